This design comes from an exercise in tuning for small area on the open sky130 flow, not from production work. At most, simulation tests tie the RTL to the original design; equivalence was not proved. Order is by start time. A run may have started before the one above it ended, and the first run may already hold edits. Not every run is shown, and edits may drop behaviour that the tests do not exercise. The RTL of runs 4, 5 and 11 to 13 was laid out without a check of its function. No activity file was given, so power comes from the tool's default toggle rates.

$ cat design/flow/design.v
`default_nettype none
module rob_top (
  input  wire                    clk,
  input  wire                    rst,
  input  wire                    dispatch_valid,
  input  wire                    dispatch_reg_write_en,
  input  wire [5-1:0]  dispatch_reg_write_addr,
  input  wire [31:0]             dispatch_pc,
  input  wire [4-1:0]       dispatch_exc,
  output logic                   rob_full,
  output logic [3-1:0]  dispatch_tag,
  input  wire                    wb_valid,
  input  wire [3-1:0]   wb_tag,
  input  wire [32-1:0]      wb_data,
  input  wire [4-1:0]       wb_exc,
  output logic                   commit_valid,
  output logic [3-1:0]  commit_tag,
  output logic                   commit_reg_write_en,
  output logic [5-1:0] commit_reg_write_addr,
  output logic [32-1:0]     commit_data,
  output logic [31:0]            commit_pc,
  output logic [4-1:0]      commit_exc,
  output logic                   flush
);
  localparam int N  = 8;
  localparam int TW = 3;
  localparam int EW = (1 + 5 + 32);
  localparam int DW = 32;
  logic [TW-1:0]   cptr;      
  logic [TW-1:0]   tail;      
  logic            full;
  logic [N-1:0]    done;
  logic [N*EW-1:0] ent_q;
  logic [N*DW-1:0] data_q;
  logic [4-1:0] rcode;
  logic [TW-1:0]     rtag;
  logic              rdec;
  logic [TW-1:0] head;
  logic          empty;
  logic          retire;
  logic          alloc;
  logic          rv;
  assign head   = cptr + 1'b1;
  assign empty  = (head == tail) && !full;
  assign retire = !empty && done[head] && !flush;
  assign alloc  = dispatch_valid && !full && !flush;
  assign rv     = |rcode;
  logic [TW-1:0] wb_age;
  logic [TW-1:0] r_age;
  logic          wb_take;
  logic          al_take;
  assign wb_age  = wb_tag - head;
  assign r_age   = rtag - head;
  assign wb_take = wb_valid && (|wb_exc) && (!rv || wb_age < r_age);
  assign al_take = alloc && (|dispatch_exc) && !rv;
  always_ff @(posedge clk) begin
    if (!rst || flush) begin
      rcode <= '0;
    end else if (wb_take) begin
      rcode <= wb_exc;
    end else if (al_take) begin
      rcode <= dispatch_exc;
    end
  end
  always_ff @(posedge clk) begin
    if (wb_take) begin
      rtag <= wb_tag;
      rdec <= 1'b0;
    end else if (al_take) begin
      rtag <= tail;
      rdec <= 1'b1;
    end
  end
  always_ff @(posedge clk) begin
    if (!rst || flush) begin
      cptr <= TW'(N - 1);
      tail <= '0;
      full <= 1'b0;
    end else begin
      if (retire) cptr <= head;
      if (alloc)  tail <= tail + 1'b1;
      full <= !retire && (full || (alloc && tail == cptr));
    end
  end
  always_ff @(posedge clk) begin
    if (!rst) begin
      commit_valid <= 1'b0;
      flush        <= 1'b0;
    end else begin
      commit_valid <= retire;
      flush        <= retire && rv && (rtag == head);
    end
  end
  for (genvar i = 0; i < N; i++) begin : g_line
    logic tsel;
    logic wsel;
    assign tsel = (tail == TW'(i)) && !full;
    assign wsel = wb_valid && (wb_tag == TW'(i));
    always_ff @(posedge clk) begin
      if (tsel) ent_q[i*EW +: EW] <= {dispatch_reg_write_en, dispatch_reg_write_addr, dispatch_pc};
      if (wsel) data_q[i*DW +: DW] <= wb_data;
      if (tsel || wsel) done[i] <= wsel || (|dispatch_exc);
    end
  end
  logic [EW-1:0] c_ent;
  logic [DW-1:0] c_data;
  logic          dzero;
  assign dzero = flush && rdec;
  always_comb begin
    c_ent  = '0;
    c_data = '0;
    for (int i = 0; i < N; i++) begin
      if (cptr == TW'(i)) begin
        c_ent = c_ent | ent_q[i*EW +: EW];
        if (!dzero) c_data = c_data | data_q[i*DW +: DW];
      end
    end
  end
  assign rob_full     = full;
  assign dispatch_tag = tail;
  assign commit_tag   = cptr;
  assign {commit_reg_write_en, commit_reg_write_addr, commit_pc} = c_ent;
  assign commit_data  = c_data;
  assign commit_exc   = flush ? rcode : '0;
endmodule
`default_nettype wire
$ cat design/flow/run.sh
#!/bin/bash
# synth_recipe.tcl (not shown) runs the flow's synth.tcl, then flattens the netlist and writes it again
# the make line also repeats each setting of config.mk as NAME=value (left out here)
make -C /OpenROAD-flow-scripts/flow DESIGN_CONFIG=/design/flow/config.mk WORK_HOME=/design/flow/orfs CLKGATE_MAP_FILE= SYNTH_SCRIPT=/design/flow/synth_recipe.tcl finish
$ cat design/flow/config.mk
export PLATFORM = sky130hd
export DESIGN_NAME = rob_top
export DESIGN_NICKNAME = rob_top
export VERILOG_FILES = /design/flow/design.v
export SDC_FILE = /design/flow/constraint.sdc
export NUM_CORES = 4
export LEC_CHECK = 0
export CAP_MARGIN = 20
export CORE_MARGIN = 2
export CORE_UTILIZATION = 40
export SLEW_MARGIN = 20
$ cat design/flow/constraint.sdc
create_clock -name core_clock -period 4.0 [get_ports {clk}]
set_input_delay 0.8000 -clock core_clock [delete_from_list [all_inputs] [get_ports {clk}]]
set_output_delay 0.8000 -clock core_clock [all_outputs]
set_load 0.01 [all_outputs]
==> results.toml, run 1 <==
[clock_tree]
cts_tree = "built"
clockBufferDepth = 3
numCtsBuffers = 58
cts_sinks = 585
cts.root.buffer_cell = "clkbuf_16"
ctsHoldBuffers = 0
cts_max_level = 2
clkLatencyLatePin_ps = 620
clk_pin_slew_ps = 70

[die]
initial_core_util_pct = 40.39
die_w_um = 237.1
die_area_mm2 = 0.05622
rows = 85
die_h_um = 237.1
core_region_area_mm2 = 0.05381
io_pins = 168

[sta]
timing.hold.ws_ps = 489.6
hold_viol = 0
worstMarginPinSlew_ps = 815.9
final.min_clock_period_ps = 3840
relSlewSlack_pct = 45.61
rsz0062_at_grt = "true"
finalCritPeriodShare_pct = 95.99
finalSetupViolations = 0
fmax_mhz = 260.4
slew_violations = 0
skew_ps = 13.99

[critical_path]
cp-end-kind = "primary output"
critPathMaxFanout = 36
reg2reg_slack_ps = 1180
required_ps = 3200
startpoint_type = "register"
reg2reg_to = "rtag[2]"
path_class = "reg -> out"
arrival_ps = 3040
ff2ff_path_depth = 9
r2r_start = "cptr[1]"
cp-startpoint = "cptr[1]"
crit_end = "commit_data[0]"

[place]
dp_cells = 1974
port_buffers = 167
post-dp-hpwl_mm = 28.05
place_congestion = 0.7821
placed_area_mm2 = 0.02446

[power_and_ir_drop]
p_switching_w = 0.005361
p_int_w = 0.01286
seqPwrFrac_pct = 40.7
ir_drop_mv = 0.4288
power.density_mw_per_mm2 = 691.6
clkPwrFrac_pct = 28.7
leakage_nw = 8.506
swShare_pct = 29.42
power.combinational.fraction_pct = 30.6

[finish]
drive_gt1_share_pct = 12.55
fin_nets = 1445
n_fill_cell = 4407
syn_to_final_growth_pct = 21.19
layoutNonFillerInstCount = 2085
fin_area_mm2 = 0.02634

[yosys]
ys_seq_area_share_pct = 80.17
netlist_area_mm2 = 0.02174
postSynthAreaPerCell_um2 = 18.97
yosysWarnings = 1
syn_nets = 1250
yosysUniqueCellTypes = 47
synthesis.instances = 1146
ys_ff_latch = 585

[global_routing]
grt_pass1_vias = 12227
antenna_found_initial = 7
grt_use_total_pct = 18.11
grt_max_degree = 69
grt_pass1_wl_mm = 76.82
overflow = 0

[hold_path]
hp-class = "reg -> reg"

[detailed_routing]
antenna_left = 0
vias = 11994
drt-initial-drc-count = 1275
route.detailed.drc = 0
wl_per_cell_um = 24.64
dr.pass1.iters = 6
viasPerCell = 5.753
routed_wirelength_mm = 51.37

[job]
maxCapViolCount = 0

[run_status]
status = "finished clean"
[worst min-delay path by stage]
| stage | slack (ps) | cells past startpoint | start | endpoint |
|---|---|---|---|---|
| after CTS | 480 | 1 | rdec | rdec |
| after floorplan | 430 | 1 | rdec | rdec |
| after global routing | 500 | 1 | rdec | rdec |
| final | 490 | 1 | rdec | rdec |
| after detailed placement | 460 | 1 | rdec | rdec |
| after global placement | 500 | 1 | rdec | rdec |
[Yosys cell counts, drive strengths merged]
library cell | count | area share (%)
nand3 | 5 | 0.12
nor3b | 3 | 0.10
o21ai | 1 | 0.023
a221o | 38 | 1.7
o21bai | 1 | 0.052
ha | 17 | 0.98
nand4 | 1 | 0.029
or2 | 15 | 0.43
mux2i | 41 | 1.9
a32o | 4 | 0.18
a22oi | 15 | 0.52
a211o | 1 | 0.040
a211oi | 2 | 0.092
nor4 | 4 | 0.21
nor2 | 20 | 0.35
nor3 | 2 | 0.046
o22ai | 1 | 0.029
mux2 | 3 | 0.16
nand2 | 16 | 0.28
or4 | 1 | 0.035
o21a | 2 | 0.069
o211ai | 5 | 0.17
xor2 | 3 | 0.12
nand2b | 11 | 0.32
nor2b | 7 | 0.20
xnor2 | 7 | 0.28
a221oi | 16 | 0.64
buf | 18 | 0.39
inv | 20 | 0.35
edfxtp | 571 | 79
a31oi | 21 | 0.60
a222oi | 141 | 6.5
fa | 2 | 0.18
a21o | 16 | 0.55
mux4 | 1 | 0.10
a21oi | 17 | 0.39
dfxtp | 14 | 1.3
clkbuf | 64 | 1.1
and2 | 14 | 0.40
or3 | 5 | 0.14
[stage by stage]
| stage | power, W | setup WS [ps] | utilization (%) | setup TNS (ps) |
|---|---|---|---|---|
| 2_1_floorplan | 0.01050 | 897.2 | - | 0 |
| 3_3_place_gp | 0.01310 | 324.9 | 45.45 | 0 |
| 3_5_place_dp | 0.01313 | 313.4 | 45.45 | 0 |
| 4_1_cts | 0.01843 | 2.993 | 48.90 | 0 |
| 5_1_grt | 0.01906 | -3.130 | 48.94 | -3.130 |
| 6_report | 0.01822 | 160.4 | 48.95 | 0 |
[flip-flops by register name (all words and copies together), names as in the netlist]
register      cells
flush             1
cptr              3
done              8
rdec              1
full              1
tail              3
data_q          256
commit_valid      1
ent_q           304
rtag              3
rcode             4
[area by class of cell]
| class | instances | area (um^2) | share of cell area (%) |
|---|---|---|---|
| diodes | 3 | 7.507 | 0.02850 |
| clock buffers | 76 | 1583 | 6.008 |
| clock inverters | 29 | 242.7 | 0.9214 |
| inverters | 20 | 75.07 | 0.2850 |
| multi-input cells | 459 | 3984 | 15.12 |
| flip-flops and latches | 585 | 17430 | 66.17 |
| well taps | 696 | 870.8 | 3.306 |
| repair buffers | 217 | 2148 | 8.155 |
[layout by cell type (no fill, tap or decap), drive strengths merged, types with 16 or more instances in the layout]
master / Yosys / routed
a21o: 16 / 16
a222oi: 141 / 141
a31oi: 21 / 21
buf: 18 / 50
nor2: 20 / 20
mux2i: 41 / 41
clkbuf: 64 / 76
inv: 20 / 21
ha: 17 / 17
clkinv: 0 / 22
clkdlybuf4s50: 0 / 166
edfxtp: 571 / 571
a21oi: 17 / 17
a221o: 38 / 38
a221oi: 16 / 16
nand2: 16 / 16
[worst max-delay path: stages, from the launching register on]
cell	delay [ps]
dfxtp_4	380
inv_1	150
ha_4	330
buf_12	260
a222oi_1	120
or2_2	300
a31oi_2	270
clkdlybuf4s50_1	600
[power by group through the flow]
stage	combinational, W	sequential, W	clock, W
2_1_floorplan	0.00300	0.00750	0
3_3_place_gp	0.00558	0.00752	0
3_5_place_dp	0.00559	0.00754	0
4_1_cts	0.00566	0.00741	0.00536
5_1_grt	0.00602	0.00745	0.00559
6_report	0.00558	0.00741	0.00523
[logic make-up (layout without fill, tap and decap cells)]
group | Yosys count | in the layout | share of synthesized area, %
muxes | 45 | 45 | 2.147
DFF | 585 | 585 | 80.17
and+or+nand+nor | 104 | 104 | 2.659
AOI/OAI and AO/OA | 281 | 281 | 11.62
other | 0 | 3 | 0
xor gates and xnor gates | 10 | 10 | 0.4030
buffers and inverters | 102 | 342 | 1.842
adders and majority gates | 19 | 19 | 1.163
[layer usage]
layer	vias to the layer above	wire, um	GRT usage [%]
li1	5343	-	-
met1	6139	21350	23.76
met2	424	25500	30.71
met3	80	3486	3.661
met4	8	981	5.089
met5	-	54	0
[what timing repair did]
| action | CTS | global route |
|---|---|---|
| setup buffers | 2 | 1 |
| gates resized for setup | 2 | 5 |
| pin swaps | 1 | 3 |
| endpoints found under the setup margin | 51 | 37 |
==> run 2: changes to the inputs <==
==> design/flow/flow/run.sh (new file) <==
#!/bin/bash
# Standard layout, with smaller port buffers and a clock tree without dummy loads.
set -euo pipefail
export BUFFER_PORTS_ARGS="-buffer_cell sky130_fd_sc_hd__buf_1"
export CTS_ARGS="-sink_clustering_enable -repair_clock_nets -dont_use_dummy_load -buf_list sky130_fd_sc_hd__clkbuf_4"
bash standard.sh > standard_flow.log 2>&1
==> design/flow/standard.sh (new file) <==
#!/bin/bash
# synth_recipe.tcl (not shown) runs the flow's synth.tcl, then flattens the netlist and writes it again
# the make line also repeats each setting of config.mk as NAME=value (left out here)
make -C /OpenROAD-flow-scripts/flow DESIGN_CONFIG=/design/flow/config.mk WORK_HOME=/design/flow/orfs CLKGATE_MAP_FILE= SYNTH_SCRIPT=/design/flow/synth_recipe.tcl "${@:-finish}"
removed: design/flow/run.sh
==> results.toml, run 2 <==
[run_status]
status = "finished clean"

[detailed_routing]
route.detailed.drc = 0
wl_per_cell_um = 23.89
drt-initial-drc-count = 1165
viasPerCell = 5.761
dr.pass1.iters = 6
antenna_left = 0
routed_wirelength_mm = 50.99
vias = 12295

[die]
rows = 85
die_h_um = 237.1
core_region_area_mm2 = 0.05381
die_w_um = 237.1
die_area_mm2 = 0.05622
initial_core_util_pct = 40.39
io_pins = 168

[sta]
hold_viol = 0
fmax_mhz = 264.1
setup_tns_ps = 0
slew_violations = 0
final.min_clock_period_ps = 3786
skew_ps = 48.63
relSlewSlack_pct = 36.32
finalSetupViolations = 0
rsz0062_at_grt = "false"
worstMarginPinSlew_ps = 947.3
finalCritPeriodShare_pct = 94.65

[yosys]
muxShareOfSynthArea_pct = 2.147
synthXorXnorAreaFrac_pct = 0.4029
ys_ff_latch = 585
synthTopCellsByArea = "edfxtp_1 79%, a222oi_1 6.5%, mux2i_1 1.9%, a221o_1 1.7%, dfxtp_1 1.3%"
netlist.area_leader.share_pct = 78.88
synth_compound_area_share_pct = 11.62
synthesis.instances = 1146
syn_nets = 1250
async_reset_ff_share_pct = 0
synth-edff-count = 571
ys_seq_area_share_pct = 80.17
synth_comb_area_leader = "compound AO/OA/AOI/OAI gates"
yosysUniqueCellTypes = 47
yosys.area_share.adder_pct = 1.163
synth_top_cell_by_area = "edfxtp_1"
synth-simple-area-share_pct = 2.659
synthTopCellsByCount = "571 x edfxtp_1, 141 x a222oi_1, 63 x clkbuf_1, 41 x mux2i_1, 38 x a221o_1"
netlist_area_mm2 = 0.02174
postSynthAreaPerCell_um2 = 18.97
synth_most_common_cell = "edfxtp_1"
ys.flop_type = "edfxtp_1"
yosysWarnings = 1

[finish]
top_regs = "ent_q: 304 flops, data_q: 256 flops, done: 8 flops"
final_common_cell = "edfxtp_1"
final_cell_mix = "571 x edfxtp_1, 167 x buf_1, 151 x clkbuf_4, 141 x a222oi_1, 41 x mux2i_1"
fin_nets = 1539
largest-register = "ent_q"
ff_latch_area_mm2 = 0.01743
syn_to_final_growth_pct = 13.41
largest_reg_flops = 304
drive_gt1_share_pct = 16.82
multi_input_area_mm2 = 0.003985
n_fill_cell = 4673

[critical_path]
arrival_ps = 2990
cp-end-kind = "primary output"
path_class = "reg -> out"
startpoint_type = "register"
required_ps = 3200
critPathMaxFanout = 41

[hold_path]
hp-class = "in -> reg"

[clock_tree]
cts_tree = "built"
ctsHoldBuffers = 0
cts_max_level = 4
cts_sinks = 585
clkLatencyLatePin_ps = 930
clk_pin_slew_ps = 60
cts.root.buffer_cell = "clkbuf_4"
numCtsBuffers = 151
clockBufferDepth = 3

[place]
place_congestion = 0.7731
port_buffers = 167
post-dp-hpwl_mm = 27.64

[global_routing]
overflow = 0
grt_pass1_vias = 13048
grt_use_total_pct = 18.47
grt_max_degree = 71
antenna_found_initial = 9
grt_pass1_wl_mm = 76.98

[power_and_ir_drop]
power.total_w = 0.01596
power.density_mw_per_mm2 = 647.4
ir_drop_mv = 0.3357
leakage_nw = 7.867

[job]
maxCapViolCount = 0
-- run 2: changes by cell type in the layout (fill, tap and decap cells not counted), moves of 3 or more --
| cell | change |
|---|---|
| buf_8 | +3 |
| clkbuf_16 | -61 |
| buf_1 | +167 |
| clkdlybuf4s50_1 | -166 |
| clkbuf_4 | +151 |
| buf_6 | -3 |
| clkbuf_1 | -15 |
| clkinv_2 | -12 |
| clkinv_1 | -9 |
| bufinv_16 | -4 |
-- run 2: repair_timing --
item / CTS / global route
setup buffers: 5 / 6
endpoints found under the setup margin: 66 / 12
gates resized for setup: 1 / 3
pin swaps: 2 / 4
cloned: 0 / 0
-- run 2: routing by layer --
metal	vias up	routed length, um	global-route usage (%)
li1	5540	-	-
met1	6170	20580	22.54
met2	504	25230	30.55
met3	71	4210	5.526
met4	10	901	8.024
met5	-	63	0
-- run 2: cell families after synthesis --
group	Yosys count
muxes	45
adders and majority gates	19
and+or+nand+nor	104
AOI/OAI and AO/OA	281
DFF	585
xor gates and xnor gates	10
buffers and inverters	102
-- run 2: cell type report --
cell class	instances	area share [%]
inverter	20	0.3096
timing repair buffer	218	4.644
clock buffer	151	4.599
antenna	5	0.05076
sequential	585	70.70
multi-input combinational	459	16.17
tap	696	3.533
-- run 2: power breakdown --
group          total [W]  switching, W  leakage (nW)  internal [W]
clock            0.00373       0.00202         0.695       0.00171
sequential       0.00741      0.000156          5.33       0.00725
combinational    0.00482       0.00299          1.85       0.00184
total             0.0160       0.00516          7.87        0.0108
-- run 2: worst paths after layout --
kind	startpoint	end	slack [ps]	depth (start not counted)
worst min-delay path	dispatch_pc[23]	ent_q[175]	200	1
worst min register to register	rdec	rdec	470	1
worst max-delay path	cptr[0]	commit_data[23]	210	7
worst max register to register	cptr[0]	rtag[2]	940	9
-- run 2: per-stage QoR --
stage / std cells / cell area [um^2] / utilization (%) / hold slack [ps] / setup slack [ps]
3_5_place_dp: 1967 / 23350 / 43.39 / 450.7 / 465.8
6_report: 2134 / 24650 / 45.81 / 195.4 / 214.1
4_1_cts: 2123 / 24560 / 45.65 / 75.99 / 11.59
2_1_floorplan: 1146 / 21740 / - / 432.2 / 897.2
5_1_grt: 2132 / 24650 / 45.80 / 151.2 / 53.94
3_3_place_gp: 1967 / 23350 / 43.39 / 463.7 / 542.4
-- run 2: worst max-delay path, stage by stage, from the launching register on --
cell,delay (ps)
dfxtp_1,350
buf_4,190
ha_1,240
ha_2,230
buf_12,240
a222oi_1,150
a21oi_1,390
buf_1,200
==> run 3: changes to the inputs <==
==> design/flow/run.sh (new file) <==
#!/bin/bash
# synth_recipe.tcl (not shown) runs the flow's synth.tcl, then flattens the netlist and writes it again
# the make line also repeats each setting of config.mk as NAME=value (left out here)
make -C /OpenROAD-flow-scripts/flow DESIGN_CONFIG=/design/flow/config.mk WORK_HOME=/design/flow/orfs CLKGATE_MAP_FILE= SYNTH_SCRIPT=/design/flow/synth_recipe.tcl finish
--- a/design/flow/config.mk
+++ b/design/flow/config.mk
@@ -8,4 +8,5 @@
 export CAP_MARGIN = 20
 export CORE_MARGIN = 2
 export CORE_UTILIZATION = 40
+export CTS_BUF_LIST = sky130_fd_sc_hd__clkbuf_4
 export SLEW_MARGIN = 20
removed: design/flow/flow/run.sh
removed: design/flow/standard.sh
==> results.toml, run 3 <==
[critical_path]
cpPeakStageDelay_ps = 400
crit_buf_inv = 3
crit_family = "buffers and inverters"
crit_chain = "buf_4 > ha_2 > ha_4 > buf_12 > a222oi_1 > a31oi_2 > dlygate4sd2_1"
required_ps = 3200
startpoint_type = "register"
arrival_ps = 3060
crit_slowest_cell = "a222oi_1"
path_class = "reg -> out"
r2r_start = "cptr[0]"
critPathMaxFanout = 16
cp-startpoint = "cptr[0]"
cp-end-kind = "primary output"

[power_and_ir_drop]
power.total_w = 0.01784
leakage_nw = 8.998
ir_drop_mv = 0.3129
power.density_mw_per_mm2 = 671.0

[finish]
largest_reg_flops = 304
largest-register = "ent_q"
drive_gt1_share_pct = 23.06
n_fill_cell = 4519
syn_to_final_growth_pct = 22.32
fin_nets = 1554
layoutNonFillerInstCount = 2250
top_regs = "ent_q: 304 flops, data_q: 256 flops, done: 8 flops"
final_cell_mix = "571 x edfxtp_1, 223 x clkbuf_4, 141 x a222oi_1, 98 x clkdlybuf4s50_1, 57 x dlygate4sd2_1"
final_common_cell = "edfxtp_1"

[detailed_routing]
drt-initial-drc-count = 1300
wl_per_cell_um = 23.98
routed_wirelength_mm = 53.95
route.detailed.drc = 0
vias = 12638
antenna_left = 0
dr.pass1.iters = 6
viasPerCell = 5.617

[sta]
fmax_mhz = 259.1
timing.hold.ws_ps = 486.0
relSlewSlack_pct = 43.65
final.min_clock_period_ps = 3860
fin_ws_ps = 140.1
slew_violations = 0
finalSetupViolations = 0
worstMarginPinSlew_ps = 845.3
hold_viol = 0
skew_ps = 36.01
finalCritPeriodShare_pct = 96.50

[yosys]
syn_nets = 1250
synthesis.instances = 1146
netlist.area_leader.share_pct = 78.88
ys.flop_type = "edfxtp_1"
async_reset_ff_share_pct = 0
synthTopCellsByArea = "edfxtp_1 79%, a222oi_1 6.5%, mux2i_1 1.9%, a221o_1 1.7%, dfxtp_1 1.3%"
yosysUniqueCellTypes = 47
postSynthAreaPerCell_um2 = 18.97
ys_ff_latch = 585
ys_seq_area_share_pct = 80.17
synth_top_cell_by_area = "edfxtp_1"
synthTopCellsByCount = "571 x edfxtp_1, 141 x a222oi_1, 63 x clkbuf_1, 41 x mux2i_1, 38 x a221o_1"
yosysWarnings = 1
netlist_area_mm2 = 0.02174
synth-edff-count = 571
synth_most_common_cell = "edfxtp_1"

[place]
pre_cts_slack_ps = 313.4
dp_cells = 1974
post-dp-hpwl_mm = 28.05
port_buffers = 167
place_congestion = 0.7821

[global_routing]
grt_pass1_wl_mm = 78.94
grt_use_total_pct = 18.98
overflow = 0
grt_max_degree = 69
antenna_found_initial = 9
grt_pass1_vias = 13067

[die]
io_pins = 168
die_area_mm2 = 0.05622
die_w_um = 237.1
core_region_area_mm2 = 0.05381
rows = 85
initial_core_util_pct = 40.39
die_h_um = 237.1

[hold_path]
worstHoldStart = "rdec"
hp-class = "reg -> reg"

[clock_tree]
clkLatencyLatePin_ps = 990
numCtsBuffers = 152
cts.root.buffer_cell = "clkbuf_4"
cts_max_level = 4
clockBufferDepth = 3
clk_pin_slew_ps = 70
cts_sinks = 585
cts_tree = "built"

[job]
maxCapViolCount = 0

[run_status]
status = "finished clean"
## run 3: report_power, final
| group | leakage [nW] | total [W] | switching (W) | internal (W) |
|---|---|---|---|---|
| sequential | 5.33 | 0.00741 | 0.000157 | 0.00725 |
| clock | 1.12 | 0.00493 | 0.00229 | 0.00265 |
| combinational | 2.56 | 0.00550 | 0.00309 | 0.00241 |
| total | 9.00 | 0.0178 | 0.00554 | 0.0123 |
## run 3: metrics by stage
stage	instance area [um^2]	util, %	setup TNS [ps]
after detailed placement	24460	45.45	0
after floorplan	21740	-	0
after CTS	26430	49.12	-1587
final	26590	49.41	0
after global placement	24460	45.45	0
after global routing	26570	49.38	-23.65
## run 3: cell families after synthesis
family,synth area share (%)
xor gates and xnor gates,0.4030
muxes,2.147
and+or+nand+nor,2.659
DFF,80.17
buffers and inverters,1.842
adders and majority gates,1.163
AOI/OAI and AO/OA,11.62
## run 3: timing repair
action | 4_1_cts | 5_1_grt
hold buffers | 0 | 0
endpoints found under the setup margin | 70 | 34
gates cloned | 1 | 4
pin swaps | 23 | 13
setup buffers | 13 | 0
gates resized for setup | 91 | 20
## run 3: routing by layer
metal  GRT usage [%]  part of all wire, %
met1           23.40                   40
met2           31.42                   50
met3           5.829                  8.5
met4           7.376                  1.7
met5               0                 0.10
## run 3: final cells by class
| cell class | instances | area, um^2 | share of cell area [%] |
|---|---|---|---|
| Inverter | 20 | 77.57 | 0.2918 |
| Clock buffer | 223 | 1674 | 6.296 |
| Sequential cell | 585 | 17440 | 65.57 |
| Multi-Input combinational cell | 459 | 4033 | 15.17 |
| Clock inverter | 25 | 150.1 | 0.5647 |
| Tap cell | 696 | 870.8 | 3.275 |
| Antenna cell | 10 | 25.02 | 0.09411 |
| Timing Repair Buffer | 232 | 2323 | 8.738 |
## run 3: final timing paths
kind | slack (ps) | to | depth (start not counted)
worst max-delay path | 140 | commit_data[0] | 7
worst min-delay path | 490 | rdec | 1
worst max register to register | 1270 | rtag[2] | 9
worst min register to register | 490 | rdec | 1
==> run 4: changes to the inputs <==
--- a/design/flow/design.v
+++ b/design/flow/design.v
@@ -30,6 +30,7 @@
   logic [TW-1:0]   tail;      
   logic            full;
   logic [N-1:0]    done;
+  logic [N-1:0]    csel;      
   logic [N*EW-1:0] ent_q;
   logic [N*DW-1:0] data_q;
   logic [4-1:0] rcode;
@@ -74,10 +75,12 @@
   always_ff @(posedge clk) begin
     if (!rst || flush) begin
       cptr <= TW'(N - 1);
+      csel <= N'(1) << (N - 1);
       tail <= '0;
       full <= 1'b0;
     end else begin
       if (retire) cptr <= head;
+      if (retire) csel <= {csel[N-2:0], csel[N-1]};
       if (alloc)  tail <= tail + 1'b1;
       full <= !retire && (full || (alloc && tail == cptr));
     end
@@ -110,7 +113,7 @@
     c_ent  = '0;
     c_data = '0;
     for (int i = 0; i < N; i++) begin
-      if (cptr == TW'(i)) begin
+      if (csel[i]) begin
         c_ent = c_ent | ent_q[i*EW +: EW];
         if (!dzero) c_data = c_data | data_q[i*DW +: DW];
       end
==> design/flow/flow/run.sh (new file) <==
#!/bin/bash
# Standard layout, with the smallest buffer on every port and a clock tree of
# small buffers clustered by count, without dummy loads.
set -euo pipefail
# denser core: shorter wires
export BUFFER_PORTS_ARGS="-buffer_cell sky130_fd_sc_hd__buf_1"
export CTS_ARGS="-sink_clustering_enable -repair_clock_nets -dont_use_dummy_load -buf_list sky130_fd_sc_hd__clkbuf_4 -sink_clustering_size 10 -sink_clustering_max_diameter 50"
bash standard.sh > standard_flow.log 2>&1
==> design/flow/standard.sh (new file) <==
#!/bin/bash
# synth_recipe.tcl (not shown) runs the flow's synth.tcl, then flattens the netlist and writes it again
# the make line also repeats each setting of config.mk as NAME=value (left out here)
make -C /OpenROAD-flow-scripts/flow DESIGN_CONFIG=/design/flow/config.mk WORK_HOME=/design/flow/orfs CLKGATE_MAP_FILE= SYNTH_SCRIPT=/design/flow/synth_recipe.tcl "${@:-finish}"
--- a/design/flow/config.mk
+++ b/design/flow/config.mk
@@ -7,6 +7,5 @@
 export LEC_CHECK = 0
 export CAP_MARGIN = 20
 export CORE_MARGIN = 2
-export CORE_UTILIZATION = 40
-export CTS_BUF_LIST = sky130_fd_sc_hd__clkbuf_4
+export CORE_UTILIZATION = 65
 export SLEW_MARGIN = 20
removed: design/flow/run.sh
==> results.toml, run 4 <==
[detailed_routing]
wl_per_cell_um = 26.13
routed_wirelength_mm = 47.69
viasPerCell = 6.561
route.detailed.drc = 0
antenna_left = 0
vias = 11973
drt-initial-drc-count = 1248
dr.pass1.iters = 5

[power_and_ir_drop]
p_int_w = 0.009228
p_switching_w = 0.004052
swShare_pct = 30.51
power.density_mw_per_mm2 = 567.8
power.combinational.fraction_pct = 21.9
ir_drop_mv = 0.3423
clkPwrFrac_pct = 19.1
leakage_nw = 7.155
seqPwrFrac_pct = 59.1

[die]
die_area_mm2 = 0.03476
rows = 66
initial_core_util_pct = 66.32
io_pins = 168
die_h_um = 186.4
core_region_area_mm2 = 0.03262
die_w_um = 186.4

[yosys]
ys.flop_type = "edfxtp_1"
synthTopCellsByCount = "571 x edfxtp_1, 282 x a22oi_1, 71 x clkbuf_1, 39 x nand4_1, 32 x a41oi_1"
synthesis.instances = 1186
postSynthAreaPerCell_um2 = 18.24
syn_nets = 1285
synth_top_cell_by_area = "edfxtp_1"
yosys.area_share.adder_pct = 0.8791
muxShareOfSynthArea_pct = 0.3123
synth-edff-count = 571
synthXorXnorAreaFrac_pct = 0.5552
synth_comb_area_leader = "compound AO/OA/AOI/OAI gates"
netlist_area_mm2 = 0.02163
ys_seq_area_share_pct = 81.30
synth_most_common_cell = "edfxtp_1"
ys_ff_latch = 593
synth-simple-area-share_pct = 3.285
netlist.area_leader.share_pct = 79.26
yosysWarnings = 1
synth_compound_area_share_pct = 11.93
synthTopCellsByArea = "edfxtp_1 79%, a22oi_1 9.8%, dfxtp_1 2.0%, a41oi_1 1.3%, clkbuf_1 1.2%"
yosysUniqueCellTypes = 42
async_reset_ff_share_pct = 0

[hold_path]
worstHoldEndpoint = "rcode[0]"
hp-class = "in -> reg"
holdPathStages = 3
worstHoldStart = "wb_exc[0]"

[critical_path]
reg2reg_slack_ps = 950
cp-end-kind = "primary output"
arrival_ps = 2640
reg2reg_to = "rtag[1]"
r2r_start = "cptr[0]"
critPathMaxFanout = 65
startpoint_type = "register"
ff2ff_path_depth = 10
path_class = "reg -> out"
required_ps = 3200

[sta]
fmax_mhz = 290.3
relSlewSlack_pct = 29.78
hold_viol = 0
finalCritPeriodShare_pct = 86.10
slew_violations = 0
skew_ps = 66.28
worstMarginPinSlew_ps = 1053
setup_tns_ps = 0
finalSetupViolations = 0
final.min_clock_period_ps = 3444
rsz0062_at_grt = "false"

[finish]
syn_to_final_growth_pct = 8.109
largest-register = "ent_q"
fin_util_pct = 71.70
top_regs = "ent_q: 304 flops, data_q: 256 flops"
final_cell_mix = "571 x edfxtp_1, 282 x a22oi_1, 167 x buf_1, 69 x clkbuf_4, 39 x nand4_1"
largest_reg_flops = 304
drive_gt1_share_pct = 9.420
fin_nets = 1481
final_common_cell = "edfxtp_1"

[place]
place_congestion = 0.8812
port_buffers = 167
post-dp-hpwl_mm = 24.71

[clock_tree]
cts-resized-gates = 0
clkLatencyLatePin_ps = 750
ctsHoldBuffers = 0
cts_sinks = 593
cts.root.buffer_cell = "clkbuf_4"
numCtsBuffers = 69
clk_pin_slew_ps = 110
cts_max_level = 3
clockBufferDepth = 3
cts_tree = "built"
postCtsSetupRepairBufs = 0

[global_routing]
overflow = 0
grt_pass1_wl_mm = 71.53
grt_pass1_vias = 12120
grt_most_used_layer = "met2"
use_met2_pct = 46.15
global_route.usage.met1_pct = 36.87
use_met3_pct = 5.623
grt_use_total_pct = 27.63
antenna_found_initial = 4
grt_max_degree = 66

[run_status]
status = "finished clean"

[job]
maxCapViolCount = 0
## run 4: layout make-up
type                            count  area [um^2]
Antenna cell                        3        7.507
Clock buffer                       69        518.0
Fill cell                        2105         9231
Inverter                           18        67.56
Multi-Input combinational cell    499         3692
Sequential cell                   593        17620
Tap cell                          442        553.0
Timing Repair Buffer              201        932.1
## run 4: worst max-delay path by stage
stage	from	end	depth (start not counted)
final	csel[3]	commit_data[22]	3
after global routing	csel[3]	commit_data[17]	3
after CTS	csel[3]	commit_data[17]	3
after detailed placement	wb_tag[0]	rtag[1]	12
after global placement	wb_tag[0]	rtag[2]	10
after floorplan	tail[1]	done[3]	4
## run 4: per-layer routing
layer  wire (um)  vias to the layer above
met1       18730                     6078
li1            -                     5301
met3        4207                       77
met2       23650                      513
met5          23                        -
met4        1067                        4
## run 4: logic make-up after synthesis
| group | after synthesis |
|---|---|
| compound gates | 343 |
| xor+xnor | 12 |
| fa+ha+maj | 14 |
| buf+inv | 94 |
| flops | 593 |
| mux | 4 |
| simple gates | 126 |
## run 4: stage by stage
step / cells / cell area [um^2] / setup slack (ps) / hold WS [ps] / total power, W
floorplan: 1186 / 21630 / 814.0 / 432.3 / 0.009704
finish: 1825 / 23390 / 555.9 / 344.0 / 0.01328
CTS: 1822 / 23380 / 539.2 / 287.7 / 0.01338
global placement: 1753 / 22860 / 784.1 / 448.6 / 0.01084
global route: 1824 / 23380 / 445.9 / 342.4 / 0.01391
detailed placement: 1753 / 22860 / 684.6 / 468.7 / 0.01091
## run 4: power by group through the flow
stage | combinational, W | clock (W) | sequential, W
finish | 0.00290 | 0.00253 | 0.00785
global placement | 0.00287 | 0 | 0.00798
CTS | 0.00292 | 0.00260 | 0.00785
detailed placement | 0.00291 | 0 | 0.00800
floorplan | 0.00209 | 0 | 0.00761
global route | 0.00320 | 0.00281 | 0.00791
## run 4: critical path, stage by stage, from the launching register on
cell	delay, ps
dfxtp_4	1060
a22oi_1	240
a41oi_1	380
buf_1	190
==> run 5: changes to the inputs <==
==> design/flow/flow/run.sh (replaced) <==
#!/bin/bash
# Standard layout, with the smallest buffer on every port and a clock tree of
# small buffers clustered by count, without dummy loads.
set -euo pipefail
export BUFFER_PORTS_ARGS="-buffer_cell sky130_fd_sc_hd__buf_1"
export CTS_ARGS="-sink_clustering_enable -repair_clock_nets -dont_use_dummy_load -buf_list sky130_fd_sc_hd__clkbuf_4 -sink_clustering_size 10 -sink_clustering_max_diameter 50"
bash standard.sh > standard_flow.log 2>&1
--- a/design/flow/config.mk
+++ b/design/flow/config.mk
@@ -7,5 +7,5 @@
 export LEC_CHECK = 0
 export CAP_MARGIN = 20
 export CORE_MARGIN = 2
-export CORE_UTILIZATION = 65
+export CORE_UTILIZATION = 40
 export SLEW_MARGIN = 20
==> results.toml, run 5 <==
[critical_path]
critPathMaxFanout = 49
cpPeakStageDelay_ps = 900
required_ps = 3200
ff2ff_path_depth = 10
crit_slowest_cell = "dfxtp_4"
cp-end-kind = "primary output"
path_class = "reg -> out"
arrival_ps = 2610
startpoint_type = "register"
crit_chain = "buf_4 > a22oi_1 > nand4_1 > buf_1"

[yosys]
netlist_area_mm2 = 0.02163
synth_most_common_cell = "edfxtp_1"
ys_ff_latch = 593
synthesis.instances = 1186
ys_seq_area_share_pct = 81.30
ys.flop_type = "edfxtp_1"
postSynthAreaPerCell_um2 = 18.24
yosysUniqueCellTypes = 42
netlist.area_leader.share_pct = 79.26
syn_nets = 1285
yosysWarnings = 1
async_reset_ff_share_pct = 0
synth_top_cell_by_area = "edfxtp_1"
synth-edff-count = 571
synthTopCellsByArea = "edfxtp_1 79%, a22oi_1 9.8%, dfxtp_1 2.0%, a41oi_1 1.3%, clkbuf_1 1.2%"
synthTopCellsByCount = "571 x edfxtp_1, 282 x a22oi_1, 71 x clkbuf_1, 39 x nand4_1, 32 x a41oi_1"

[finish]
top_regs = "ent_q: 304 flops, data_q: 256 flops"
final_cell_mix = "571 x edfxtp_1, 282 x a22oi_1, 167 x buf_1, 74 x clkbuf_4, 39 x nand4_1"
fin_nets = 1489
syn_to_final_growth_pct = 9.902
final_common_cell = "edfxtp_1"
drive_gt1_share_pct = 9.942
largest_reg_flops = 304
largest-register = "ent_q"

[sta]
final.min_clock_period_ps = 3415
fmax_mhz = 292.9
slew_violations = 0
skew_ps = 83.94
rsz0062_at_grt = "false"
setup_tns_ps = 0
worstMarginPinSlew_ps = 1040
hold_viol = 0
finalCritPeriodShare_pct = 85.37
relSlewSlack_pct = 30.64
timing.hold.ws_ps = 235.7
finalSetupViolations = 0

[die]
initial_core_util_pct = 40.36
die_h_um = 236.6
rows = 85
die_area_mm2 = 0.05596
die_w_um = 236.6
io_pins = 168
core_region_area_mm2 = 0.05360

[hold_path]
hp-class = "in -> reg"
holdPathStages = 3

[power_and_ir_drop]
leakage_nw = 7.194
ir_drop_mv = 0.3179
power.density_mw_per_mm2 = 569.8
power.total_w = 0.01355

[global_routing]
grt_pass1_wl_mm = 78.00
overflow = 0
antenna_found_initial = 7
grt_pass1_vias = 12238
grt_use_total_pct = 18.80
grt_max_degree = 50

[clock_tree]
clockBufferDepth = 3
postCtsSetupRepairBufs = 0
cts.root.buffer_cell = "clkbuf_4"
numCtsBuffers = 74
clk_pin_slew_ps = 120
cts_sinks = 593
cts_max_level = 3
clkLatencyLatePin_ps = 830
cts_tree = "built"
ctsHoldBuffers = 0
cts-resized-gates = 0

[detailed_routing]
route.detailed.drc = 0
antenna_left = 0
vias = 12052
wl_per_cell_um = 25.29
routed_wirelength_mm = 52.75
drt-initial-drc-count = 794
viasPerCell = 5.778
dr.pass1.iters = 5

[job]
maxCapViolCount = 0

[place]
place_congestion = 0.7971
post-dp-hpwl_mm = 27.88
port_buffers = 167

[run_status]
status = "finished clean"
## run 5: cell counts after synthesis
Identical to the previous run, type by type.
## run 5: where the power goes
group | total (W) | switching (W) | internal (W)
sequential | 0.00782 | 0.000474 | 0.00735
combinational | 0.00304 | 0.00195 | 0.00109
clock | 0.00268 | 0.00183 | 0.000852
## run 5: worst paths after layout
path              slack [ps]       endpoint       from
setup reg to reg        1050        rtag[0]    cptr[0]
hold reg to reg          510           rdec       rdec
hold / removal           240       rcode[3]  wb_exc[3]
setup / recovery         590  commit_pc[21]    csel[2]
## run 5: through the flow
| stage | util, % | setup WS (ps) | area (um^2) | cells |
|---|---|---|---|---|
| floorplan | - | 814.0 | 21630 | 1186 |
| global placement | 43.31 | 785.5 | 23210 | 2010 |
| detailed placement | 43.31 | 706.5 | 23210 | 2010 |
| CTS | 44.35 | 489.8 | 23770 | 2084 |
| global route | 44.36 | 431.9 | 23780 | 2086 |
| finish | 44.36 | 585.3 | 23780 | 2086 |
## run 5: logic make-up (layout without fill, tap and decap cells)
family | count (synthesis) | in the layout | share of synthesized area [%]
AOI/OAI and AO/OA | 343 | 343 | 11.93
xor gates and xnor gates | 12 | 12 | 0.5553
adders and majority gates | 14 | 14 | 0.8791
buffers and inverters | 94 | 296 | 1.741
DFF | 593 | 593 | 81.30
muxes | 4 | 4 | 0.3123
other | 0 | 2 | 0
and+or+nand+nor | 126 | 126 | 3.285
## run 5: final cells by class
| class | instances | area (um^2) |
|---|---|---|
| clock buffer | 74 | 555.5 |
| antenna | 2 | 5.005 |
| sequential | 593 | 17620 |
| timing repair buffer | 204 | 967.2 |
| multi-input combinational | 499 | 3692 |
| fill | 4766 | 29830 |
| tap | 696 | 870.8 |
| inverter | 18 | 67.56 |
## run 5: routing by layer
metal | wire [um] | part of all wire [%] | vias to the layer above | GRT usage (%)
li1 | - | - | 5318 | -
met1 | 21990 | 42 | 6186 | 24.78
met2 | 25280 | 48 | 438 | 30.52
met3 | 4068 | 7.7 | 100 | 4.815
met4 | 1354 | 2.6 | 10 | 6.233
met5 | 60 | 0.11 | - | 0
## run 5: worst max-delay path: cells and delay by family, from the launching register on
family	cells	cell delay, ps
AND/OR/NAND/NOR	1	100
buffers and inverters	2	650
AO/OA/AOI/OAI	1	130
flip-flops	1	900
==> run 6: changes to the inputs <==
--- a/design/flow/design.v
+++ b/design/flow/design.v
@@ -30,7 +30,6 @@
   logic [TW-1:0]   tail;      
   logic            full;
   logic [N-1:0]    done;
-  logic [N-1:0]    csel;      
   logic [N*EW-1:0] ent_q;
   logic [N*DW-1:0] data_q;
   logic [4-1:0] rcode;
@@ -75,12 +74,10 @@
   always_ff @(posedge clk) begin
     if (!rst || flush) begin
       cptr <= TW'(N - 1);
-      csel <= N'(1) << (N - 1);
       tail <= '0;
       full <= 1'b0;
     end else begin
       if (retire) cptr <= head;
-      if (retire) csel <= {csel[N-2:0], csel[N-1]};
       if (alloc)  tail <= tail + 1'b1;
       full <= !retire && (full || (alloc && tail == cptr));
     end
@@ -113,7 +110,7 @@
     c_ent  = '0;
     c_data = '0;
     for (int i = 0; i < N; i++) begin
-      if (csel[i]) begin
+      if (cptr == TW'(i)) begin
         c_ent = c_ent | ent_q[i*EW +: EW];
         if (!dzero) c_data = c_data | data_q[i*DW +: DW];
       end
==> design/flow/flow/run.sh (replaced) <==
#!/bin/bash
# Layout of the version: the standard flow (standard.sh) with
#  - synthesis mapped by an area-oriented ABC script (flow/my_synth.tcl),
#  - the smallest buffer (buf_1) on every input and output port,
#  - a clock tree of clkbuf_4 buffers, at most 8 sinks each, without dummy loads.
set -euo pipefail
work=$(pwd)
export FLOW_SYNTH_TCL="$work/synth_recipe.tcl"
sed "s#SYNTH_SCRIPT=[^ ]*#SYNTH_SCRIPT=$work/flow/my_synth.tcl#" standard.sh > my_standard.sh
grep -q "SYNTH_SCRIPT=$work/flow/my_synth.tcl" my_standard.sh
export BUFFER_PORTS_ARGS="-buffer_cell sky130_fd_sc_hd__buf_1"
export CTS_ARGS="-sink_clustering_enable -repair_clock_nets -dont_use_dummy_load -buf_list sky130_fd_sc_hd__clkbuf_4 -sink_clustering_size 8 -sink_clustering_max_diameter 40"
bash my_standard.sh > flow_make.log 2>&1
==> design/flow/flow/area.abc (new file) <==
strash
&get -n
&fraig -x
&put
scorr
dc2
dretime
strash
&get -n
&dch -f
&nf -R 1000
&put
==> design/flow/flow/my_synth.tcl (new file) <==
# The standard flow's synthesis (synth_recipe.tcl), with ABC mapping the logic with an
# area-oriented script (area.abc) instead of ORFS's speed script.
set ::area_abc_script [file normalize [file join [file dirname [info script]] area.abc]]
proc abc {args} {
  set i [lsearch -exact $args -script]
  if {$i >= 0} { lset args [expr {$i + 1}] $::area_abc_script }
  yosys abc {*}$args
}
source $::env(FLOW_SYNTH_TCL)
--- a/design/flow/config.mk
+++ b/design/flow/config.mk
@@ -7,5 +7,5 @@
 export LEC_CHECK = 0
 export CAP_MARGIN = 20
 export CORE_MARGIN = 2
-export CORE_UTILIZATION = 40
+export CORE_UTILIZATION = 65
 export SLEW_MARGIN = 20
==> results.toml, run 6 <==
[run_status]
status = "finished clean"

[finish]
final_cell_mix = "571 x edfxtp_1, 167 x buf_1, 140 x a222oi_1, 84 x clkbuf_4, 71 x a22oi_1"
top_regs = "ent_q: 304 flops, data_q: 256 flops, done: 8 flops"
largest-register = "ent_q"
fin_nets = 1427
final_common_cell = "edfxtp_1"
layoutNonFillerInstCount = 1730
drive_gt1_share_pct = 10.98
syn_to_final_growth_pct = 11.15
largest_reg_flops = 304

[clock_tree]
cts_tree = "built"
cts_max_level = 3
numCtsBuffers = 84
postCtsSetupRepairBufs = 0
clkLatencyLatePin_ps = 730
cts-resized-gates = 1
clk_pin_slew_ps = 90
cts_sinks = 585
clockBufferDepth = 3
ctsHoldBuffers = 0
cts.root.buffer_cell = "clkbuf_4"

[global_routing]
grt_use_total_pct = 28.57
global_route.usage.met1_pct = 42.07
overflow = 0
grt_most_used_layer = "met2"
grt_max_degree = 71
use_met3_pct = 5.103
use_met2_pct = 44.59
antenna_found_initial = 6
grt_pass1_vias = 11929
grt_pass1_wl_mm = 70.24

[sta]
hold_viol = 0
rsz0062_at_grt = "false"
finalCritPeriodShare_pct = 94.95
worstMarginPinSlew_ps = 1023
setup_tns_ps = 0
fmax_mhz = 263.3
skew_ps = 58.57
fin_ws_ps = 201.9
slew_violations = 0
timing.hold.ws_ps = 381.6
relSlewSlack_pct = 31.67
finalSetupViolations = 0
final.min_clock_period_ps = 3798

[yosys]
netlist.area_leader.share_pct = 82.54
async_reset_ff_share_pct = 0
postSynthAreaPerCell_um2 = 20.19
ys_ff_latch = 585
ys_seq_area_share_pct = 83.89
synthesis.instances = 1029
ys.flop_type = "edfxtp_1"
synth_most_common_cell = "edfxtp_1"
synth_top_cell_by_area = "edfxtp_1"
netlist_area_mm2 = 0.02077
yosysWarnings = 1
syn_nets = 1133
synthTopCellsByCount = "571 x edfxtp_1, 140 x a222oi_1, 71 x a22oi_1, 42 x nand3_1, 32 x a31oi_1"
yosysUniqueCellTypes = 28
synthTopCellsByArea = "edfxtp_1 83%, a222oi_1 6.7%, a22oi_1 2.6%, dfxtp_1 1.3%, ha_1 1.0%"
synth-edff-count = 571

[critical_path]
crit_chain = "buf_4 > ha_1 > ha_4 > buf_12 > a222oi_1 > a31oi_1 > buf_1"
ff2ff_path_depth = 12
arrival_ps = 3000
cp-end-kind = "primary output"
crit_family = "adder cells"
crit_slowest_cell = "ha_4"
startpoint_type = "register"
crit_buf_inv = 3
cp.depth = 7
critPathMaxFanout = 43
required_ps = 3200
path_class = "reg -> out"
cpPeakStageDelay_ps = 650

[detailed_routing]
drt-initial-drc-count = 1778
antenna_left = 0
route.detailed.drc = 0
dr.pass1.iters = 6
viasPerCell = 6.843
wl_per_cell_um = 27.11
vias = 11838
routed_wirelength_mm = 46.91

[power_and_ir_drop]
power.density_mw_per_mm2 = 624.7
leakage_nw = 7.131
ir_drop_mv = 0.5068

[die]
initial_core_util_pct = 66.00
rows = 65
die_h_um = 182.8
die_area_mm2 = 0.03340
die_w_um = 182.8
io_pins = 168
core_region_area_mm2 = 0.03147

[hold_path]
hp-class = "in -> reg"
holdPathStages = 1

[place]
dp_cells = 1638
place_congestion = 0.8120
pre_cts_slack_ps = 224.6
post-dp-hpwl_mm = 24.71
port_buffers = 167

[job]
maxCapViolCount = 0
run 6: cell families after synthesis:
family                   share of synthesized area, %
flip-flops                                      83.89
multiplexers                                   0.2168
adder cells (fa/ha/maj)                         1.217
AO/OA/AOI/OAI                                   11.29
XOR/XNOR                                       0.3373
buffers and inverters                          0.4337
AND/OR/NAND/NOR                                 2.614
run 6: worst paths after layout:
kind	slack, ps	startpoint	end
worst min register to register	490	rcode[3]	rcode[3]
worst max-delay path	200	cptr[0]	commit_data[26]
worst min-delay path	380	wb_data[22]	data_q[118]
worst max register to register	660	cptr[1]	rcode[1]
run 6: power by group:
part / leakage [nW] / total (W) / internal, W / switching [W]
clock: 0.387 / 0.00273 / 0.000965 / 0.00177
combinational: 1.42 / 0.00419 / 0.00146 / 0.00274
sequential: 5.32 / 0.00750 / 0.00732 / 0.000184
run 6: area by class of cell:
cell class / count / area (um^2)
Antenna cell: 7 / 17.52
Clock buffer: 84 / 630.6
Fill cell: 1992 / 8386
Inverter: 24 / 90.09
Multi-Input combinational cell: 420 / 3390
Sequential cell: 585 / 17430
Tap cell: 402 / 503.0
Timing Repair Buffer: 208 / 1030
run 6: per-layer routing:
| metal | up-vias | wire [um] |
|---|---|---|
| met4 | 0 | 1022 |
| li1 | 5170 | - |
| met3 | 89 | 4889 |
| met1 | 5916 | 18710 |
| met2 | 663 | 22280 |
| met5 | - | 0 |
run 6: metrics by stage:
stage / total power (W) / utilization, % / instance area, um^2
2_1_floorplan: 0.01001 / - / 20780
3_3_place_gp: 0.01176 / 71.17 / 22400
3_5_place_dp: 0.01183 / 71.17 / 22400
4_1_cts: 0.01450 / 73.18 / 23030
5_1_grt: 0.01513 / 73.32 / 23080
6_report: 0.01442 / 73.36 / 23090
==> run 7: changes to the inputs <==
--- a/design/flow/config.mk
+++ b/design/flow/config.mk
@@ -5,7 +5,7 @@
 export SDC_FILE = /design/flow/constraint.sdc
 export NUM_CORES = 4
 export LEC_CHECK = 0
-export CAP_MARGIN = 20
+export CAP_MARGIN = 5
 export CORE_MARGIN = 2
 export CORE_UTILIZATION = 65
-export SLEW_MARGIN = 20
+export SLEW_MARGIN = 5
==> results.toml, run 7 <==
[run_status]
status = "finished clean"

[yosys]
synth-simple-area-share_pct = 2.614
synth_comb_area_leader = "compound AO/OA/AOI/OAI gates"
synthesis.instances = 1029
synth-edff-count = 571
synth_most_common_cell = "edfxtp_1"
synthTopCellsByCount = "571 x edfxtp_1, 140 x a222oi_1, 71 x a22oi_1, 42 x nand3_1, 32 x a31oi_1"
postSynthAreaPerCell_um2 = 20.19
yosysUniqueCellTypes = 28
syn_nets = 1133
async_reset_ff_share_pct = 0
muxShareOfSynthArea_pct = 0.2168
netlist_area_mm2 = 0.02077
synth_top_cell_by_area = "edfxtp_1"
synth_compound_area_share_pct = 11.29
yosys.area_share.adder_pct = 1.217
netlist.area_leader.share_pct = 82.54
ys_ff_latch = 585
ys_seq_area_share_pct = 83.89
ys.flop_type = "edfxtp_1"
synthTopCellsByArea = "edfxtp_1 83%, a222oi_1 6.7%, a22oi_1 2.6%, dfxtp_1 1.3%, ha_1 1.0%"
yosysWarnings = 1
synthXorXnorAreaFrac_pct = 0.3373

[sta]
hold_viol = 0
relSlewSlack_pct = 23.12
worstMarginPinSlew_ps = 1146
fmax_mhz = 264.8
slew_violations = 0
final.min_clock_period_ps = 3777
finalSetupViolations = 0
setup_tns_ps = 0
skew_ps = 51.31
rsz0062_at_grt = "false"
finalCritPeriodShare_pct = 94.41

[place]
place_congestion = 0.8120
post-dp-hpwl_mm = 24.71
dp_cells = 1638
port_buffers = 167

[critical_path]
cpPeakStageDelay_ps = 640
critPathMaxFanout = 43
arrival_ps = 2980
startpoint_type = "register"
path_class = "reg -> out"
crit_chain = "buf_4 > ha_1 > ha_4 > buf_12 > a222oi_1 > a31oi_1 > buf_1"
required_ps = 3200
crit_slowest_cell = "ha_4"
cp-end-kind = "primary output"

[global_routing]
grt_pass1_wl_mm = 70.24
grt_pass1_vias = 11929
overflow = 0
grt_use_total_pct = 28.57
grt_max_degree = 71
antenna_found_initial = 6

[clock_tree]
clkLatencyLatePin_ps = 680
postCtsSetupRepairBufs = 0
numCtsBuffers = 84
clk_pin_slew_ps = 90
clockBufferDepth = 3
cts-resized-gates = 1
cts_max_level = 3
cts_sinks = 585
cts_tree = "built"
cts.root.buffer_cell = "clkbuf_4"
ctsHoldBuffers = 0

[finish]
largest_reg_flops = 304
fin_nets = 1426
largest-register = "ent_q"
final_common_cell = "edfxtp_1"
final_cell_mix = "571 x edfxtp_1, 167 x buf_1, 140 x a222oi_1, 84 x clkbuf_4, 71 x a22oi_1"
drive_gt1_share_pct = 10.91
n_fill_cell = 1997
syn_to_final_growth_pct = 10.95
top_regs = "ent_q: 304 flops, data_q: 256 flops, done: 8 flops"
layoutNonFillerInstCount = 1728

[detailed_routing]
routed_wirelength_mm = 46.65
wl_per_cell_um = 26.99
dr.pass1.iters = 7
antenna_left = 0
drt-initial-drc-count = 1709
vias = 11809
viasPerCell = 6.834
route.detailed.drc = 0

[power_and_ir_drop]
ir_drop_mv = 0.5053
leakage_nw = 7.115
power.density_mw_per_mm2 = 624.2

[die]
die_area_mm2 = 0.03340
io_pins = 168
core_region_area_mm2 = 0.03147
die_w_um = 182.8
rows = 65
die_h_um = 182.8
initial_core_util_pct = 66.00

[job]
maxCapViolCount = 0

[hold_path]
hp-class = "in -> reg"
run 7: cell counts after synthesis:
No cell type changed its count.
run 7: worst max-delay path: cells and delay by family, from the launching register on:
family / cells / cell delay [ps]
buffers and inverters: 3 / 720
flip-flops: 1 / 340
adder cells (fa/ha/maj): 2 / 910
AO/OA/AOI/OAI: 2 / 330
run 7: area by class of cell:
cell class / count / area (um^2) / area share [%]
sequential: 585 / 17430 / 75.62
multi-input combinational: 420 / 3378 / 14.66
antenna: 6 / 15.01 / 0.06515
timing repair buffer: 207 / 1002 / 4.349
inverter: 24 / 90.09 / 0.3909
tap: 402 / 503.0 / 2.182
clock buffer: 84 / 630.6 / 2.736
run 7: final timing paths:
check | start | end | slack [ps] | cells past startpoint
min | wb_data[22] | data_q[118] | 400 | 1
min reg2reg | rdec | rdec | 470 | 1
max reg2reg | cptr[1] | rcode[1] | 540 | 12
max | cptr[0] | commit_data[26] | 220 | 7
run 7: where the power goes:
| part | switching (W) | internal, W | total [W] |
|---|---|---|---|
| clock | 0.00176 | 0.000965 | 0.00272 |
| sequential | 0.000185 | 0.00732 | 0.00750 |
| combinational | 0.00272 | 0.00144 | 0.00416 |
run 7: routing by layer:
metal | routed length, um | vias up | GRT usage (%)
met5 | 12 | - | 0
met1 | 18410 | 5856 | 42.07
li1 | - | 5163 | -
met3 | 5067 | 83 | 5.103
met2 | 22230 | 705 | 44.59
met4 | 922 | 2 | 9.323
run 7: logic make-up after synthesis:
kind of cell	count (synthesis)
flops	585
compound gates	282
simple gates	109
buf+inv	24
fa+ha+maj	19
xor+xnor	8
mux	2
run 7: through the flow:
stage	area, um^2	setup slack, ps	utilization (%)	total power (W)	hold slack, ps
2_1_floorplan	20780	40.44	-	0.01001	433.8
3_3_place_gp	22400	376.0	71.17	0.01176	452.5
3_5_place_dp	22400	224.6	71.17	0.01183	456.7
4_1_cts	23030	141.0	73.18	0.01450	326.8
5_1_grt	23040	42.45	73.19	0.01511	380.0
6_report	23050	223.4	73.23	0.01439	395.5
==> run 8: changes to the inputs <==
--- a/design/flow/flow/run.sh
+++ b/design/flow/flow/run.sh
@@ -1,11 +1,13 @@
 #!/bin/bash
 # Layout of the version: the standard flow (standard.sh) with
-#  - synthesis mapped by an area-oriented ABC script (flow/my_synth.tcl),
+#  - synthesis mapped by an area-oriented ABC script (flow/my_synth.tcl,
+#    flow/area.abc) and without Yosys's adder extraction, so ABC maps all logic,
 #  - the smallest buffer (buf_1) on every input and output port,
 #  - a clock tree of clkbuf_4 buffers, at most 8 sinks each, without dummy loads.
 set -euo pipefail
 work=$(pwd)
 export FLOW_SYNTH_TCL="$work/synth_recipe.tcl"
+export ADDER_MAP_FILE=
 sed "s#SYNTH_SCRIPT=[^ ]*#SYNTH_SCRIPT=$work/flow/my_synth.tcl#" standard.sh > my_standard.sh
 grep -q "SYNTH_SCRIPT=$work/flow/my_synth.tcl" my_standard.sh
 export BUFFER_PORTS_ARGS="-buffer_cell sky130_fd_sc_hd__buf_1"
==> design/flow/flow/area.abc (replaced) <==
strash
&get -n
&fraig -x
&put
scorr
dc2
dretime
strash
&get -n
&dch -f
&nf -R 1000
&put
strash
&get -n
&dch -f
&nf -R 1000
&put
--- a/design/flow/config.mk
+++ b/design/flow/config.mk
@@ -5,7 +5,7 @@
 export SDC_FILE = /design/flow/constraint.sdc
 export NUM_CORES = 4
 export LEC_CHECK = 0
-export CAP_MARGIN = 5
+export CAP_MARGIN = 20
 export CORE_MARGIN = 2
 export CORE_UTILIZATION = 65
-export SLEW_MARGIN = 5
+export SLEW_MARGIN = 20
==> results.toml, run 8 <==
[global_routing]
antenna_found_initial = 8
grt_pass1_vias = 11889
overflow = 0
grt_max_degree = 71
grt_use_total_pct = 28.34
grt_pass1_wl_mm = 69.61

[yosys]
synth_most_common_cell = "edfxtp_1"
ys_ff_latch = 585
netlist.area_leader.share_pct = 82.93
postSynthAreaPerCell_um2 = 19.77
netlist_area_mm2 = 0.02068
ys_seq_area_share_pct = 84.28
synth_top_cell_by_area = "edfxtp_1"
synthesis.instances = 1046
async_reset_ff_share_pct = 0
synthTopCellsByCount = "571 x edfxtp_1, 117 x a222oi_1, 72 x a22oi_1, 44 x nand2_1, 30 x a31oi_1"
yosysUniqueCellTypes = 35
yosysWarnings = 1
ys.flop_type = "edfxtp_1"
syn_nets = 1131
synthTopCellsByArea = "edfxtp_1 83%, a222oi_1 5.7%, a22oi_1 2.6%, dfxtp_1 1.4%, a31oi_1 0.91%"
synth-edff-count = 571

[clock_tree]
numCtsBuffers = 83
clockBufferDepth = 3
cts_sinks = 585
cts_max_level = 3
cts.root.buffer_cell = "clkbuf_4"
cts_tree = "built"
clk_pin_slew_ps = 90
clkLatencyLatePin_ps = 740

[sta]
relSlewSlack_pct = 30.44
worstMarginPinSlew_ps = 1032
finalCritPeriodShare_pct = 92.96
timing.hold.ws_ps = 398.0
slew_violations = 0
hold_viol = 0
finalSetupViolations = 0
final.min_clock_period_ps = 3718
rsz0062_at_grt = "false"
setup_tns_ps = 0
fmax_mhz = 268.9
skew_ps = 88.78

[finish]
n_fill_cell = 2012
syn_to_final_growth_pct = 11.73
final_cell_mix = "571 x edfxtp_1, 167 x buf_1, 117 x a222oi_1, 83 x clkbuf_4, 72 x a22oi_1"
largest-register = "ent_q"
layoutNonFillerInstCount = 1753
ff_latch_area_mm2 = 0.01743
final_common_cell = "edfxtp_1"
drive_gt1_share_pct = 11.16
fin_util_pct = 73.40
largest_reg_flops = 304
fin_nets = 1431
multi_input_area_mm2 = 0.003342
top_regs = "ent_q: 304 flops, data_q: 256 flops, done: 8 flops"

[critical_path]
path_class = "reg -> out"
critPathMaxFanout = 25
cpPeakStageDelay_ps = 530
arrival_ps = 2920
crit_chain = "nand2b_1 > nor2_4 > buf_12 > buf_12 > a222oi_1 > nand3_1 > buf_1"
crit_slowest_cell = "dfxtp_2"
crit_family = "simple AND/OR/NAND/NOR gates"
startpoint_type = "register"
cpMostUsedCell = "buf_12"
crit_buf_inv = 3
cp-end-kind = "primary output"
required_ps = 3200

[die]
die_w_um = 182.4
core_region_area_mm2 = 0.03147
rows = 65
initial_core_util_pct = 65.69
io_pins = 168
die_area_mm2 = 0.03325
die_h_um = 182.4

[hold_path]
hp-class = "in -> reg"

[power_and_ir_drop]
leakage_nw = 7.087
ir_drop_mv = 0.5161
power.density_mw_per_mm2 = 589.7

[place]
port_buffers = 167
post-dp-hpwl_mm = 24.32
place_congestion = 0.8237
dp_cells = 1659

[detailed_routing]
antenna_left = 0
viasPerCell = 6.783
drt-initial-drc-count = 1664
route.detailed.drc = 0
dr.pass1.iters = 7
vias = 11890
routed_wirelength_mm = 46.20
wl_per_cell_um = 26.36

[run_status]
status = "finished clean"

[job]
maxCapViolCount = 0
run 8: cell types whose count changed after synthesis, sizes merged, moves of 3 or more:
| cell | before | now |
|---|---|---|
| clkinv | 24 | 10 |
| a221oi | 0 | 9 |
| ha | 17 | 0 |
| nor2 | 14 | 29 |
| a22o | 0 | 12 |
| nand3 | 42 | 28 |
| xnor2 | 7 | 12 |
| nand4 | 1 | 14 |
| nand2 | 20 | 44 |
| nor2b | 9 | 6 |
| a222oi | 140 | 117 |
| nor3 | 1 | 5 |
| a32oi | 0 | 3 |
| mux2 | 0 | 3 |
run 8: power by group:
group	total, W	switching, W	internal (W)
sequential	0.00731	0.000151	0.00716
clock	0.00270	0.00175	0.000954
combinational	0.00361	0.00233	0.00128
run 8: layer usage:
layer	vias to the layer above	part of all wire [%]	GRT usage, %
li1	5243	-	-
met1	5921	41	41.69
met2	651	47	43.71
met3	71	10	6.725
met4	4	1.9	7.774
met5	-	0.054	0
run 8: area by class of cell:
cell class	instances	area share (%)
flip-flops and latches	585	75.44
inverters	10	0.1625
diodes	7	0.07582
multi-input cells	451	14.47
clock buffers	83	2.697
repair buffers	215	4.977
well taps	402	2.177
run 8: cells by family (layout without fill, tap and decap cells):
| group | after synthesis | count (layout) | share of synthesized area [%] |
|---|---|---|---|
| buf+inv | 10 | 308 | 0.1816 |
| compound gates | 285 | 285 | 11.32 |
| xor+xnor | 12 | 12 | 0.5083 |
| other cells | 0 | 7 | 0 |
| simple gates | 149 | 149 | 3.443 |
| fa+ha+maj | 2 | 2 | 0.09683 |
| flops | 585 | 585 | 84.28 |
| mux | 3 | 3 | 0.1634 |
run 8: worst register-to-register path, cell delays in order (launching register included):
cell	delay (ps)
dfxtp_2	500
nand2b_1	380
and2_0	360
xnor2_1	200
nor2_1	80
a21oi_1	160
xnor2_1	170
a21oi_1	100
o31a_1	360
o41ai_2	200
o21ai_0	450
o21ai_0	270
nor2_1	60
run 8: timing repair:
action	in CTS	in global routing
hold buffers	0	0
setup endpoints to repair	0	47
setup buffers	0	4
gates resized for setup	0	2
run 8: metrics by stage:
stage | power [W] | instance area [um^2] | worst slack [ps]
after floorplan | 0.009486 | 20710 | 39.15
final | 0.01362 | 23100 | 281.6
after detailed placement | 0.01104 | 22420 | 456.2
after global placement | 0.01099 | 22420 | 623.2
after CTS | 0.01369 | 23040 | 18.53
after global routing | 0.01429 | 23090 | 118.7
run 8: worst paths after layout:
check / cells past startpoint / start / to / slack [ps]
max: 7 / cptr[0] / commit_pc[22] / 280
min: 1 / dispatch_reg_write_en / ent_q[37] / 400
max reg2reg: 12 / cptr[1] / rcode[1] / 590
min reg2reg: 1 / rdec / rdec / 470
==> run 9: changes to the inputs <==
--- a/design/flow/config.mk
+++ b/design/flow/config.mk
@@ -7,5 +7,5 @@
 export LEC_CHECK = 0
 export CAP_MARGIN = 20
 export CORE_MARGIN = 2
-export CORE_UTILIZATION = 65
+export CORE_UTILIZATION = 75
 export SLEW_MARGIN = 20
==> results.toml, run 9 <==
[place]
place_congestion = 0.8493
post-dp-hpwl_mm = 26.30
dp_cells = 1605
port_buffers = 167
pre_cts_slack_ps = 408.5
placed_area_mm2 = 0.02231

[job]
maxCapViolCount = 0

[detailed_routing]
vias = 12325
viasPerCell = 7.225
drt-initial-drc-count = 1951
route.detailed.drc = 0
wl_per_cell_um = 27.63
dr.pass1.iters = 9
routed_wirelength_mm = 47.13
antenna_left = 0

[global_routing]
antenna_found_initial = 6
grt_pass1_wl_mm = 70.29
overflow = 0
grt_use_total_pct = 33.24
grt_pass1_vias = 12530
grt_max_degree = 71

[yosys]
synth-edff-count = 571
ys_seq_area_share_pct = 84.28
postSynthAreaPerCell_um2 = 19.77
yosysWarnings = 1
ys_ff_latch = 585
ys.flop_type = "edfxtp_1"
netlist.area_leader.share_pct = 82.93
synthTopCellsByArea = "edfxtp_1 83%, a222oi_1 5.7%, a22oi_1 2.6%, dfxtp_1 1.4%, a31oi_1 0.91%"
async_reset_ff_share_pct = 0
synth_top_cell_by_area = "edfxtp_1"
yosysUniqueCellTypes = 35
netlist_area_mm2 = 0.02068
synthesis.instances = 1046
synthTopCellsByCount = "571 x edfxtp_1, 117 x a222oi_1, 72 x a22oi_1, 44 x nand2_1, 30 x a31oi_1"
synth_most_common_cell = "edfxtp_1"
syn_nets = 1131

[clock_tree]
cts_max_level = 3
ctsHoldBuffers = 0
cts.root.buffer_cell = "clkbuf_4"
clockBufferDepth = 3
cts_tree = "built"
numCtsBuffers = 83
cts_sinks = 585
clkLatencyLatePin_ps = 700
clk_pin_slew_ps = 90

[finish]
largest-register = "ent_q"
syn_to_final_growth_pct = 11.64
top_regs = "ent_q: 304 flops, data_q: 256 flops, done: 8 flops"
n_fill_cell = 1249
layoutNonFillerInstCount = 1706
final_cell_mix = "571 x edfxtp_1, 167 x buf_1, 117 x a222oi_1, 83 x clkbuf_4, 72 x a22oi_1"
drive_gt1_share_pct = 12.35
final_common_cell = "edfxtp_1"
largest_reg_flops = 304
fin_nets = 1447
fin_area_mm2 = 0.02308

[sta]
finalCritPeriodShare_pct = 95.09
hold_viol = 0
finalSetupViolations = 0
slew_violations = 0
final.min_clock_period_ps = 3803
rsz0062_at_grt = "false"
fmax_mhz = 262.9
skew_ps = 67.46
setup_tns_ps = 0
relSlewSlack_pct = 27.75
fin_ws_ps = 196.6
worstMarginPinSlew_ps = 1072
timing.hold.ws_ps = 410.0

[critical_path]
startpoint_type = "register"
required_ps = 3200
cp-end-kind = "primary output"
arrival_ps = 3000
crit_buf_inv = 2
crit_slowest_cell = "dfxtp_2"
cp-startpoint = "cptr[0]"
critPathMaxFanout = 37
path_class = "reg -> out"
crit_family = "buffers and inverters"
r2r_start = "cptr[0]"
crit_chain = "nand2_1 > nor2_4 > buf_4 > a222oi_1 > a31oi_1 > buf_1"
cpPeakStageDelay_ps = 530

[power_and_ir_drop]
leakage_nw = 7.151
power.density_mw_per_mm2 = 592.7
ir_drop_mv = 0.4447

[run_status]
status = "finished clean"

[die]
rows = 60
core_region_area_mm2 = 0.02703
die_h_um = 170.0
initial_core_util_pct = 76.50
die_area_mm2 = 0.02891
die_w_um = 170.0
io_pins = 168

[hold_path]
hp-class = "in -> reg"
worstHoldStart = "wb_data[19]"
[run 9: cell types whose count changed in the layout (fill, tap and decap cells not counted), sizes merged]
| cell | before | now |
|---|---|---|
| buf | 215 | 231 |
| clkinv | 10 | 9 |
| diode | 7 | 5 |
| clkinvlp | 0 | 1 |
[run 9: cell type report]
| class | count | area, um^2 | area share (%) |
|---|---|---|---|
| Timing Repair Buffer | 231 | 1207 | 5.231 |
| Inverter | 10 | 41.29 | 0.1789 |
| Clock buffer | 83 | 623.1 | 2.699 |
| Antenna cell | 5 | 12.51 | 0.05420 |
| Sequential cell | 585 | 17430 | 75.51 |
| Multi-Input combinational cell | 451 | 3342 | 14.48 |
| Tap cell | 341 | 426.7 | 1.848 |
[run 9: report_power, final]
part | switching (W) | internal [W]
registers | 0.000180 | 0.00716
logic | 0.00238 | 0.00126
clock network | 0.00175 | 0.000955
total | 0.00431 | 0.00938
[run 9: repair_timing]
action                     CTS  global route
gates resized for setup      1             3
pin swaps                    4             0
setup buffers               13             0
setup endpoints to repair   53            17
[run 9: cells by family (layout without fill, tap and decap cells)]
logic type | after synthesis | in the layout | share of synthesized area, %
AOI/OAI and AO/OA | 285 | 285 | 11.32
other | 0 | 5 | 0
muxes | 3 | 3 | 0.1634
DFF | 585 | 585 | 84.28
buffers and inverters | 10 | 324 | 0.1816
and+or+nand+nor | 149 | 149 | 3.443
xor gates and xnor gates | 12 | 12 | 0.5083
adders and majority gates | 2 | 2 | 0.09683
[run 9: worst paths after layout]
check	slack, ps	cells past startpoint	to
worst min register to register	470	1	rdec
worst max-delay path	200	6	commit_data[16]
worst min-delay path	410	1	data_q[179]
worst max register to register	550	12	rcode[1]
[run 9: layer usage]
metal | share of wire (%) | wire length, um | GRT usage [%]
met5 | 0.064 | 30 | 0
met4 | 2.2 | 1055 | 12.52
met3 | 13 | 6027 | 8.651
met2 | 49 | 22940 | 50.95
met1 | 36 | 17070 | 47.58
[run 9: per-stage QoR]
step / utilization (%) / power (W)
after floorplan: - / 0.009486
after detailed placement: 82.53 / 0.01099
after CTS: 85.34 / 0.01366
after global routing: 85.39 / 0.01423
final: 85.41 / 0.01368
after global placement: 82.53 / 0.01089
==> run 10: changes to the inputs <==
--- a/design/flow/config.mk
+++ b/design/flow/config.mk
@@ -7,5 +7,6 @@
 export LEC_CHECK = 0
 export CAP_MARGIN = 20
 export CORE_MARGIN = 2
-export CORE_UTILIZATION = 75
+export CORE_UTILIZATION = 65
+export GPL_TIMING_DRIVEN = 0
 export SLEW_MARGIN = 20
==> results.toml, run 10 <==
[run_status]
status = "finished clean"

[detailed_routing]
wl_per_cell_um = 26.43
dr.pass1.iters = 6
route.detailed.drc = 0
antenna_left = 0
vias = 12014
drt-initial-drc-count = 1710
viasPerCell = 6.791
routed_wirelength_mm = 46.76

[die]
io_pins = 168
rows = 65
die_area_mm2 = 0.03325
die_h_um = 182.4
core_region_area_mm2 = 0.03147
die_w_um = 182.4
initial_core_util_pct = 65.69

[critical_path]
arrival_ps = 3050
required_ps = 3200
cpPeakStageDelay_ps = 560
path_class = "reg -> out"
startpoint_type = "register"
cp-end-kind = "primary output"
cpMostUsedCell = "buf_8"
crit_slowest_cell = "dfxtp_2"
crit_chain = "clkinv_2 > nor3_4 > buf_8 > buf_8 > buf_8 > buf_6 > a222oi_1 > nand2_1 > a221oi_1 > nor2_1 > buf_1"
cp-startpoint = "cptr[2]"
critPathMaxFanout = 12
reg2reg_slack_ps = 610
r2r_start = "cptr[1]"
ff2ff_path_depth = 13
crit_end = "commit_data[4]"
reg2reg_to = "rcode[1]"

[clock_tree]
clockBufferDepth = 3
cts_tree = "built"
cts_max_level = 3
numCtsBuffers = 83
ctsHoldBuffers = 0
cts.root.buffer_cell = "clkbuf_4"
clk_pin_slew_ps = 90
clkLatencyLatePin_ps = 730
cts_sinks = 585

[power_and_ir_drop]
power.density_mw_per_mm2 = 583.9
ir_drop_mv = 0.3808
swShare_pct = 31.04
p_switching_w = 0.004315
p_int_w = 0.009587
power.combinational.fraction_pct = 27.8
clkPwrFrac_pct = 19.5
leakage_nw = 7.376
seqPwrFrac_pct = 52.7
power.total_w = 0.01390

[yosys]
synth-edff-count = 571
async_reset_ff_share_pct = 0
ys_seq_area_share_pct = 84.28
netlist_area_mm2 = 0.02068
yosysUniqueCellTypes = 35
ys.flop_type = "edfxtp_1"
synthTopCellsByArea = "edfxtp_1 83%, a222oi_1 5.7%, a22oi_1 2.6%, dfxtp_1 1.4%, a31oi_1 0.91%"
synthesis.instances = 1046
netlist.area_leader.share_pct = 82.93
postSynthAreaPerCell_um2 = 19.77
synth_most_common_cell = "edfxtp_1"
yosysWarnings = 1
syn_nets = 1131
synth_top_cell_by_area = "edfxtp_1"
synthTopCellsByCount = "571 x edfxtp_1, 117 x a222oi_1, 72 x a22oi_1, 44 x nand2_1, 30 x a31oi_1"
ys_ff_latch = 585

[finish]
fin_nets = 1449
largest_reg_flops = 304
final_cell_mix = "571 x edfxtp_1, 167 x buf_1, 117 x a222oi_1, 83 x clkbuf_4, 72 x a22oi_1"
largest-register = "ent_q"
syn_to_final_growth_pct = 15.15
drive_gt1_share_pct = 13.29
fin_util_pct = 75.64
top_regs = "ent_q: 304 flops, data_q: 256 flops, done: 8 flops"
n_fill_cell = 1856
final_common_cell = "edfxtp_1"

[sta]
final.min_clock_period_ps = 3846
worstMarginPinSlew_ps = 832.5
fmax_mhz = 260.0
slew_violations = 0
finalCritPeriodShare_pct = 96.15
hold_viol = 0
finalSetupViolations = 0
skew_ps = 76.99
relSlewSlack_pct = 44.37
rsz0062_at_grt = "false"

[global_routing]
grt_pass1_wl_mm = 70.34
grt_max_degree = 33
grt_pass1_vias = 11884
overflow = 0
grt_use_total_pct = 28.56
antenna_found_initial = 4

[place]
place_congestion = 0.8077
port_buffers = 167
post-dp-hpwl_mm = 28.53

[hold_path]
hp-class = "in -> reg"

[job]
maxCapViolCount = 0
-- run 10: critical path, delay by kind of cell (launching register included) --
family / cells / cell delay (ps)
flops: 1 / 560
simple gates: 3 / 530
compound gates: 2 / 150
buf+inv: 6 / 1130
-- run 10: final cells by class --
class | instances | area (um^2) | area share (%)
clock buffer | 83 | 623.1 | 2.617
sequential | 585 | 17430 | 73.22
multi-input combinational | 451 | 3352 | 14.08
antenna | 5 | 12.51 | 0.05255
inverter | 10 | 48.80 | 0.2050
tap | 402 | 503.0 | 2.113
timing repair buffer | 233 | 1836 | 7.710
-- run 10: worst min path at each step --
stage                          from          to  slack, ps  cells past startpoint
floorplan                      rdec        rdec        430                      1
global placement               rdec        rdec        440                      1
detailed placement             rdec        rdec        450                      1
CTS                  dispatch_pc[3]   ent_q[41]        350                      1
global route        dispatch_pc[13]  ent_q[241]        370                      1
finish              dispatch_pc[30]  ent_q[106]        410                      1
-- run 10: logic make-up after synthesis --
logic type | after synthesis | synth area share, %
multiplexers | 3 | 0.1634
AO/OA/AOI/OAI | 285 | 11.32
flip-flops | 585 | 84.28
adder cells (fa/ha/maj) | 2 | 0.09683
XOR/XNOR | 12 | 0.5083
buffers and inverters | 10 | 0.1816
AND/OR/NAND/NOR | 149 | 3.443
-- run 10: through the flow --
| stage | hold slack (ps) | TNS (ps) | setup slack, ps | instances | area [um^2] |
|---|---|---|---|---|---|
| 2_1_floorplan | 433.8 | 0 | 39.15 | 1046 | 20710 |
| 3_3_place_gp | 443.2 | -491910 | -3201 | 1615 | 21840 |
| 4_1_cts | 353.3 | 0 | 58.79 | 1760 | 23760 |
| 3_5_place_dp | 450.9 | 0 | 349.6 | 1677 | 23130 |
| 5_1_grt | 366.8 | 0 | 3.072 | 1766 | 23800 |
| 6_report | 413.8 | 0 | 154.1 | 1769 | 23810 |
-- run 10: timing repair --
| item | 4_1_cts | 5_1_grt |
|---|---|---|
| pin swaps | 0 | 2 |
| gates resized for setup | 5 | 1 |
| endpoints found under the setup margin | 57 | 2 |
| setup buffers | 0 | 4 |
-- run 10: per-layer routing --
metal | vias up | routed length (um) | track usage [%]
met4 | 2 | 689 | 7.677
met2 | 707 | 22170 | 44.32
li1 | 5265 | - | -
met5 | - | 13 | 0
met3 | 62 | 5227 | 5.907
met1 | 5978 | 18660 | 42.45
-- run 10: power by group through the flow --
stage	clock network, W	logic [W]	registers (W)
finish	0.00271	0.00387	0.00733
global route	0.00302	0.00414	0.00737
CTS	0.00278	0.00386	0.00732
detailed placement	0	0.00384	0.00746
global placement	0	0.00337	0.00748
floorplan	0	0.00205	0.00744
==> run 11: changes to the inputs <==
--- a/design/flow/design.v
+++ b/design/flow/design.v
@@ -36,22 +36,22 @@
   logic [TW-1:0]     rtag;
   logic              rdec;
   logic [TW-1:0] head;
+  logic [N-1:0]  done_next;   
+  assign done_next = {done[0], done[N-1:1]};
   logic          empty;
   logic          retire;
   logic          alloc;
   logic          rv;
   assign head   = cptr + 1'b1;
   assign empty  = (head == tail) && !full;
-  assign retire = !empty && done[head] && !flush;
+  assign retire = !empty && done_next[cptr] && !flush;
   assign alloc  = dispatch_valid && !full && !flush;
   assign rv     = |rcode;
-  logic [TW-1:0] wb_age;
-  logic [TW-1:0] r_age;
-  logic          wb_take;
-  logic          al_take;
-  assign wb_age  = wb_tag - head;
-  assign r_age   = rtag - head;
-  assign wb_take = wb_valid && (|wb_exc) && (!rv || wb_age < r_age);
+  logic wb_older;
+  logic wb_take;
+  logic al_take;
+  assign wb_older = (wb_tag < rtag) ^ (wb_tag <= cptr) ^ (rtag <= cptr);
+  assign wb_take  = wb_valid && (|wb_exc) && (!rv || wb_older);
   assign al_take = alloc && (|dispatch_exc) && !rv;
   always_ff @(posedge clk) begin
     if (!rst || flush) begin
==> design/flow/config.mk (replaced) <==
export PLATFORM = sky130hd
export DESIGN_NAME = rob_top
export DESIGN_NICKNAME = rob_top
export VERILOG_FILES = /design/flow/design.v
export SDC_FILE = /design/flow/constraint.sdc
export NUM_CORES = 4
export LEC_CHECK = 0
export CAP_MARGIN = 10
export CORE_MARGIN = 2
export CORE_UTILIZATION = 65
export SLEW_MARGIN = 10
==> results.toml, run 11 <==
[run_status]
status = "finished clean"

[finish]
final_cell_mix = "571 x edfxtp_1, 167 x buf_1, 128 x a222oi_1, 85 x clkbuf_4, 66 x a22oi_1"
syn_to_final_growth_pct = 11.49
final_common_cell = "edfxtp_1"
largest_reg_flops = 304
drive_gt1_share_pct = 11.31
ff_latch_area_mm2 = 0.01743
top_regs = "ent_q: 304 flops, data_q: 256 flops, done: 8 flops"
fin_area_mm2 = 0.02299
n_fill_cell = 1987
multi_input_area_mm2 = 0.003254
fin_nets = 1422
largest-register = "ent_q"
fin_util_pct = 73.22

[critical_path]
crit_family = "simple AND/OR/NAND/NOR gates"
crit_buf_inv = 2
required_ps = 3200
crit_slowest_cell = "dfxtp_2"
path_class = "reg -> out"
cpPeakStageDelay_ps = 570
cp-end-kind = "primary output"
arrival_ps = 2940
startpoint_type = "register"
critPathMaxFanout = 16
crit_chain = "nand2_1 > nor2_4 > buf_4 > a222oi_1 > a31oi_1 > buf_1"

[yosys]
yosysWarnings = 1
syn_nets = 1123
netlist_area_mm2 = 0.02062
synthTopCellsByCount = "571 x edfxtp_1, 128 x a222oi_1, 66 x a22oi_1, 39 x nand3_1, 37 x nand2_1"
ys_seq_area_share_pct = 84.53
yosysUniqueCellTypes = 35
synth_most_common_cell = "edfxtp_1"
synthesis.instances = 1038
synthTopCellsByArea = "edfxtp_1 83%, a222oi_1 6.2%, a22oi_1 2.4%, dfxtp_1 1.4%, nand3_1 0.95%"
async_reset_ff_share_pct = 0
synth_top_cell_by_area = "edfxtp_1"
ys.flop_type = "edfxtp_1"
ys_ff_latch = 585
postSynthAreaPerCell_um2 = 19.86
netlist.area_leader.share_pct = 83.17
synth-edff-count = 571

[sta]
finalSetupViolations = 0
relSlewSlack_pct = 30.22
slew_violations = 0
finalCritPeriodShare_pct = 93.54
timing.hold.ws_ps = 383.5
final.min_clock_period_ps = 3742
fin_ws_ps = 258.3
skew_ps = 44.89
fmax_mhz = 267.3
rsz0062_at_grt = "false"
worstMarginPinSlew_ps = 1040
setup_tns_ps = 0
hold_viol = 0

[detailed_routing]
vias = 11872
routed_wirelength_mm = 46.47
antenna_left = 0
dr.pass1.iters = 8
route.detailed.drc = 0
viasPerCell = 6.819
wl_per_cell_um = 26.69
drt-initial-drc-count = 1644

[clock_tree]
cts_tree = "built"
ctsHoldBuffers = 0
cts_sinks = 585
clockBufferDepth = 3
numCtsBuffers = 85
clkLatencyLatePin_ps = 740
clk_pin_slew_ps = 90
cts_max_level = 3
cts.root.buffer_cell = "clkbuf_4"

[global_routing]
grt_pass1_vias = 11781
grt_pass1_wl_mm = 70.04
overflow = 0
grt_use_total_pct = 28.58
grt_max_degree = 71
antenna_found_initial = 5

[place]
post-dp-hpwl_mm = 24.46
port_buffers = 167
pre_cts_slack_ps = 568.3
place_congestion = 0.8425
placed_area_mm2 = 0.02232

[die]
initial_core_util_pct = 65.67
core_region_area_mm2 = 0.03139
rows = 65
die_h_um = 182.1
io_pins = 168
die_area_mm2 = 0.03316
die_w_um = 182.1

[power_and_ir_drop]
ir_drop_mv = 0.4039
leakage_nw = 7.044
power.density_mw_per_mm2 = 594.8

[hold_path]
hp-class = "in -> reg"

[job]
maxCapViolCount = 0
## run 11: cell count changes after synthesis, moves of 3 or more
cell / delta
mux2_1: -3
a22oi_1: -6
a222oi_1: +11
nand3_1: +11
nand2_1: -7
nand4_1: -9
a22o_1: -4
clkinv_1: +7
a21oi_1: -6
xnor2_1: -8
## run 11: cell families (layout without fill, tap and decap cells)
kind of cell / count (synthesis) / after routing / share of synthesized area, %
xor+xnor: 6 / 6 / 0.2549
compound gates: 288 / 288 / 11.65
simple gates: 141 / 141 / 3.204
buf+inv: 17 / 314 / 0.3095
fa+ha+maj: 1 / 1 / 0.04855
other cells: 0 / 4 / 0
flops: 585 / 585 / 84.53
## run 11: repair_timing
action	in CTS	in global routing
setup endpoints to repair	65	2
setup buffers	0	0
gates cloned	0	0
resized for setup	3	3
## run 11: power by group
part           switching [W]  internal [W]  total [W]
Sequential          0.000178       0.00713    0.00731
Clock                0.00177      0.000977    0.00275
Combinational        0.00238       0.00123    0.00362
Total                0.00433       0.00934     0.0137
## run 11: worst paths after layout
kind	start	endpoint	slack [ps]	depth (start not counted)
setup / recovery	cptr[0]	commit_data[1]	260	6
hold / removal	wb_data[3]	data_q[35]	380	1
setup reg to reg	cptr[0]	flush	1680	7
hold reg to reg	rcode[3]	rcode[3]	460	2
## run 11: cell type report
cell class                      instances  share of cell area, %
Tap cell                              402                  2.188
Multi-Input combinational cell        436                  14.16
Inverter                               17                 0.2831
Clock buffer                           85                  2.776
Sequential cell                       585                  75.83
Timing Repair Buffer                  212                  4.719
Antenna cell                            4                0.04355
## run 11: per-layer routing
metal	track usage, %	vias to the layer above	share of wire [%]
met2	44.55	665	47
met4	7.097	6	1.4
met3	5.927	69	11
met1	42.58	5909	40
met5	0	-	0.086
li1	-	5223	-
## run 11: metrics by stage
step                instances  total power (W)
CTS                      1737          0.01375
global route             1738          0.01432
detailed placement       1652          0.01105
floorplan                1038         0.009425
finish                   1741          0.01367
global placement         1652          0.01101
==> run 12: changes to the inputs <==
--- a/design/flow/design.v
+++ b/design/flow/design.v
@@ -30,28 +30,29 @@
   logic [TW-1:0]   tail;      
   logic            full;
   logic [N-1:0]    done;
+  logic [N-1:0]    csel;      
   logic [N*EW-1:0] ent_q;
   logic [N*DW-1:0] data_q;
   logic [4-1:0] rcode;
   logic [TW-1:0]     rtag;
   logic              rdec;
   logic [TW-1:0] head;
-  logic [N-1:0]  done_next;   
-  assign done_next = {done[0], done[N-1:1]};
   logic          empty;
   logic          retire;
   logic          alloc;
   logic          rv;
   assign head   = cptr + 1'b1;
   assign empty  = (head == tail) && !full;
-  assign retire = !empty && done_next[cptr] && !flush;
+  assign retire = !empty && done[head] && !flush;
   assign alloc  = dispatch_valid && !full && !flush;
   assign rv     = |rcode;
-  logic wb_older;
-  logic wb_take;
-  logic al_take;
-  assign wb_older = (wb_tag < rtag) ^ (wb_tag <= cptr) ^ (rtag <= cptr);
-  assign wb_take  = wb_valid && (|wb_exc) && (!rv || wb_older);
+  logic [TW-1:0] wb_age;
+  logic [TW-1:0] r_age;
+  logic          wb_take;
+  logic          al_take;
+  assign wb_age  = wb_tag - head;
+  assign r_age   = rtag - head;
+  assign wb_take = wb_valid && (|wb_exc) && (!rv || wb_age < r_age);
   assign al_take = alloc && (|dispatch_exc) && !rv;
   always_ff @(posedge clk) begin
     if (!rst || flush) begin
@@ -74,10 +75,12 @@
   always_ff @(posedge clk) begin
     if (!rst || flush) begin
       cptr <= TW'(N - 1);
+      csel <= N'(1) << (N - 1);
       tail <= '0;
       full <= 1'b0;
     end else begin
       if (retire) cptr <= head;
+      if (retire) csel <= {csel[N-2:0], csel[N-1]};
       if (alloc)  tail <= tail + 1'b1;
       full <= !retire && (full || (alloc && tail == cptr));
     end
@@ -110,7 +113,7 @@
     c_ent  = '0;
     c_data = '0;
     for (int i = 0; i < N; i++) begin
-      if (cptr == TW'(i)) begin
+      if (csel[i]) begin
         c_ent = c_ent | ent_q[i*EW +: EW];
         if (!dzero) c_data = c_data | data_q[i*DW +: DW];
       end
--- a/design/flow/config.mk
+++ b/design/flow/config.mk
@@ -5,7 +5,7 @@
 export SDC_FILE = /design/flow/constraint.sdc
 export NUM_CORES = 4
 export LEC_CHECK = 0
-export CAP_MARGIN = 10
+export CAP_MARGIN = 20
 export CORE_MARGIN = 2
 export CORE_UTILIZATION = 65
-export SLEW_MARGIN = 10
+export SLEW_MARGIN = 20
==> results.toml, run 12 <==
[finish]
fin_area_mm2 = 0.02304
ff_latch_area_mm2 = 0.01761
fin_nets = 1436
largest_reg_flops = 304
top_regs = "ent_q: 304 flops, data_q: 256 flops"
final_common_cell = "edfxtp_1"
final_cell_mix = "571 x edfxtp_1, 167 x buf_1, 137 x a222oi_1, 84 x clkbuf_4, 61 x a22oi_1"
multi_input_area_mm2 = 0.003264
fin_util_pct = 73.03
syn_to_final_growth_pct = 10.59
drive_gt1_share_pct = 10.60
n_fill_cell = 2027
largest-register = "ent_q"

[critical_path]
startpoint_type = "register"
required_ps = 3200
critPathMaxFanout = 41
path_class = "reg -> out"
arrival_ps = 2450
cp-end-kind = "primary output"

[clock_tree]
cts_tree = "built"
clkLatencyLatePin_ps = 720
cts-resized-gates = 0
numCtsBuffers = 84
postCtsSetupRepairBufs = 0
clockBufferDepth = 3
ctsHoldBuffers = 0
cts_sinks = 593
clk_pin_slew_ps = 80
cts_max_level = 3
cts.root.buffer_cell = "clkbuf_4"

[yosys]
yosysWarnings = 1
netlist_area_mm2 = 0.02084
synthTopCellsByArea = "edfxtp_1 82%, a222oi_1 6.6%, a22oi_1 2.2%, dfxtp_1 2.1%, nand3_1 1.0%"
ys_seq_area_share_pct = 84.40
synth_top_cell_by_area = "edfxtp_1"
ys.flop_type = "edfxtp_1"
synth-edff-count = 571
ys_ff_latch = 593
netlist.area_leader.share_pct = 82.29
synthTopCellsByCount = "571 x edfxtp_1, 137 x a222oi_1, 61 x a22oi_1, 47 x nor2_1, 42 x nand3_1"
synthesis.instances = 1055
postSynthAreaPerCell_um2 = 19.75
async_reset_ff_share_pct = 0
synth_most_common_cell = "edfxtp_1"
yosysUniqueCellTypes = 30
syn_nets = 1140

[die]
die_h_um = 183.0
initial_core_util_pct = 66.03
rows = 65
die_area_mm2 = 0.03351
die_w_um = 183.0
io_pins = 168
core_region_area_mm2 = 0.03156

[place]
post-dp-hpwl_mm = 26.11
place_congestion = 0.8595
placed_area_mm2 = 0.02240
pre_cts_slack_ps = 939.5
port_buffers = 167

[sta]
rsz0062_at_grt = "false"
finalSetupViolations = 0
fmax_mhz = 307.7
relSlewSlack_pct = 33.91
worstMarginPinSlew_ps = 985.2
slew_violations = 0
skew_ps = 86.30
hold_viol = 0
finalCritPeriodShare_pct = 81.26
fin_ws_ps = 749.6
final.min_clock_period_ps = 3250
setup_tns_ps = 0

[power_and_ir_drop]
ir_drop_mv = 0.3692
leakage_nw = 7.168
power.density_mw_per_mm2 = 598.6

[global_routing]
grt_max_degree = 44
overflow = 0
grt_pass1_vias = 12137
grt_use_total_pct = 28.97
antenna_found_initial = 7
grt_pass1_wl_mm = 71.53

[job]
maxCapViolCount = 0

[detailed_routing]
wl_per_cell_um = 27.17
viasPerCell = 6.892
vias = 12110
routed_wirelength_mm = 47.73
drt-initial-drc-count = 1788
antenna_left = 0
route.detailed.drc = 0
dr.pass1.iters = 6

[hold_path]
hp-class = "in -> reg"

[run_status]
status = "finished clean"
==> run 12: cell types whose count changed in the layout (fill, tap and decap cells not counted), moves of 5 or more <==
cell,delta
dfxtp_4,+7
nor2_4,-6
o21ai_0,+5
buf_12,-6
nor2_1,+24
clkinv_1,-5
buf_4,+5
a22oi_1,-5
xnor2_1,+6
a222oi_1,+9
==> run 12: cell type report <==
class	count	share of cell area, %
diodes	6	0.06516
clock buffers	84	2.737
inverters	11	0.1792
multi-input cells	451	14.17
flip-flops and latches	593	76.44
well taps	402	2.183
repair buffers	210	4.230
==> run 12: metrics by stage <==
stage	hold slack, ps	power (W)	instances
2_1_floorplan	433.2	0.009704	1055
3_3_place_gp	453.0	0.01113	1667
3_5_place_dp	459.9	0.01119	1667
4_1_cts	293.5	0.01387	1751
5_1_grt	322.1	0.01445	1754
6_report	357.7	0.01379	1757
==> run 12: critical path, cell delays in order, from the launching register on <==
cell     delay, ps
dfxtp_4        790
buf_4          360
a22oi_1        110
a31oi_1        280
buf_1          190
==> run 12: cell families after synthesis <==
kind of cell,Yosys count,synth area share [%]
DFF,593,84.40
AOI/OAI and AO/OA,278,11.23
and+or+nand+nor,157,3.483
xor gates and xnor gates,14,0.5884
buffers and inverters,11,0.1982
adders and majority gates,2,0.09608
==> run 12: layer usage <==
metal,routed length [um],share of wire (%),vias to the layer above,track usage (%)
li1,-,-,5258,-
met1,19160,40,6069,42.86
met2,22940,48,713,45.39
met3,4823,10,66,5.183
met4,786,1.6,4,8.576
met5,27,0.057,-,0
==> run 12: power breakdown <==
group	total, W	internal, W	switching (W)
clock network	0.00274	0.000966	0.00177
logic	0.00320	0.00117	0.00203
registers	0.00785	0.00730	0.000550
total	0.0138	0.00944	0.00436
==> run 12: final timing paths <==
path,from,end,depth (start not counted),slack (ps)
max reg2reg,cptr[0],rtag[0],10,940
min reg2reg,rdec,rdec,2,470
max,csel[6],commit_data[1],4,750
min,wb_exc[0],rcode[0],3,360
==> run 13: changes to the inputs <==
--- a/design/flow/design.v
+++ b/design/flow/design.v
@@ -37,22 +37,22 @@
   logic [TW-1:0]     rtag;
   logic              rdec;
   logic [TW-1:0] head;
+  logic [N-1:0]  done_next;   
+  assign done_next = {done[0], done[N-1:1]};
   logic          empty;
   logic          retire;
   logic          alloc;
   logic          rv;
   assign head   = cptr + 1'b1;
   assign empty  = (head == tail) && !full;
-  assign retire = !empty && done[head] && !flush;
+  assign retire = !empty && (|(done_next & csel)) && !flush;
   assign alloc  = dispatch_valid && !full && !flush;
   assign rv     = |rcode;
-  logic [TW-1:0] wb_age;
-  logic [TW-1:0] r_age;
-  logic          wb_take;
-  logic          al_take;
-  assign wb_age  = wb_tag - head;
-  assign r_age   = rtag - head;
-  assign wb_take = wb_valid && (|wb_exc) && (!rv || wb_age < r_age);
+  logic wb_older;
+  logic wb_take;
+  logic al_take;
+  assign wb_older = (wb_tag < rtag) ^ (wb_tag <= cptr) ^ (rtag <= cptr);
+  assign wb_take  = wb_valid && (|wb_exc) && (!rv || wb_older);
   assign al_take = alloc && (|dispatch_exc) && !rv;
   always_ff @(posedge clk) begin
     if (!rst || flush) begin
--- a/design/flow/config.mk
+++ b/design/flow/config.mk
@@ -5,7 +5,7 @@
 export SDC_FILE = /design/flow/constraint.sdc
 export NUM_CORES = 4
 export LEC_CHECK = 0
-export CAP_MARGIN = 20
+export CAP_MARGIN = 10
 export CORE_MARGIN = 2
 export CORE_UTILIZATION = 65
-export SLEW_MARGIN = 20
+export SLEW_MARGIN = 10
==> results.toml, run 13 <==
[run_status]
status = "finished clean"

[yosys]
async_reset_ff_share_pct = 0
yosysWarnings = 1
postSynthAreaPerCell_um2 = 20.00
syn_nets = 1124
ys_seq_area_share_pct = 84.65
synth_top_cell_by_area = "edfxtp_1"
synthXorXnorAreaFrac_pct = 0.3373
yosys.area_share.adder_pct = 0.04818
synthTopCellsByArea = "edfxtp_1 83%, a222oi_1 6.6%, a22oi_1 2.7%, dfxtp_1 2.1%, a31oi_1 0.99%"
ys_ff_latch = 593
synth_most_common_cell = "edfxtp_1"
synth-simple-area-share_pct = 2.897
netlist_area_mm2 = 0.02077
ys.flop_type = "edfxtp_1"
muxShareOfSynthArea_pct = 0
netlist.area_leader.share_pct = 82.53
synthTopCellsByCount = "571 x edfxtp_1, 138 x a222oi_1, 76 x a22oi_1, 39 x nand3_1, 35 x nor2_1"
synth-edff-count = 571
synthesis.instances = 1039
synth_compound_area_share_pct = 11.77
yosysUniqueCellTypes = 33
synth_comb_area_leader = "compound AO/OA/AOI/OAI gates"

[finish]
top_regs = "ent_q: 304 flops, data_q: 256 flops"
fin_nets = 1415
fin_util_pct = 72.90
drive_gt1_share_pct = 10.39
final_cell_mix = "571 x edfxtp_1, 167 x buf_1, 138 x a222oi_1, 85 x clkbuf_4, 76 x a22oi_1"
syn_to_final_growth_pct = 10.45
n_fill_cell = 1995
largest-register = "ent_q"
largest_reg_flops = 304
final_common_cell = "edfxtp_1"
fin_area_mm2 = 0.02295
layoutNonFillerInstCount = 1732

[die]
core_region_area_mm2 = 0.03147
die_w_um = 182.8
rows = 65
io_pins = 168
initial_core_util_pct = 66.01
die_h_um = 182.8
die_area_mm2 = 0.03341

[clock_tree]
cts_sinks = 593
clockBufferDepth = 3
postCtsSetupRepairBufs = 0
cts.root.buffer_cell = "clkbuf_4"
ctsHoldBuffers = 0
clk_pin_slew_ps = 90
cts-resized-gates = 0
cts_max_level = 3
cts_tree = "built"
numCtsBuffers = 85
clkLatencyLatePin_ps = 740

[detailed_routing]
viasPerCell = 6.965
wl_per_cell_um = 27.26
antenna_left = 0
dr.pass1.iters = 9
routed_wirelength_mm = 47.21
drt-initial-drc-count = 1834
route.detailed.drc = 0
vias = 12064

[global_routing]
grt_max_degree = 61
grt_use_total_pct = 28.57
grt_pass1_vias = 12106
grt_pass1_wl_mm = 70.52
antenna_found_initial = 4
overflow = 0

[sta]
fmax_mhz = 303.9
slew_violations = 0
finalCritPeriodShare_pct = 82.26
worstMarginPinSlew_ps = 992.8
fin_ws_ps = 709.7
finalSetupViolations = 0
relSlewSlack_pct = 33.40
hold_viol = 0
setup_tns_ps = 0
rsz0062_at_grt = "false"
skew_ps = 77.35
final.min_clock_period_ps = 3290

[place]
place_congestion = 0.8504
placed_area_mm2 = 0.02230
port_buffers = 167
pre_cts_slack_ps = 933.2
post-dp-hpwl_mm = 24.68
dp_cells = 1645

[critical_path]
reg2reg_slack_ps = 1400
path_class = "reg -> out"
required_ps = 3200
cp-end-kind = "primary output"
r2r_start = "rtag[1]"
critPathMaxFanout = 23
startpoint_type = "register"
arrival_ps = 2490
reg2reg_to = "rcode[1]"
ff2ff_path_depth = 11

[hold_path]
holdPathStages = 3
worstHoldEndpoint = "rcode[2]"
hp-class = "in -> reg"
worstHoldStart = "wb_exc[2]"

[power_and_ir_drop]
ir_drop_mv = 0.3623
leakage_nw = 7.098
power.density_mw_per_mm2 = 588.7

[job]
maxCapViolCount = 0
-- run 13: cell types whose count changed in the layout (fill, tap and decap cells not counted), moves of 3 or more --
cell      previous run  this run
a31oi_1             29        33
clkinv_1            11        16
diode_2              6         2
buf_4               41        34
xnor2_1             10         6
nand2_1             34        23
a221oi_1             9         3
nand3_1             42        39
a22oi_1             61        76
nand4_1              3         6
nor2_1              41        29
-- run 13: how the worst max path moves through the flow --
stage                      endpoint  depth (start not counted)  slack (ps)       from
floorplan                   done[0]                          3          50    tail[2]
global placement           rcode[0]                         10        1080  wb_tag[2]
detailed placement         rcode[1]                         10         930  wb_tag[2]
CTS                  commit_data[5]                          4         650    csel[3]
global route        commit_data[19]                          4         560    csel[3]
finish              commit_data[19]                          4         710    csel[3]
-- run 13: layer usage --
layer	wire length [um]	global-route usage, %
met4	1366	10.08
met3	5211	6.017
met5	26	0
met1	18410	40.75
met2	22200	44.96
-- run 13: layout make-up --
type / count / area (um^2) / share of cell area [%]
Tap cell: 402 / 503.0 / 2.192
Multi-Input combinational cell: 430 / 3183 / 13.87
Sequential cell: 593 / 17610 / 76.77
Antenna cell: 2 / 5.005 / 0.02181
Clock buffer: 85 / 638.1 / 2.781
Inverter: 16 / 60.06 / 0.2617
Timing Repair Buffer: 204 / 942.2 / 4.106
-- run 13: where the power goes --
part | total [W] | switching (W) | internal (W)
registers | 0.00792 | 0.000643 | 0.00728
clock network | 0.00272 | 0.00174 | 0.000977
logic | 0.00286 | 0.00178 | 0.00108
-- run 13: metrics by stage --
stage,hold WS [ps],power [W]
2_1_floorplan,433.2,0.009474
6_report,388.0,0.01351
5_1_grt,342.4,0.01410
3_5_place_dp,462.6,0.01091
4_1_cts,322.2,0.01358
3_3_place_gp,458.2,0.01086
-- run 13: cell families after synthesis --
| kind of cell | count (synthesis) |
|---|---|
| buffers and inverters | 16 |
| DFF | 593 |
| AOI/OAI and AO/OA | 294 |
| and+or+nand+nor | 127 |
| adders and majority gates | 1 |
| xor gates and xnor gates | 8 |
-- run 13: critical path, stage by stage (launching register included) --
cell and delay (ps):
dfxtp_2 760, buf_4 380, a222oi_1 160, a31oi_1 200
buf_1 250
==> run 14: changes to the inputs <==
--- a/design/flow/design.v
+++ b/design/flow/design.v
@@ -36,16 +36,20 @@
   logic [4-1:0] rcode;
   logic [TW-1:0]     rtag;
   logic              rdec;
-  logic [TW-1:0] head;
-  logic [N-1:0]  done_next;   
-  assign done_next = {done[0], done[N-1:1]};
+  logic [N-1:0]  hsel;        
+  assign hsel = {csel[N-2:0], csel[N-1]};
+  always_comb begin
+    cptr = '0;
+    for (int i = 0; i < N; i++) begin
+      if (csel[i]) cptr = cptr | TW'(i);
+    end
+  end
   logic          empty;
   logic          retire;
   logic          alloc;
   logic          rv;
-  assign head   = cptr + 1'b1;
-  assign empty  = (head == tail) && !full;
-  assign retire = !empty && (|(done_next & csel)) && !flush;
+  assign empty  = hsel[tail] && !full;
+  assign retire = !empty && (|(done & hsel)) && !flush;
   assign alloc  = dispatch_valid && !full && !flush;
   assign rv     = |rcode;
   logic wb_older;
@@ -74,15 +78,13 @@
   end
   always_ff @(posedge clk) begin
     if (!rst || flush) begin
-      cptr <= TW'(N - 1);
       csel <= N'(1) << (N - 1);
       tail <= '0;
       full <= 1'b0;
     end else begin
-      if (retire) cptr <= head;
       if (retire) csel <= {csel[N-2:0], csel[N-1]};
       if (alloc)  tail <= tail + 1'b1;
-      full <= !retire && (full || (alloc && tail == cptr));
+      full <= !retire && (full || (alloc && csel[tail]));
     end
   end
   always_ff @(posedge clk) begin
@@ -91,7 +93,7 @@
       flush        <= 1'b0;
     end else begin
       commit_valid <= retire;
-      flush        <= retire && rv && (rtag == head);
+      flush        <= retire && rv && hsel[rtag];
     end
   end
   for (genvar i = 0; i < N; i++) begin : g_line
==> results.toml, run 14 <==
[run_status]
status = "finished clean"

[critical_path]
cp.depth = 4
reg2reg_slack_ps = 1040
crit_end = "commit_reg_write_addr[3]"
arrival_ps = 2710
startpoint_type = "register"
crit_slowest_cell = "dfxtp_4"
cp-startpoint = "csel[7]"
crit_chain = "buf_4 > a222oi_1 > nand3_1 > buf_1"
r2r_start = "csel[1]"
crit_family = "flip-flops"
crit_buf_inv = 2
required_ps = 3200
ff2ff_path_depth = 9
critPathMaxFanout = 48
reg2reg_to = "rtag[2]"
cpPeakStageDelay_ps = 890
path_class = "reg -> out"
cp-end-kind = "primary output"

[global_routing]
grt_use_total_pct = 28.23
overflow = 0
grt_pass1_wl_mm = 69.66
grt_pass1_vias = 11906
grt_max_degree = 61
antenna_found_initial = 3

[sta]
final.min_clock_period_ps = 3508
worstMarginPinSlew_ps = 1084
setup_tns_ps = 0
finalCritPeriodShare_pct = 87.71
rsz0062_at_grt = "false"
slew_violations = 0
fmax_mhz = 285.0
skew_ps = 60.61
finalSetupViolations = 0
hold_viol = 0
fin_ws_ps = 491.7
relSlewSlack_pct = 26.95

[yosys]
ys.flop_type = "edfxtp_1"
async_reset_ff_share_pct = 0
synthTopCellsByArea = "edfxtp_1 82%, a222oi_1 6.7%, a22oi_1 2.7%, dfxtp_1 1.8%, nand3_1 1.0%"
synth_top_cell_by_area = "edfxtp_1"
yosysUniqueCellTypes = 34
netlist.area_leader.share_pct = 82.49
synth_most_common_cell = "edfxtp_1"
syn_nets = 1127
ys_seq_area_share_pct = 84.32
synthesis.instances = 1042
synth-edff-count = 571
postSynthAreaPerCell_um2 = 19.95
synthTopCellsByCount = "571 x edfxtp_1, 139 x a222oi_1, 75 x a22oi_1, 42 x nand3_1, 29 x a31oi_1"
ys_ff_latch = 590
yosysWarnings = 1
netlist_area_mm2 = 0.02079

[finish]
top_regs = "ent_q: 304 flops, data_q: 256 flops"
fin_area_mm2 = 0.02293
largest_reg_flops = 304
largest-register = "ent_q"
n_fill_cell = 1961
final_cell_mix = "571 x edfxtp_1, 167 x buf_1, 139 x a222oi_1, 85 x clkbuf_4, 75 x a22oi_1"
drive_gt1_share_pct = 10.26
syn_to_final_growth_pct = 10.30
final_common_cell = "edfxtp_1"
fin_nets = 1412

[clock_tree]
postCtsSetupRepairBufs = 0
cts.root.buffer_cell = "clkbuf_4"
clockBufferDepth = 3
cts_sinks = 590
ctsHoldBuffers = 0
clk_pin_slew_ps = 90
cts_tree = "built"
clkLatencyLatePin_ps = 740
numCtsBuffers = 85
cts_max_level = 3
cts-resized-gates = 0

[place]
post-dp-hpwl_mm = 23.49
pre_cts_slack_ps = 812.2
port_buffers = 167
placed_area_mm2 = 0.02229
place_congestion = 0.8823

[detailed_routing]
routed_wirelength_mm = 46.84
wl_per_cell_um = 27.09
route.detailed.drc = 0
antenna_left = 0
viasPerCell = 6.871
drt-initial-drc-count = 1495
vias = 11880
dr.pass1.iters = 8

[die]
die_h_um = 182.8
die_area_mm2 = 0.03343
io_pins = 168
initial_core_util_pct = 65.87
die_w_um = 182.8
core_region_area_mm2 = 0.03156
rows = 65

[job]
maxCapViolCount = 0

[power_and_ir_drop]
ir_drop_mv = 0.3800
power.density_mw_per_mm2 = 597.6
leakage_nw = 7.044

[hold_path]
hp-class = "in -> reg"
run 14: cell types whose count changed in the layout (fill, tap and decap cells not counted), moves of 5 or more:
cell	change
a21oi_1	+14
nor2_1	-17
buf_4	-6
xnor2_1	-5
run 14: cells by family (layout without fill, tap and decap cells):
| kind of cell | after synthesis | after routing | share of synthesized area (%) |
|---|---|---|---|
| buffers and inverters | 20 | 303 | 0.3612 |
| other | 0 | 2 | 0 |
| AO/OA/AOI/OAI | 306 | 306 | 12.03 |
| multiplexers | 4 | 4 | 0.3250 |
| flip-flops | 590 | 590 | 84.32 |
| XOR/XNOR | 1 | 1 | 0.04214 |
| adder cells (fa/ha/maj) | 2 | 2 | 0.09631 |
| AND/OR/NAND/NOR | 119 | 119 | 2.829 |
run 14: stage by stage:
step	hold WS (ps)	utilization (%)	total power, W	instances
3_5_place_dp	475.7	70.62	0.01110	1642
3_3_place_gp	470.2	70.62	0.01104	1642
6_report	400.3	72.66	0.01370	1729
2_1_floorplan	433.5	-	0.009635	1042
5_1_grt	351.1	72.65	0.01430	1728
4_1_cts	326.9	72.64	0.01378	1727
run 14: worst min-delay path by stage:
stage	from	to	slack, ps	cells after the start
after global placement	rdec	rdec	470	1
after detailed placement	rdec	rdec	480	1
after floorplan	rdec	rdec	430	1
after global routing	dispatch_pc[27]	ent_q[293]	350	1
final	dispatch_reg_write_addr[2]	ent_q[148]	400	1
after CTS	dispatch_reg_write_addr[2]	ent_q[148]	330	1
run 14: metal layers:
layer	up-vias	share of wire (%)	GRT usage, %	wire (um)
met5	-	0.028	0	13
li1	5233	-	-	-
met3	80	11	6.354	4965
met2	647	49	46.19	22990
met4	2	2.0	8.704	920
met1	5918	38	38.81	17950
run 14: report_power, final:
part | switching [W] | total (W) | internal [W] | leakage, nW
logic | 0.00187 | 0.00292 | 0.00105 | 1.28
registers | 0.000639 | 0.00804 | 0.00740 | 5.37
clock network | 0.00176 | 0.00274 | 0.000977 | 0.391
run 14: area by class of cell:
class                      count  area (um^2)  share of cell area (%)
sequential                   590        17560                   76.57
multi-input combinational    432         3253                   14.19
timing repair buffer         198        897.1                   3.913
clock buffer                  85        638.1                   2.783
tap                          402        503.0                   2.194
inverter                      20        75.07                  0.3274
antenna                        2        5.005                 0.02183
==> run 15: changes to the inputs <==
==> design/flow/flow/run.sh (replaced) <==
#!/bin/bash
# Layout of the version: the standard flow (standard.sh) with
#  - synthesis mapped by an area-oriented ABC script (flow/my_synth.tcl,
#    flow/area.abc) and without Yosys's adder extraction, so ABC maps all logic,
#  - the smallest buffer (buf_1) on every input and output port,
#  - a clock tree of clkbuf_4 buffers with clkbuf_8 leaves of at most 16 sinks, without dummy loads.
set -euo pipefail
work=$(pwd)
export FLOW_SYNTH_TCL="$work/synth_recipe.tcl"
export ADDER_MAP_FILE=
sed "s#SYNTH_SCRIPT=[^ ]*#SYNTH_SCRIPT=$work/flow/my_synth.tcl#" standard.sh > my_standard.sh
grep -q "SYNTH_SCRIPT=$work/flow/my_synth.tcl" my_standard.sh
export BUFFER_PORTS_ARGS="-buffer_cell sky130_fd_sc_hd__buf_1"
export CTS_ARGS="-sink_clustering_enable -repair_clock_nets -dont_use_dummy_load -buf_list sky130_fd_sc_hd__clkbuf_4 -sink_clustering_buffer sky130_fd_sc_hd__clkbuf_8 -sink_clustering_size 16 -sink_clustering_max_diameter 50"
bash my_standard.sh > flow_make.log 2>&1
==> results.toml, run 15 <==
[run_status]
status = "finished clean"

[critical_path]
startpoint_type = "register"
crit_slowest_cell = "dfxtp_4"
cpPeakStageDelay_ps = 890
crit_chain = "buf_4 > a222oi_1 > nand3_1 > buf_1"
reg2reg_slack_ps = 1060
critPathMaxFanout = 48
crit_family = "flip-flops"
ff2ff_path_depth = 8
crit_buf_inv = 2
arrival_ps = 2710
reg2reg_to = "rtag[2]"
path_class = "reg -> out"
cp-end-kind = "primary output"
r2r_start = "csel[1]"
required_ps = 3200

[detailed_routing]
drt-initial-drc-count = 1624
vias = 11621
routed_wirelength_mm = 46.32
dr.pass1.iters = 7
antenna_left = 0
viasPerCell = 6.872
wl_per_cell_um = 27.39
route.detailed.drc = 0

[clock_tree]
cts_tree = "built"
ctsHoldBuffers = 0
numCtsBuffers = 46
postCtsSetupRepairBufs = 0
cts-resized-gates = 0
clk_pin_slew_ps = 100
clockBufferDepth = 3
cts_sinks = 590
cts_max_level = 2
clkLatencyLatePin_ps = 760
cts.root.buffer_cell = "clkbuf_4"

[yosys]
synth-edff-count = 571
yosysUniqueCellTypes = 34
synth_most_common_cell = "edfxtp_1"
synthesis.instances = 1042
synthTopCellsByCount = "571 x edfxtp_1, 139 x a222oi_1, 75 x a22oi_1, 42 x nand3_1, 29 x a31oi_1"
postSynthAreaPerCell_um2 = 19.95
syn_nets = 1127
ys_seq_area_share_pct = 84.32
synth_top_cell_by_area = "edfxtp_1"
ys_ff_latch = 590
yosysWarnings = 1
async_reset_ff_share_pct = 0
ys.flop_type = "edfxtp_1"
synthTopCellsByArea = "edfxtp_1 82%, a222oi_1 6.7%, a22oi_1 2.7%, dfxtp_1 1.8%, nand3_1 1.0%"
netlist.area_leader.share_pct = 82.49
netlist_area_mm2 = 0.02079

[finish]
largest_reg_flops = 304
fin_nets = 1373
drive_gt1_share_pct = 7.543
final_common_cell = "edfxtp_1"
final_cell_mix = "571 x edfxtp_1, 167 x buf_1, 139 x a222oi_1, 75 x a22oi_1, 42 x nand3_1"
top_regs = "ent_q: 304 flops, data_q: 256 flops"
fin_area_mm2 = 0.02289
syn_to_final_growth_pct = 10.14
largest-register = "ent_q"

[die]
io_pins = 168
die_area_mm2 = 0.03343
die_w_um = 182.8
core_region_area_mm2 = 0.03156
die_h_um = 182.8
initial_core_util_pct = 65.87
rows = 65

[sta]
worstMarginPinSlew_ps = 1090
finalCritPeriodShare_pct = 87.87
rsz0062_at_grt = "false"
setup_tns_ps = 0
final.min_clock_period_ps = 3515
relSlewSlack_pct = 26.52
skew_ps = 47.13
timing.hold.ws_ps = 367.3
slew_violations = 0
hold_viol = 0
fmax_mhz = 284.5
finalSetupViolations = 0

[hold_path]
worstHoldStart = "wb_exc[1]"
worstHoldEndpoint = "rcode[1]"
hp-class = "in -> reg"
holdPathStages = 3

[global_routing]
antenna_found_initial = 4
grt_use_total_pct = 27.83
overflow = 0
grt_pass1_vias = 11632
grt_max_degree = 61
grt_pass1_wl_mm = 68.77

[job]
maxCapViolCount = 0

[place]
place_congestion = 0.8823
placed_area_mm2 = 0.02229
port_buffers = 167
post-dp-hpwl_mm = 23.49

[power_and_ir_drop]
leakage_nw = 6.970
power.density_mw_per_mm2 = 594.4
ir_drop_mv = 0.3834
run 15: cell counts after synthesis:
No cell type changed its count.
run 15: cell families after synthesis:
family / share of synthesized area (%)
AND/OR/NAND/NOR: 2.829
AO/OA/AOI/OAI: 12.03
adder cells (fa/ha/maj): 0.09631
multiplexers: 0.3250
flip-flops: 84.32
buffers and inverters: 0.3612
XOR/XNOR: 0.04214
run 15: final cells by class:
class,instances,area [um^2]
Antenna cell,3,7.507
Multi-Input combinational cell,432,3253
Fill cell,1950,8661
Inverter,20,75.07
Tap cell,402,503.0
Sequential cell,590,17560
Clock buffer,46,601.8
Timing Repair Buffer,198,897.1
run 15: worst max-delay path by stage:
stage | start | endpoint | slack, ps | cells past startpoint
final | csel[7] | commit_reg_write_addr[3] | 490 | 4
after global routing | csel[7] | commit_reg_write_addr[3] | 350 | 4
after global placement | wb_tag[1] | rtag[0] | 940 | 8
after CTS | csel[7] | commit_reg_write_addr[3] | 400 | 4
after floorplan | tail[2] | done[0] | 20 | 3
after detailed placement | wb_tag[1] | rtag[0] | 810 | 8
run 15: worst register-to-register path, cell delays in order (launching register included):
cell	delay (ps)
dfxtp_4	640
nor4_1	640
a22oi_1	140
nor2_1	130
a21oi_1	60
o21ai_0	200
a21boi_0	130
o41ai_2	200
o21ai_0	420
run 15: routing by layer:
layer	up-vias	wire, um	GRT usage, %
li1	5119	-	-
met1	5825	17900	38.30
met2	596	22780	46.14
met3	79	4454	5.421
met4	2	1162	8.576
met5	-	13	0
run 15: power breakdown:
group          leakage, nW  total [W]  internal, W  switching (W)
clock network        0.318    0.00265     0.000961        0.00169
logic                 1.28    0.00292      0.00105        0.00187
registers             5.37    0.00804      0.00740       0.000637
total                 6.97     0.0136      0.00941        0.00420
run 15: per-stage QoR:
stage	power (W)	utilization, %	setup slack [ps]	cells
floorplan	0.009635	-	17.60	1042
finish	0.01361	72.55	485.1	1691
global placement	0.01104	70.62	941.9	1642
global route	0.01417	72.55	349.0	1690
CTS	0.01366	72.53	404.7	1688
detailed placement	0.01110	70.62	812.2	1642
==> run 16: changes to the inputs <==
--- a/design/flow/design.v
+++ b/design/flow/design.v
@@ -104,7 +104,7 @@
     always_ff @(posedge clk) begin
       if (tsel) ent_q[i*EW +: EW] <= {dispatch_reg_write_en, dispatch_reg_write_addr, dispatch_pc};
       if (wsel) data_q[i*DW +: DW] <= wb_data;
-      if (tsel || wsel) done[i] <= wsel || (|dispatch_exc);
+      done[i] <= tsel ? (|dispatch_exc) : (done[i] || wsel);
     end
   end
   logic [EW-1:0] c_ent;
==> design/flow/flow/run.sh (replaced) <==
#!/bin/bash
# Layout of the version: the standard flow (standard.sh) with
#  - synthesis mapped by an area-oriented ABC script (flow/my_synth.tcl,
#    flow/area.abc) and without Yosys's adder extraction, so ABC maps all logic,
#  - the smallest buffer (buf_1) on every input and output port,
#  - a clock tree of clkbuf_4 buffers, at most 8 sinks each, without dummy loads.
set -euo pipefail
work=$(pwd)
export FLOW_SYNTH_TCL="$work/synth_recipe.tcl"
export ADDER_MAP_FILE=
sed "s#SYNTH_SCRIPT=[^ ]*#SYNTH_SCRIPT=$work/flow/my_synth.tcl#" standard.sh > my_standard.sh
grep -q "SYNTH_SCRIPT=$work/flow/my_synth.tcl" my_standard.sh
export BUFFER_PORTS_ARGS="-buffer_cell sky130_fd_sc_hd__buf_1"
export CTS_ARGS="-sink_clustering_enable -repair_clock_nets -dont_use_dummy_load -buf_list sky130_fd_sc_hd__clkbuf_4 -sink_clustering_size 8 -sink_clustering_max_diameter 40"
bash my_standard.sh > flow_make.log 2>&1
==> results.toml, run 16 <==
[die]
core_region_area_mm2 = 0.03147
die_w_um = 182.3
die_area_mm2 = 0.03324
die_h_um = 182.3
initial_core_util_pct = 65.67
rows = 65
io_pins = 168

[yosys]
syn_nets = 1120
synth_most_common_cell = "edfxtp_1"
synth_comb_area_leader = "compound AO/OA/AOI/OAI gates"
postSynthAreaPerCell_um2 = 19.97
ys_seq_area_share_pct = 84.41
synth-simple-area-share_pct = 2.893
yosysWarnings = 1
muxShareOfSynthArea_pct = 0.3208
synthTopCellsByArea = "edfxtp_1 82%, a222oi_1 6.8%, dfxtp_1 2.6%, a22oi_1 2.5%, a31oi_1 0.97%"
async_reset_ff_share_pct = 0
netlist.area_leader.share_pct = 81.79
synth_top_cell_by_area = "edfxtp_1"
netlist_area_mm2 = 0.02067
synthTopCellsByCount = "563 x edfxtp_1, 140 x a222oi_1, 70 x a22oi_1, 37 x nand3_1, 32 x a31oi_1"
synth-edff-count = 563
synthXorXnorAreaFrac_pct = 0.04237
synth_compound_area_share_pct = 12.02
yosys.area_share.adder_pct = 0.09685
ys_ff_latch = 590
ys.flop_type = "edfxtp_1"
yosysUniqueCellTypes = 35
synthesis.instances = 1035

[hold_path]
hp-class = "in -> reg"
holdPathStages = 1
worstHoldEndpoint = "data_q[229]"
worstHoldStart = "wb_data[5]"

[clock_tree]
cts-resized-gates = 0
postCtsSetupRepairBufs = 0
clockBufferDepth = 3
numCtsBuffers = 84
ctsHoldBuffers = 0
clkLatencyLatePin_ps = 700
cts_tree = "built"
cts_sinks = 590
cts.root.buffer_cell = "clkbuf_4"
cts_max_level = 3
clk_pin_slew_ps = 90

[sta]
worstMarginPinSlew_ps = 1090
hold_viol = 0
rsz0062_at_grt = "false"
finalCritPeriodShare_pct = 87.45
relSlewSlack_pct = 26.53
fmax_mhz = 285.9
finalSetupViolations = 0
slew_violations = 0
setup_tns_ps = 0
timing.hold.ws_ps = 393.0
final.min_clock_period_ps = 3498
skew_ps = 64.98

[global_routing]
use_met2_pct = 44.14
grt_pass1_wl_mm = 70.21
grt_pass1_vias = 11909
antenna_found_initial = 6
grt_max_degree = 60
grt_use_total_pct = 28.36
use_met3_pct = 5.648
global_route.usage.met1_pct = 41.75
grt_most_used_layer = "met2"
overflow = 0

[critical_path]
reg2reg_to = "rtag[0]"
arrival_ps = 2700
critPathMaxFanout = 52
cp-startpoint = "csel[7]"
required_ps = 3200
path_class = "reg -> out"
cp-end-kind = "primary output"
reg2reg_slack_ps = 1110
ff2ff_path_depth = 8
startpoint_type = "register"
r2r_start = "csel[4]"

[detailed_routing]
wl_per_cell_um = 27.20
antenna_left = 0
route.detailed.drc = 0
dr.pass1.iters = 8
vias = 12020
drt-initial-drc-count = 1716
routed_wirelength_mm = 46.80
viasPerCell = 6.984

[power_and_ir_drop]
p_switching_w = 0.004265
seqPwrFrac_pct = 59.5
power.density_mw_per_mm2 = 596.9
power.combinational.fraction_pct = 20.4
clkPwrFrac_pct = 20.0
swShare_pct = 31.24
power.total_w = 0.01365
p_int_w = 0.009389
ir_drop_mv = 0.3577
leakage_nw = 7.014

[place]
dp_cells = 1633
post-dp-hpwl_mm = 23.69
place_congestion = 0.7763
port_buffers = 167

[finish]
syn_to_final_growth_pct = 10.67
top_regs = "ent_q: 304 flops, data_q: 256 flops"
fin_util_pct = 72.68
fin_nets = 1402
layoutNonFillerInstCount = 1721
final_cell_mix = "563 x edfxtp_1, 167 x buf_1, 140 x a222oi_1, 84 x clkbuf_4, 70 x a22oi_1"
drive_gt1_share_pct = 10.72
largest_reg_flops = 304
final_common_cell = "edfxtp_1"
largest-register = "ent_q"

[job]
maxCapViolCount = 0

[run_status]
status = "finished clean"
run 16: cell types whose count changed after synthesis, moves of 3 or more:
cell,change
nor3_1,+10
edfxtp_1,-8
a21oi_1,+4
a31oi_1,+3
dfxtp_1,+8
clkinv_1,-8
a22oi_1,-5
nand3_1,-5
nor2_1,+3
o21ai_0,-5
run 16: power by group through the flow:
stage / clock (W) / combinational, W / sequential [W]
after floorplan: 0 / 0.00158 / 0.00804
after global placement: 0 / 0.00275 / 0.00823
after detailed placement: 0 / 0.00279 / 0.00826
after CTS: 0.00281 / 0.00281 / 0.00812
after global routing: 0.00306 / 0.00304 / 0.00819
final: 0.00274 / 0.00279 / 0.00813
run 16: area by class of cell:
cell class,count,area [um^2]
fillers,1986,8600
well taps,402,503.0
clock buffers,84,630.6
diodes,4,10.01
flip-flops and latches,590,17480
inverters,12,45.04
repair buffers,196,907.1
multi-input cells,433,3302
run 16: worst max-delay path by stage:
stage | end | slack [ps] | cells after the start
after CTS | commit_data[24] | 480 | 4
after detailed placement | rtag[1] | 750 | 8
after floorplan | ent_q[0] | 110 | 2
after global placement | rtag[0] | 890 | 8
final | commit_data[24] | 500 | 4
after global routing | commit_data[24] | 380 | 4
run 16: critical path: stages, from the launching register on:
cell,delay (ps)
dfxtp_4,880
buf_4,490
a222oi_1,130
a31oi_1,350
buf_1,190
run 16: logic make-up after synthesis:
| group | Yosys count |
|---|---|
| xor+xnor | 1 |
| simple gates | 122 |
| flops | 590 |
| compound gates | 304 |
| mux | 4 |
| fa+ha+maj | 2 |
| buf+inv | 12 |
run 16: metal layers:
metal | up-vias | routed length (um)
met1 | 5992 | 18630
li1 | 5213 | -
met3 | 78 | 5446
met2 | 733 | 21880
met4 | 4 | 824
met5 | - | 24
run 16: metrics by stage:
| stage | cell area [um^2] | setup slack (ps) |
|---|---|---|
| floorplan | 20670 | 113.7 |
| global placement | 22230 | 889.0 |
| detailed placement | 22230 | 747.3 |
| CTS | 22860 | 475.5 |
| global route | 22870 | 384.2 |
| finish | 22870 | 502.0 |
==> run 17: changes to the inputs <==
==> design/flow/flow/run.sh (replaced) <==
#!/bin/bash
# Layout of the version: the standard flow (standard.sh) with
#  - synthesis mapped by an area-oriented ABC script (flow/my_synth.tcl,
#    flow/area.abc) and without Yosys's adder extraction, so ABC maps all logic,
#  - the smallest buffer (buf_1) on every input and output port,
#  - a clock tree of clkbuf_4 buffers with clkbuf_8 leaves of at most 16 sinks, without dummy loads.
set -euo pipefail
work=$(pwd)
export FLOW_SYNTH_TCL="$work/synth_recipe.tcl"
export ADDER_MAP_FILE=
sed "s#SYNTH_SCRIPT=[^ ]*#SYNTH_SCRIPT=$work/flow/my_synth.tcl#" standard.sh > my_standard.sh
grep -q "SYNTH_SCRIPT=$work/flow/my_synth.tcl" my_standard.sh
export BUFFER_PORTS_ARGS="-buffer_cell sky130_fd_sc_hd__buf_1"
export CTS_ARGS="-sink_clustering_enable -repair_clock_nets -dont_use_dummy_load -buf_list sky130_fd_sc_hd__clkbuf_4 -sink_clustering_buffer sky130_fd_sc_hd__clkbuf_8 -sink_clustering_size 16 -sink_clustering_max_diameter 50"
bash my_standard.sh > flow_make.log 2>&1
==> results.toml, run 17 <==
[job]
maxCapViolCount = 0

[sta]
skew_ps = 47.78
fmax_mhz = 278.8
finalSetupViolations = 0
worstMarginPinSlew_ps = 1078
final.min_clock_period_ps = 3587
slew_violations = 0
setup_tns_ps = 0
finalCritPeriodShare_pct = 89.68
rsz0062_at_grt = "false"
relSlewSlack_pct = 27.33
hold_viol = 0

[clock_tree]
numCtsBuffers = 45
cts.root.buffer_cell = "clkbuf_4"
cts_max_level = 2
postCtsSetupRepairBufs = 0
cts-resized-gates = 0
clk_pin_slew_ps = 80
clkLatencyLatePin_ps = 740
cts_tree = "built"
ctsHoldBuffers = 0
cts_sinks = 590
clockBufferDepth = 3

[die]
rows = 65
io_pins = 168
die_w_um = 182.3
die_area_mm2 = 0.03324
core_region_area_mm2 = 0.03147
die_h_um = 182.3
initial_core_util_pct = 65.67

[yosys]
netlist_area_mm2 = 0.02067
async_reset_ff_share_pct = 0
postSynthAreaPerCell_um2 = 19.97
ys.flop_type = "edfxtp_1"
synth_most_common_cell = "edfxtp_1"
synthesis.instances = 1035
netlist.area_leader.share_pct = 81.79
synth_top_cell_by_area = "edfxtp_1"
yosysUniqueCellTypes = 35
synth-edff-count = 563
ys_ff_latch = 590
syn_nets = 1120
yosysWarnings = 1
synthTopCellsByArea = "edfxtp_1 82%, a222oi_1 6.8%, dfxtp_1 2.6%, a22oi_1 2.5%, a31oi_1 0.97%"
synthTopCellsByCount = "563 x edfxtp_1, 140 x a222oi_1, 70 x a22oi_1, 37 x nand3_1, 32 x a31oi_1"
ys_seq_area_share_pct = 84.41

[power_and_ir_drop]
power.combinational.fraction_pct = 20.5
power.density_mw_per_mm2 = 592.7
p_switching_w = 0.004169
leakage_nw = 6.938
clkPwrFrac_pct = 19.4
power.total_w = 0.01353
seqPwrFrac_pct = 60.0
swShare_pct = 30.81
p_int_w = 0.009363
ir_drop_mv = 0.3756

[finish]
n_fill_cell = 1950
top_regs = "ent_q: 304 flops, data_q: 256 flops"
fin_area_mm2 = 0.02283
fin_nets = 1363
final_common_cell = "edfxtp_1"
largest-register = "ent_q"
final_cell_mix = "563 x edfxtp_1, 167 x buf_1, 140 x a222oi_1, 70 x a22oi_1, 40 x clkbuf_8"
largest_reg_flops = 304
multi_input_area_mm2 = 0.003302
syn_to_final_growth_pct = 10.46
fin_util_pct = 72.54
drive_gt1_share_pct = 7.994
ff_latch_area_mm2 = 0.01748

[critical_path]
required_ps = 3200
startpoint_type = "register"
cp-end-kind = "primary output"
critPathMaxFanout = 52
path_class = "reg -> out"
arrival_ps = 2790

[place]
port_buffers = 167
place_congestion = 0.7763
placed_area_mm2 = 0.02223
post-dp-hpwl_mm = 23.69

[global_routing]
global_route.usage.met1_pct = 41.68
use_met2_pct = 43.57
grt_pass1_wl_mm = 68.68
grt_pass1_vias = 11515
antenna_found_initial = 5
grt_use_total_pct = 27.76
grt_max_degree = 60
grt_most_used_layer = "met2"
use_met3_pct = 4.949
overflow = 0

[detailed_routing]
dr.pass1.iters = 7
routed_wirelength_mm = 46.10
drt-initial-drc-count = 1786
viasPerCell = 6.995
wl_per_cell_um = 27.41
vias = 11766
antenna_left = 0
route.detailed.drc = 0

[hold_path]
hp-class = "in -> reg"

[run_status]
status = "finished clean"
-- run 17: metal layers --
metal | up-vias | share of wire [%]
met5 | - | 0.050
met4 | 4 | 1.8
met3 | 72 | 11
met2 | 663 | 47
met1 | 5926 | 40
li1 | 5101 | -
-- run 17: cell families after synthesis --
family                   count (synthesis)  synth area share, %
AO/OA/AOI/OAI                          304                12.02
multiplexers                             4               0.3208
flip-flops                             590                84.41
AND/OR/NAND/NOR                        122                2.894
XOR/XNOR                                 1              0.04238
buffers and inverters                   12               0.2179
adder cells (fa/ha/maj)                  2              0.09686
-- run 17: final timing paths --
kind              startpoint         endpoint  slack (ps)  depth (start not counted)
setup / recovery     csel[7]  commit_data[24]         410                          4
hold / removal           rst     commit_valid         360                          2
setup reg to reg     csel[4]          rtag[0]        1080                          8
hold reg to reg         rdec             rdec         500                          1
-- run 17: power groups by stage --
| stage | logic, W | clock network (W) | registers [W] |
|---|---|---|---|
| after floorplan | 0.00158 | 0 | 0.00804 |
| after global placement | 0.00275 | 0 | 0.00823 |
| after detailed placement | 0.00279 | 0 | 0.00826 |
| after CTS | 0.00280 | 0.00267 | 0.00812 |
| after global routing | 0.00304 | 0.00290 | 0.00819 |
| final | 0.00278 | 0.00263 | 0.00812 |
-- run 17: area by class of cell --
type,instances,share of cell area (%)
flip-flops and latches,590,76.55
multi-input cells,433,14.46
repair buffers,196,3.973
clock buffers,45,2.576
well taps,402,2.203
inverters,12,0.1973
diodes,4,0.04384
-- run 17: worst max-delay path: stages (launching register included) --
cell,delay [ps]
dfxtp_4,900
buf_4,490
a222oi_1,130
a31oi_1,360
buf_1,190
-- run 17: metrics by stage --
stage                     std cells  hold slack [ps]  worst slack [ps]
after global placement         1633            441.3             889.0
after floorplan                1035            433.5             113.7
after CTS                      1678            328.3             401.3
after detailed placement       1633            470.3             747.3
final                          1682            358.2             413.0
after global routing           1680            347.1             301.3

[separate check: timing with driven ports]
Ports are ideal in the flow. The routed layouts listed here were re-timed in OpenROAD. Step 1 sets driving cells, clkbuf_16 on the clock port and buf_2 on the other inputs (assumed; they add their load-dependent delay and slew). Step 2 also shifts input and output timing later by t, the mid clock arrival at the registers, as if the neighbouring blocks saw the same clock. a / b / c = ideal / step 1 / step 2; a / b = the first two.
run	shift t [ns]	setup slack, ns	hold slack, ns	worst setup path after step 2	latest minus earliest clock arrival (ns)
run 1	0.659	0.160 / 0.108 / 0.275	0.490 / 0.490 / 0.490	input to register	0.023 / 0.023
run 2	0.962	0.214 / 0.162 / 0.462	0.195 / 0.183 / 0.474	input to register	0.071 / 0.070
run 3	1.018	0.140 / 0.090 / 0.285	0.486 / 0.486 / 0.486	input to register	0.051 / 0.051
run 4	0.775	0.556 / 0.502 / 0.630	0.344 / 0.313 / 0.488	input to register	0.067 / 0.066
run 5	0.837	0.585 / 0.533 / 0.748	0.236 / 0.204 / 0.510	input to register	0.092 / 0.092
run 6	0.736	0.202 / 0.154 / 0.254	0.382 / 0.364 / 0.486	input to register	0.132 / 0.133
run 7	0.730	0.223 / 0.177 / 0.142	0.396 / 0.374 / 0.472	input to register	0.118 / 0.119
run 8	0.738	0.282 / 0.232 / 0.502	0.398 / 0.368 / 0.471	input to register	0.101 / 0.101
run 9	0.733	0.197 / 0.150 / 0.493	0.410 / 0.388 / 0.472	input to register	0.101 / 0.101
run 10	0.737	0.154 / 0.104 / 0.577	0.414 / 0.383 / 0.468	input to register	0.080 / 0.080
run 11	0.779	0.258 / 0.208 / 0.786	0.384 / 0.353 / 0.464	input to register	0.064 / 0.064
run 12	0.739	0.750 / 0.701 / 0.935	0.358 / 0.329 / 0.474	input to register	0.113 / 0.114
run 13	0.747	0.710 / 0.663 / 0.837	0.388 / 0.361 / 0.480	input to register	0.086 / 0.086
run 14	0.740	0.492 / 0.448 / 0.741	0.400 / 0.385 / 0.488	input to register	0.085 / 0.085
run 15	0.784	0.485 / 0.438 / 0.704	0.367 / 0.344 / 0.493	input to register	0.051 / 0.051
run 16	0.738	0.502 / 0.454 / 0.688	0.393 / 0.369 / 0.484	input to register	0.109 / 0.109
run 17	0.768	0.413 / 0.365 / 0.734	0.358 / 0.343 / 0.501	input to register	0.054 / 0.055
After both steps every run listed still meets setup and hold. For run 7, which loses most, drivers alone change the setup slack by -0.046 ns; drivers and shift together by -0.081 ns.
